Context: an optimization exercise on an open-source flow, tuned for small area and a short achievable clock period. The choices shown serve that exercise and are no tape-out recipe. At most, simulation tests tie the RTL to the original design; equivalence was not proved. Runs are listed by start time; runs that overlapped did not see each other's results, and the first one shown may already differ from the original design. Some runs may be left out. An edit can pass the tests and still lose a function that they never use. Function not checked in run 1: the RTL went through the layout flow alone.

==> flow/design.v <==
`default_nettype none
package fifo_net_pkg;
    localparam int RX_W  = 64;               
    localparam int TX_W  = 32;               
    localparam int CTX_W = 2;                
    localparam logic [7:0] RX_MAGIC = 8'h77;    
    typedef enum logic [1:0] {
        RX_TLP  = 2'b00,
        RX_CFG  = 2'b01,                     
        RX_LOOP = 2'b10,
        RX_CMD  = 2'b11
    } rx_type_e;
    typedef enum logic [1:0] {
        SRC_NONE,
        SRC_TLP,
        SRC_LOOP,
        SRC_CMD
    } tx_src_e;
    localparam logic [15:0] RO_MAGIC = 16'hab89;
    localparam logic [15:0] RW_MAGIC = 16'hefcd;
    localparam int RO_BITS = 192;
    localparam int RW_BITS = 128;
    localparam int RO_OFS_MAGIC     = 'h00;
    localparam int RO_OFS_BYTECOUNT = 'h04;
    localparam int RO_OFS_VER_MAJOR = 'h08;
    localparam int RO_OFS_VER_MINOR = 'h09;
    localparam int RO_OFS_DEVICE_ID = 'h0A;
    localparam int RO_OFS_UPTIME    = 'h10;    
    localparam int RW_OFS_MAGIC          = 'h00;
    localparam int RW_OFS_BYTECOUNT      = 'h04;
    localparam int RW_OFS_SUBSYS_VEND_ID = 'h08;
    localparam int RW_OFS_VEND_ID        = 'h0A;
    localparam int RW_OFS_DEV_ID         = 'h0C;
    localparam int RW_OFS_REV_ID         = 'h0E;
    localparam logic [15:0] RW_DEF_SUBSYS_VEND_ID = 16'h10EE;
    localparam logic [15:0] RW_DEF_VEND_ID        = 16'h10EE;
    localparam logic [15:0] RW_DEF_DEV_ID         = 16'h0666;
    localparam logic [7:0]  RW_DEF_REV_ID         = 8'h02;
    localparam int CMD_READ_BIT  = 12;
    localparam int CMD_WRITE_BIT = 13;
    localparam int CMD_ADDR_LSB  = 16;       
    localparam int ADDR_RW_BIT   = 15;       
    localparam int ADDR_NOWR_BIT = 14;       
endpackage
`default_nettype wire
`default_nettype none
module sync_fifo #(
    parameter int WIDTH     = 34,
    parameter int DEPTH     = 16,
    parameter int AFULL     = 14,
    parameter bit NEVER_FULL = 1'b0      
) (
    input  wire              clk,
    input  wire              rst,
    input  wire              i_wr_en,       
    input  wire [WIDTH-1:0]  i_din,
    output logic             o_afull,       
    output logic [WIDTH-1:0] out_data,
    output logic             out_valid,
    input  wire              out_pop        
);
    localparam int PW = $clog2(DEPTH);
    localparam int CW = $clog2(DEPTH + 1);
    logic [WIDTH-1:0] mem [DEPTH];
    logic [PW-1:0]    wr_ptr;       
    logic [PW-1:0]    rd_ptr;
    logic [CW-1:0]    total;        
    logic [CW-1:0]    remain;       
    logic             space;        
    logic             push;
    assign remain = total - {{(CW-1){1'b0}}, out_pop};
    assign space  = NEVER_FULL ? 1'b1 : ((total != DEPTH) | out_pop);
    assign push   = i_wr_en & space;
    assign out_data = mem[rd_ptr];
    always_ff @(posedge clk)
    begin
        if (space)
            mem[wr_ptr] <= i_din;
    end
    always_ff @(posedge clk)
    begin
        if (rst)
        begin
            wr_ptr    <= '0;
            rd_ptr    <= '0;
            total     <= '0;
            out_valid <= 1'b0;
            o_afull   <= 1'b0;
        end
        else
        begin
            if (push)
                wr_ptr <= wr_ptr + 1'b1;
            if (out_pop)
                rd_ptr <= rd_ptr + 1'b1;
            total     <= remain + {{(CW-1){1'b0}}, push};
            out_valid <= (remain != '0);
            o_afull   <= (remain >= AFULL);
        end
    end
endmodule
`default_nettype wire
`default_nettype none
module rx_router (
    input  wire                           clk,
    input  wire                           rst,
    input  wire  [fifo_net_pkg::RX_W-1:0] i_rx_data,
    input  wire                           i_rx_valid,
    output logic [fifo_net_pkg::TX_W-1:0] o_tlp_data,
    output logic                          o_tlp_last,
    output logic                          o_tlp_valid,
    output logic                          o_loop_hit,    
    output logic                          o_cmd_hit      
);
    logic accept;
    assign accept     = i_rx_valid & (i_rx_data[7:0] == fifo_net_pkg::RX_MAGIC);
    assign o_loop_hit = accept & (i_rx_data[9:8] == fifo_net_pkg::RX_LOOP);
    assign o_cmd_hit  = accept & (i_rx_data[9:8] == fifo_net_pkg::RX_CMD);
    always_ff @(posedge clk)
    begin
        if (rst)
            o_tlp_valid <= 1'b0;
        else
            o_tlp_valid <= accept & (i_rx_data[9:8] == fifo_net_pkg::RX_TLP);
    end
    always_ff @(posedge clk)
    begin
        o_tlp_data <= i_rx_data[63:32];
        o_tlp_last <= i_rx_data[10];
    end
endmodule
`default_nettype wire
`default_nettype none
module cmd_regfile #(
    parameter logic [7:0] DEVICE_ID     = 8'd0,
    parameter logic [7:0] VERSION_MAJOR = 8'd0,
    parameter logic [7:0] VERSION_MINOR = 8'd0,
    parameter int         FIFO_DEPTH    = 16
) (
    input  wire                           clk,
    input  wire                           rst,
    input  wire                           i_cmd_hit,     
    input  wire  [fifo_net_pkg::RX_W-1:0] i_rx_data,
    output logic [fifo_net_pkg::TX_W-1:0] resp_data,
    output logic                          resp_valid,
    input  wire                           resp_pop,
    output logic [15:0]                   o_subsys_vend_id,
    output logic [15:0]                   o_vend_id,
    output logic [15:0]                   o_dev_id,
    output logic [7:0]                    o_rev_id
);
    logic [49:0]  cmd_din;
    logic [49:0]  cmd;
    logic         cmd_valid;
    logic         resp_afull;
    logic         pop;
    logic [15:0]  addr;
    logic [7:0]   val_lo, val_hi;      
    logic [7:0]   msk_lo, msk_hi;
    logic         is_read;
    logic         is_write;
    logic         is_up_write;
    logic         rw_in;               
    logic         ro_in;               
    logic [7:0]   rw_b  [16];
    logic [7:0]   ro_b  [33];          
    logic [63:0]  uptime;
    logic [7:0]   rd_lo, rd_hi;
    assign cmd_din = {i_rx_data[13:12], i_rx_data[31:16], i_rx_data[63:32]};
    sync_fifo #(.WIDTH(50), .DEPTH(FIFO_DEPTH)) u_cmd_fifo (
        .clk       (clk),
        .rst       (rst),
        .i_wr_en   (i_cmd_hit),
        .i_din     (cmd_din),
        .o_afull   (),
        .out_data  (cmd),
        .out_valid (cmd_valid),
        .out_pop   (pop)
    );
    assign pop    = cmd_valid & ~resp_afull;
    assign addr   = cmd[47:32];
    assign val_lo = cmd[31:24];
    assign val_hi = cmd[23:16];
    assign msk_lo = cmd[15:8];
    assign msk_hi = cmd[7:0];
    assign is_read     = pop & cmd[48];
    assign is_write    = pop & cmd[49] & addr[15];
    assign is_up_write = pop & cmd[49] & ~addr[15];
    assign rw_in       = (addr[14:4] == '0);
    assign ro_in       = (addr[14:5] == '0);
    always_comb
    begin
        for (int k = 0; k < 33; k++)
            ro_b[k] = 8'h00;
        ro_b[0]  = fifo_net_pkg::RO_MAGIC[7:0];
        ro_b[1]  = fifo_net_pkg::RO_MAGIC[15:8];
        ro_b[4]  = 8'(fifo_net_pkg::RO_BITS / 8);
        ro_b[8]  = VERSION_MAJOR;
        ro_b[9]  = VERSION_MINOR;
        ro_b[10] = DEVICE_ID;
        for (int k = 0; k < 8; k++)
            ro_b[16 + k] = uptime[8*k +: 8];
    end
    always_comb
    begin
        if (addr[15])
        begin
            rd_lo = rw_in ? rw_b[addr[3:0]] : 8'h00;
            rd_hi = (rw_in && addr[3:0] != 4'hF) ? rw_b[addr[3:0] + 4'd1] : 8'h00;
        end
        else
        begin
            rd_lo = ro_in ? ro_b[addr[4:0]] : 8'h00;
            rd_hi = ro_in ? ro_b[{1'b0, addr[4:0]} + 6'd1] : 8'h00;
        end
    end
    for (genvar j = 0; j < 16; j++)
    begin : g_rw
        logic [7:0] init;
        logic       sel_lo;
        logic       sel_hi;
        logic [7:0] m;
        logic [7:0] v;
        always_comb
        begin
            case (j)
                0:  init = fifo_net_pkg::RW_MAGIC[7:0];
                1:  init = fifo_net_pkg::RW_MAGIC[15:8];
                4:  init = 8'(fifo_net_pkg::RW_BITS / 8);
                8:  init = fifo_net_pkg::RW_DEF_SUBSYS_VEND_ID[7:0];
                9:  init = fifo_net_pkg::RW_DEF_SUBSYS_VEND_ID[15:8];
                10: init = fifo_net_pkg::RW_DEF_VEND_ID[7:0];
                11: init = fifo_net_pkg::RW_DEF_VEND_ID[15:8];
                12: init = fifo_net_pkg::RW_DEF_DEV_ID[7:0];
                13: init = fifo_net_pkg::RW_DEF_DEV_ID[15:8];
                14: init = fifo_net_pkg::RW_DEF_REV_ID;
                default: init = 8'h00;
            endcase
        end
        assign sel_lo = is_write & rw_in & (addr[3:0] == j);
        assign sel_hi = (j > 0) && (is_write & rw_in & (addr[3:0] == 4'(j - 1)));
        assign m      = sel_lo ? msk_lo : (sel_hi ? msk_hi : 8'h00);
        assign v      = sel_lo ? val_lo : val_hi;
        always_ff @(posedge clk)
        begin
            if (rst)
                rw_b[j] <= init;
            else
                rw_b[j] <= (rw_b[j] & ~m) | (v & m);
        end
    end
    logic [63:0] up_mask;
    logic [63:0] up_val;
    for (genvar j = 0; j < 8; j++)
    begin : g_up
        logic sel_lo;
        logic sel_hi;
        assign sel_lo = is_up_write & ro_in & (addr[4:0] == 5'(16 + j));
        assign sel_hi = is_up_write & ro_in & (addr[4:0] == 5'(15 + j));
        assign up_mask[8*j +: 8] = sel_lo ? msk_lo : (sel_hi ? msk_hi : 8'h00);
        assign up_val[8*j +: 8]  = sel_lo ? val_lo : val_hi;
    end
    always_ff @(posedge clk)
    begin
        if (rst)
            uptime <= '0;
        else
            uptime <= ((uptime + 1'b1) & ~up_mask) | (up_val & up_mask);
    end
    sync_fifo #(.WIDTH(32), .DEPTH(FIFO_DEPTH), .AFULL(FIFO_DEPTH - 2), .NEVER_FULL(1'b1)) u_resp_fifo (
        .clk       (clk),
        .rst       (rst),
        .i_wr_en   (is_read),
        .i_din     ({addr, rd_lo, rd_hi}),
        .o_afull   (resp_afull),
        .out_data  (resp_data),
        .out_valid (resp_valid),
        .out_pop   (resp_pop)
    );
    assign o_subsys_vend_id = {rw_b[9],  rw_b[8]};
    assign o_vend_id        = {rw_b[11], rw_b[10]};
    assign o_dev_id         = {rw_b[13], rw_b[12]};
    assign o_rev_id         = rw_b[14];
endmodule
`default_nettype wire
`default_nettype none
module tx_arbiter (
    input  wire         clk,
    input  wire         rst,
    input  wire  [31:0] tlp_data,
    input  wire         tlp_last,
    input  wire         tlp_valid,
    output logic        tlp_ready,
    input  wire  [31:0] loop_data,
    input  wire  [1:0]  loop_ctx,
    input  wire         loop_valid,
    output logic        loop_ready,
    input  wire  [31:0] resp_data,
    input  wire         resp_valid,
    output logic        resp_ready,
    output logic [31:0] o_tx_data,
    output logic [1:0]  o_tx_ctx,
    output logic        o_tx_valid,
    input  wire         i_tx_ready
);
    logic load_en;
    assign load_en    = ~o_tx_valid | i_tx_ready;
    assign tlp_ready  = load_en & tlp_valid;
    assign loop_ready = load_en & ~tlp_valid & loop_valid;
    assign resp_ready = load_en & ~tlp_valid & ~loop_valid & resp_valid;
    always_ff @(posedge clk)
    begin
        if (rst)
            o_tx_valid <= 1'b0;
        else if (load_en)
            o_tx_valid <= tlp_valid | loop_valid | resp_valid;
    end
    always_ff @(posedge clk)
    begin
        if (load_en)
        begin
            if (tlp_valid)
            begin
                o_tx_data <= tlp_data;
                o_tx_ctx  <= {1'b0, tlp_last};
            end
            else if (loop_valid)
            begin
                o_tx_data <= loop_data;
                o_tx_ctx  <= loop_ctx;
            end
            else
            begin
                o_tx_data <= resp_data;
                o_tx_ctx  <= 2'b00;
            end
        end
    end
endmodule
`default_nettype wire
`default_nettype none
module fifo_net_top #(
    parameter logic [7:0] DEVICE_ID     = 8'd0,
    parameter logic [7:0] VERSION_MAJOR = 8'd0,
    parameter logic [7:0] VERSION_MINOR = 8'd0,
    parameter int         FIFO_DEPTH    = 16
) (
    input  wire         clk,
    input  wire         rst,
    input  wire  [63:0] i_rx_data,
    input  wire         i_rx_valid,
    output logic [31:0] o_tlp_data,
    output logic        o_tlp_last,
    output logic        o_tlp_valid,
    input  wire  [31:0] i_tlp_in_data,
    input  wire         i_tlp_in_last,
    input  wire         i_tlp_in_valid,
    output logic        o_tlp_in_ready,
    output logic [31:0] o_tx_data,
    output logic [1:0]  o_tx_ctx,
    output logic        o_tx_valid,
    input  wire         i_tx_ready,
    output logic [15:0] o_subsys_vend_id,
    output logic [15:0] o_vend_id,
    output logic [15:0] o_dev_id,
    output logic [7:0]  o_rev_id
);
    logic        loop_hit;
    logic        cmd_hit;
    logic [33:0] loop_word;
    logic        loop_valid;
    logic        loop_pop;
    logic [31:0] resp_data;
    logic        resp_valid;
    logic        resp_pop;
    rx_router u_rx_router (
        .clk         (clk),
        .rst         (rst),
        .i_rx_data   (i_rx_data),
        .i_rx_valid  (i_rx_valid),
        .o_tlp_data  (o_tlp_data),
        .o_tlp_last  (o_tlp_last),
        .o_tlp_valid (o_tlp_valid),
        .o_loop_hit  (loop_hit),
        .o_cmd_hit   (cmd_hit)
    );
    sync_fifo #(.WIDTH(34), .DEPTH(FIFO_DEPTH)) u_loop_fifo (
        .clk       (clk),
        .rst       (rst),
        .i_wr_en   (loop_hit),
        .i_din     ({i_rx_data[11:10], i_rx_data[63:32]}),
        .o_afull   (),
        .out_data  (loop_word),
        .out_valid (loop_valid),
        .out_pop   (loop_pop)
    );
    cmd_regfile #(
        .DEVICE_ID     (DEVICE_ID),
        .VERSION_MAJOR (VERSION_MAJOR),
        .VERSION_MINOR (VERSION_MINOR),
        .FIFO_DEPTH    (FIFO_DEPTH)
    ) u_cmd_regfile (
        .clk              (clk),
        .rst              (rst),
        .i_cmd_hit        (cmd_hit),
        .i_rx_data        (i_rx_data),
        .resp_data        (resp_data),
        .resp_valid       (resp_valid),
        .resp_pop         (resp_pop),
        .o_subsys_vend_id (o_subsys_vend_id),
        .o_vend_id        (o_vend_id),
        .o_dev_id         (o_dev_id),
        .o_rev_id         (o_rev_id)
    );
    tx_arbiter u_tx_arbiter (
        .clk        (clk),
        .rst        (rst),
        .tlp_data   (i_tlp_in_data),
        .tlp_last   (i_tlp_in_last),
        .tlp_valid  (i_tlp_in_valid),
        .tlp_ready  (o_tlp_in_ready),
        .loop_data  (loop_word[31:0]),
        .loop_ctx   (loop_word[33:32]),
        .loop_valid (loop_valid),
        .loop_ready (loop_pop),
        .resp_data  (resp_data),
        .resp_valid (resp_valid),
        .resp_ready (resp_pop),
        .o_tx_data  (o_tx_data),
        .o_tx_ctx   (o_tx_ctx),
        .o_tx_valid (o_tx_valid),
        .i_tx_ready (i_tx_ready)
    );
endmodule
`default_nettype wire
==> flow/run.sh <==
#!/bin/bash
# synth_recipe.tcl (not shown) runs the flow's synth.tcl, then flattens the netlist and writes it again
# the make line also repeats each setting of config.mk as NAME=value (left out here)
make -C /OpenROAD-flow-scripts/flow DESIGN_CONFIG=/design/flow/config.mk WORK_HOME=/design/flow/orfs CLKGATE_MAP_FILE= SYNTH_SCRIPT=/design/flow/synth_recipe.tcl finish
==> flow/config.mk <==
export PLATFORM = sky130hd
export DESIGN_NAME = fifo_net_top
export DESIGN_NICKNAME = fifo_net_top
export VERILOG_FILES = /design/flow/design.v
export SDC_FILE = /design/flow/constraint.sdc
export NUM_CORES = 4
export LEC_CHECK = 0
export CAP_MARGIN = 20
export CORE_MARGIN = 2
export CORE_UTILIZATION = 40
export SLEW_MARGIN = 20
==> flow/constraint.sdc <==
create_clock -name core_clock -period 7.0 [get_ports {clk}]
set_input_delay 1.4000 -clock core_clock [delete_from_list [all_inputs] [get_ports {clk}]]
set_output_delay 1.4000 -clock core_clock [all_outputs]
set_load 0.01 [all_outputs]
==> results of run 1 <==
-- cell type report --
cell class              count  area, sq um
diodes                     11         27.5
clock buffers             309         6120
clock inverters           111         1590
fillers                 19400       122000
inverters                  58          219
multi-input cells        2733        27000
flip-flops and latches   2172        62400
well taps                3009         3760
repair buffers            468         4160
-- layout by cell type, fill, tap and decap left out, drive strengths merged, types with 58 or more instances in the layout --
cell type and n:
a221oi 70, a211oi 79, nor4 58, clkdlybuf4s50 216, o21ai 161, mux4 557
a22oi 150, mux2i 134, nand2 224, buf 252, dfxtp 282, clkbuf 309
edfxtp 1890, nor2 288, nand3 65, nor3 151, inv 61, a21oi 193
clkinv 63
-- metrics by stage --
| step | hold slack (ns) | util |
|---|---|---|
| after floorplan | 0.438 | - |
| after global placement | 0.456 | 0.430 |
| after detailed placement | 0.471 | 0.430 |
| after CTS | 0.481 | 0.464 |
| after global routing | 0.514 | 0.464 |
| final | 0.487 | 0.464 |
-- worst max path at each step --
stage	from	end	slack, ns	depth (start not counted)
6_report	flop	u_cmd_regfile.u_resp_fifo.mem[1][15]	1.11	9
4_1_cts	flop	u_cmd_regfile.u_resp_fifo.mem[0][15]	0.96	9
2_1_floorplan	i_tlp_in_valid	u_loop_fifo.mem[7][0]	1.86	6
3_5_place_dp	flop	u_cmd_regfile.u_resp_fifo.mem[0][15]	1.05	9
3_3_place_gp	flop	u_cmd_regfile.u_resp_fifo.mem[10][13]	1.06	9
5_1_grt	flop	u_cmd_regfile.u_resp_fifo.mem[2][15]	0.69	9
-- state kept, by name, summed over array words and instances, names as in the netlist, 2 cells and up, named ones only --
register	count
u_rx_router.o_tlp_data	32
u_cmd_regfile.u_resp_fifo.rd_ptr	4
u_cmd_regfile.u_cmd_fifo.total	5
u_loop_fifo.wr_ptr	4
u_cmd_regfile.u_cmd_fifo.mem	800
u_cmd_regfile.u_cmd_fifo.rd_ptr	4
u_loop_fifo.mem	544
u_cmd_regfile.u_cmd_fifo.wr_ptr	4
u_cmd_regfile.u_resp_fifo.mem	512
u_tx_arbiter.o_tx_ctx	2
u_loop_fifo.rd_ptr	4
u_loop_fifo.total	5
u_cmd_regfile.u_resp_fifo.wr_ptr	4
u_cmd_regfile.uptime	64
u_tx_arbiter.o_tx_data	32
u_cmd_regfile.u_resp_fifo.total	5
-- kinds of logic after synthesis --
family,after synthesis,share of synthesized area
AO/OA/AOI/OAI,920,0.0695
XOR/XNOR,95,0.00915
adder cells (fa/ha/maj),30,0.00413
multiplexers,715,0.156
flip-flops,2172,0.686
buffers and inverters,447,0.0213
AND/OR/NAND/NOR,973,0.0543
-- metal layers --
layer  GRT usage  share of wire  vias up
met5           0        0.00029        -
met4       0.100          0.044       10
met3      0.0481          0.085      667
met2       0.379           0.46     2944
met1       0.336           0.41    28500
li1            -              -    22500
-- tightest hold or removal path: cells and delay by family (launching register included) --
kind | cells | cell delay [ns]
flip-flops | 1 | 0.31
AO/OA/AOI/OAI | 2 | 0.13
==> impl_metrics.py, run 1 <==
metrics = {
    "die": {
        "placementRows": 175,
        "initial_core_util": 0.401,
        "fp.dieH_um": 481,
        "design.core.area_sq_um": 227000,
        "dieArea_sq_um": 231000,
        "num_io_pins": 228,
        "chipWidth_um": 481,
    },
    "critical_path": {
        "r2r_cells": 9,
        "cpMaxStageDelayCell": "o31ai_2",
        "crit_path_end_kind": "flop",
        "start_kind": "flop",
        "critPathMaxFanout": 70,
        "critical_path_arrival_ns": 6.39,
        "rr_endpoint": "u_cmd_regfile.u_resp_fifo.mem[1][15]",
        "cp_top_family": "simple AND/OR/NAND/NOR gates",
        "rrSetupSlack_ns": 1.11,
        "cpMostUsedCell": "nand2_1",
        "critPathMaxStageDelay_ns": 0.97,
        "crit_chain": "buf_12 > mux4_2 > a22oi_1 > nand2_1 > nor4_4 > nand2_1 > nor2_1 > inv_1 > o31ai_2",
        "path_buf_inv": 2,
        "crit_type": "reg -> reg",
        "crit_required_ns": 7.50,
    },
    "placed_design": {
        "hpwl_mm": 172,
        "gp_congestion": 0.994,
        "io_buffers": 225,
        "place_area_sq_um": 97600,
        "post-place-ws_ns": 1.05,
        "place_inst": 8439,
    },
    "synthesis": {
        "async_flop_share": 0,
        "ys.flop_type": "edfxtp_1",
        "synth_area_leaders": "edfxtp_1 (62%), mux4_2 (14%), dfxtp_1 (6.2%)",
        "synth_top_area_share": 0.624,
        "yosysMostFrequentCell": "edfxtp_1",
        "synth_edf_count": 1890,
        "synth_nets": 5484,
        "yosys_warnings": 8,
        "netlist_area_sq_um": 91000,
        "synthesis.instances": 5352,
        "ys_top_cells_by_count": "edfxtp_1 (1,890), mux4_2 (557), dfxtp_1 (282)",
        "netlist.top_cell.by_area": "edfxtp_1",
        "yosysSeqAreaShare": 0.686,
        "syn_area_per_cell_sq_um": 17.0,
        "ys_types": 84,
        "synth.ff_latch_count": 2172,
    },
    "outcome": {
        "outcome": "finished clean",
    },
    "route": {
        "drtAntennaViolNets": 0,
        "vias": 54600,
        "drc": 0,
        "drt_first_iter_violations": 7008,
        "dr.pass1.iters": 6,
        "vias_per_cell": 6.15,
        "wl_per_cell_um": 32.2,
        "routed_wl_mm": 286,
    },
    "global_routing": {
        "grt_overflow": 0,
        "grt_max_degree": 101,
        "first_global_vias": 53700,
        "grt_pass1_wl_mm": 403,
        "grt_usage": 0.244,
        "antenna_found_initial": 11,
    },
    "final_layout": {
        "syn_to_final_growth_pct": 15.8,
        "drive_gt1_frac": 0.229,
        "final_cells": 8871,
        "fin_nets": 5786,
        "stdcell_area_sq_um": 105000,
    },
    "hold_path": {
        "whs_path_depth": 2,
        "hold_path.class": "reg -> reg",
    },
    "timing": {
        "setup_ws_ns": 1.11,
        "slew_violations": 0,
        "finalSetupViolations": 0,
        "rsz0062_at_grt": "false",
        "fin_crit_ns": 5.89,
        "worst_pin_slew_ns": 1.17,
        "period_share": 0.841,
        "fin_skew_ns": 0.0615,
        "fmax_mhz": 170,
        "hold_viol": 0,
        "fin_setup_tns_ns": 0,
        "relSlewSlack": 0.213,
    },
    "cts": {
        "clock-root-buffer": "clkbuf_16",
        "cts_resized": 0,
        "tritoncts": "built",
        "cts_inserted_buffers": 221,
        "clock_path_buffers": 3,
        "cts_sinks": 2172,
        "clkTransAtPathRegs_ns": 0.06,
        "htree_levels": 4,
        "post_cts_buffers": 0,
        "cts_hold_buf": 0,
        "clkLatencyLatePin_ns": 0.87,
    },
    "run": {
        "cap_viol_max_count": 0,
    },
}
Power of run 1 is not shown: the default activity estimate is doubtful for this run.
==> run 2: changes to the inputs <==
--- a/flow/design.v
+++ b/flow/design.v
@@ -47,6 +47,4 @@
 module sync_fifo #(
-    parameter int WIDTH     = 34,
-    parameter int DEPTH     = 16,
-    parameter int AFULL     = 14,
-    parameter bit NEVER_FULL = 1'b0      
+    parameter int WIDTH = 34,
+    parameter int DEPTH = 16
 ) (
@@ -56,3 +54,2 @@
     input  wire [WIDTH-1:0]  i_din,
-    output logic             o_afull,       
     output logic [WIDTH-1:0] out_data,
@@ -65,3 +62,3 @@
     logic [PW-1:0]    wr_ptr;       
-    logic [PW-1:0]    rd_ptr;
+    logic [DEPTH-1:0] rd_oh;
     logic [CW-1:0]    total;        
@@ -71,5 +68,10 @@
     assign remain = total - {{(CW-1){1'b0}}, out_pop};
-    assign space  = NEVER_FULL ? 1'b1 : ((total != DEPTH) | out_pop);
+    assign space  = (total != DEPTH) | out_pop;
     assign push   = i_wr_en & space;
-    assign out_data = mem[rd_ptr];
+    always_comb
+    begin
+        out_data = '0;
+        for (int i = 0; i < DEPTH; i++)
+            out_data = out_data | (mem[i] & {WIDTH{rd_oh[i]}});
+    end
     always_ff @(posedge clk)
@@ -84,6 +86,5 @@
             wr_ptr    <= '0;
-            rd_ptr    <= '0;
+            rd_oh     <= {{(DEPTH-1){1'b0}}, 1'b1};
             total     <= '0;
             out_valid <= 1'b0;
-            o_afull   <= 1'b0;
         end
@@ -94,6 +95,127 @@
             if (out_pop)
-                rd_ptr <= rd_ptr + 1'b1;
+                rd_oh <= {rd_oh[DEPTH-2:0], rd_oh[DEPTH-1]};
             total     <= remain + {{(CW-1){1'b0}}, push};
             out_valid <= (remain != '0);
-            o_afull   <= (remain >= AFULL);
+        end
+    end
+endmodule
+module resp_fifo #(
+    parameter int WIDTH = 32,
+    parameter int DEPTH = 16,
+    parameter int AFULL = 14
+) (
+    input  wire              clk,
+    input  wire              rst,
+    input  wire              i_push,
+    input  wire [WIDTH-1:0]  i_din,
+    output logic             o_afull,       
+    output logic [WIDTH-1:0] out_data,
+    output logic             out_valid,
+    input  wire              out_pop
+);
+    localparam int PW = $clog2(DEPTH);
+    localparam int CW = $clog2(DEPTH + 1);
+    logic [WIDTH-1:0] mem [DEPTH];
+    logic [PW-1:0]    wr_ptr;
+    logic [DEPTH-1:0] rd_oh;
+    logic [CW-1:0]    count;
+    logic [CW-1:0]    cnt_nopop;
+    logic [CW-1:0]    cnt_pop;
+    assign cnt_nopop = count + {{(CW-1){1'b0}}, i_push};
+    assign cnt_pop   = cnt_nopop - 1'b1;
+    always_comb
+    begin
+        out_data = '0;
+        for (int i = 0; i < DEPTH; i++)
+            out_data = out_data | (mem[i] & {WIDTH{rd_oh[i]}});
+    end
+    always_ff @(posedge clk)
+    begin
+        mem[wr_ptr] <= i_din;
+    end
+    always_ff @(posedge clk)
+    begin
+        if (rst)
+        begin
+            wr_ptr    <= '0;
+            rd_oh     <= {{(DEPTH-1){1'b0}}, 1'b1};
+            count     <= '0;
+            out_valid <= 1'b0;
+            o_afull   <= 1'b0;
+        end
+        else
+        begin
+            if (i_push)
+                wr_ptr <= wr_ptr + 1'b1;
+            if (out_pop)
+                rd_oh <= {rd_oh[DEPTH-2:0], rd_oh[DEPTH-1]};
+            count     <= out_pop ? cnt_pop : cnt_nopop;
+            out_valid <= out_pop ? (cnt_pop != '0) : (cnt_nopop != '0);
+            o_afull   <= out_pop ? (cnt_pop >= AFULL) : (cnt_nopop >= AFULL);
+        end
+    end
+endmodule
+module cmd_fifo #(
+    parameter int WIDTH = 50,
+    parameter int DEPTH = 16
+) (
+    input  wire              clk,
+    input  wire              rst,
+    input  wire              i_wr_en,       
+    input  wire [WIDTH-1:0]  i_din,
+    output logic [WIDTH-1:0] out_data,
+    output logic             out_valid,
+    input  wire              out_pop
+);
+    localparam int SLOTS = DEPTH - 1;
+    localparam int PW    = $clog2(SLOTS);
+    logic [WIDTH-1:0] mem [SLOTS];
+    logic [PW-1:0]    wr_ptr;
+    logic [SLOTS-1:0] rd_oh;
+    logic [PW-1:0]    n_slots;      
+    logic             slots_nz;
+    logic             space;
+    logic             push;
+    logic             hload;
+    logic [WIDTH-1:0] rd_data;
+    assign hload = (~out_valid | out_pop) & slots_nz;
+    assign space = (n_slots != PW'(SLOTS)) | out_pop;
+    assign push  = i_wr_en & space;
+    always_comb
+    begin
+        rd_data = '0;
+        for (int i = 0; i < SLOTS; i++)
+            rd_data = rd_data | (mem[i] & {WIDTH{rd_oh[i]}});
+    end
+    always_ff @(posedge clk)
+    begin
+        if (space)
+            mem[wr_ptr] <= i_din;
+    end
+    always_ff @(posedge clk)
+    begin
+        if (hload)
+            out_data <= rd_data;
+    end
+    logic [PW-1:0] n_next;
+    assign n_next = n_slots - PW'(hload) + PW'(push);
+    always_ff @(posedge clk)
+    begin
+        if (rst)
+        begin
+            wr_ptr    <= '0;
+            rd_oh     <= {{(SLOTS-1){1'b0}}, 1'b1};
+            n_slots   <= '0;
+            slots_nz  <= 1'b0;
+            out_valid <= 1'b0;
+        end
+        else
+        begin
+            if (push)
+                wr_ptr <= (wr_ptr == PW'(SLOTS - 1)) ? '0 : wr_ptr + 1'b1;
+            if (hload)
+                rd_oh <= {rd_oh[SLOTS-2:0], rd_oh[SLOTS-1]};
+            n_slots   <= n_next;
+            slots_nz  <= (n_next != '0);
+            out_valid <= hload | (out_valid & ~out_pop);
         end
@@ -169,3 +291,3 @@
     assign cmd_din = {i_rx_data[13:12], i_rx_data[31:16], i_rx_data[63:32]};
-    sync_fifo #(.WIDTH(50), .DEPTH(FIFO_DEPTH)) u_cmd_fifo (
+    cmd_fifo #(.WIDTH(50), .DEPTH(FIFO_DEPTH)) u_cmd_fifo (
         .clk       (clk),
@@ -174,3 +296,2 @@
         .i_din     (cmd_din),
-        .o_afull   (),
         .out_data  (cmd),
@@ -269,7 +390,21 @@
     end
-    sync_fifo #(.WIDTH(32), .DEPTH(FIFO_DEPTH), .AFULL(FIFO_DEPTH - 2), .NEVER_FULL(1'b1)) u_resp_fifo (
+    logic        resp_push;
+    logic [31:0] resp_word;
+    always_ff @(posedge clk)
+    begin
+        if (rst)
+            resp_push <= 1'b0;
+        else
+            resp_push <= is_read;
+    end
+    always_ff @(posedge clk)
+    begin
+        if (is_read)
+            resp_word <= {addr, rd_lo, rd_hi};
+    end
+    resp_fifo #(.WIDTH(32), .DEPTH(FIFO_DEPTH), .AFULL(FIFO_DEPTH - 2)) u_resp_fifo (
         .clk       (clk),
         .rst       (rst),
-        .i_wr_en   (is_read),
-        .i_din     ({addr, rd_lo, rd_hi}),
+        .i_push    (resp_push),
+        .i_din     (resp_word),
         .o_afull   (resp_afull),
@@ -391,3 +526,2 @@
         .i_din     ({i_rx_data[11:10], i_rx_data[63:32]}),
-        .o_afull   (),
         .out_data  (loop_word),
--- a/flow/config.mk
+++ b/flow/config.mk
@@ -10,2 +10,3 @@
 export CORE_UTILIZATION = 40
+export SETUP_SLACK_MARGIN = 4.0
 export SLEW_MARGIN = 20
==> impl_metrics.py, run 2 <==
metrics = {
    "synthesis": {
        "synth_nets": 6004,
        "async_flop_share": 0,
        "yosysSeqAreaShare": 0.728,
        "ys.flop_type": "edfxtp_1",
        "synth_edf_count": 1922,
        "ys_types": 75,
        "yosysMostFrequentCell": "edfxtp_1",
        "synth-simple-area-share": 0.0634,
        "netlist.top_cell.by_area": "edfxtp_1",
        "synth_mux_area_frac": 0.0253,
        "synth-xor-area-share": 0.00770,
        "synthesis.instances": 5874,
        "netlist_area_sq_um": 87600,
        "synth_top_area_share": 0.659,
        "synth_comb_area_leader": "compound AO/OA/AOI/OAI gates",
        "syn_area_per_cell_sq_um": 14.9,
        "yosys.area_share.adder": 0.00408,
        "synth_compound_area_frac": 0.148,
        "synth_area_leaders": "edfxtp_1 (66%), dfxtp_1 (7.0%), a22oi_1 (4.2%)",
        "yosys_warnings": 8,
        "ys_top_cells_by_count": "edfxtp_1 (1,922), a22oi_1 (496), clkbuf_1 (429)",
        "synth.ff_latch_count": 2228,
    },
    "cts": {
        "clkLatencyLatePin_ns": 0.88,
        "htree_levels": 4,
        "cts_sinks": 2228,
        "clock_path_buffers": 3,
        "cts_hold_buf": 0,
        "cts_inserted_buffers": 223,
        "clock-root-buffer": "clkbuf_16",
        "tritoncts": "built",
        "clkTransAtPathRegs_ns": 0.06,
    },
    "placed_design": {
        "hpwl_mm": 157,
        "io_buffers": 225,
        "gp_congestion": 0.948,
        "place_area_sq_um": 93700,
        "post-place-ws_ns": 1.90,
    },
    "route": {
        "drtAntennaViolNets": 0,
        "vias": 58600,
        "wl_per_cell_um": 32.0,
        "drt_first_iter_violations": 8590,
        "routed_wl_mm": 294,
        "drc": 0,
        "vias_per_cell": 6.39,
        "dr.pass1.iters": 9,
    },
    "critical_path": {
        "critical_path_arrival_ns": 1.88,
        "critPathMaxFanout": 2,
        "rrSetupSlack_ns": 4.03,
        "rr_endpoint": "u_cmd_regfile.resp_word[4]",
        "crit_required_ns": 5.60,
        "start_kind": "input port",
        "r2r-start": "u_cmd_regfile.u_cmd_fifo.out_data[32]",
        "crit_type": "in -> out",
        "crit_path_end_kind": "primary output",
        "startpoint": "i_tlp_in_valid",
        "r2r_cells": 9,
        "worstSetupEndpoint": "o_tlp_in_ready",
    },
    "timing": {
        "relSlewSlack": 0.186,
        "slew_violations": 0,
        "worst_pin_slew_ns": 1.22,
        "fin_skew_ns": 0.0678,
        "setup_ws_ns": 3.72,
        "period_share": 0.469,
        "hold_viol": 0,
        "finalSetupViolations": 0,
        "fmax_mhz": 305,
        "fin_crit_ns": 3.28,
        "fin_setup_tns_ns": 0,
        "hold_ws_ns": 0.442,
        "rsz0062_at_grt": "true",
    },
    "run": {
        "cap_viol_max_count": 0,
    },
    "final_layout": {
        "stdcell_area_sq_um": 102000,
        "drive_gt1_frac": 0.150,
        "regMostFlops": "u_cmd_regfile.u_cmd_fifo.mem",
        "reg.largest.list": "u_cmd_regfile.u_cmd_fifo.mem x750, u_loop_fifo.mem x544, u_cmd_regfile.u_resp_fifo.mem x512",
        "largest_register_ff_count": 750,
        "final_common_cell": "edfxtp_1",
        "layout_common_cells": "edfxtp_1 (1,922), a22oi_1 (494), a22o_1 (319)",
        "syn_to_final_growth_pct": 16.5,
        "fill_cells": 18600,
        "fin_nets": 6251,
    },
    "die": {
        "design.core.area_sq_um": 217000,
        "fp.dieH_um": 472,
        "initial_core_util": 0.403,
        "chipWidth_um": 472,
        "num_io_pins": 228,
        "placementRows": 171,
        "dieArea_sq_um": 223000,
    },
    "global_routing": {
        "first_global_vias": 56000,
        "grt_pass1_wl_mm": 412,
        "grt_max_degree": 106,
        "grt_overflow": 0,
        "antenna_found_initial": 11,
        "grt_usage": 0.254,
    },
    "outcome": {
        "outcome": "finished clean",
    },
    "hold_path": {
        "hold_path.class": "reg -> reg",
    },
}
## run 2: cell count changes after synthesis, moves of 92 or more
cell / change
mux4_2: -554
nor2_1: -92
a22o_1: +269
a22oi_1: +346
clkbuf_1: +204
a221oi_1: +221
nand4_1: +112
## run 2: worst min-delay path by stage
stage                                                startpoint                            endpoint  slack, ns  cells past startpoint
final                         u_cmd_regfile.u_cmd_fifo.slots_nz  u_cmd_regfile.u_cmd_fifo.out_valid       0.44                      2
after global routing                                       flop                                flop       0.48                      2
after CTS                     u_cmd_regfile.u_cmd_fifo.slots_nz  u_cmd_regfile.u_cmd_fifo.out_valid       0.45                      2
after detailed placement                   u_loop_fifo.rd_oh[7]                u_loop_fifo.rd_oh[8]       0.45                      2
after global placement                     u_loop_fifo.rd_oh[7]                u_loop_fifo.rd_oh[8]       0.44                      2
after floorplan           u_cmd_regfile.u_cmd_fifo.out_data[33]         u_cmd_regfile.resp_word[17]       0.42                      0
## run 2: cell type report
cell class	instances	area, sq um	area share
timing repair buffer	501	4430	0.0434
antenna	3	7.51	0.0000735
sequential	2228	64000	0.627
clock buffer	294	6070	0.0595
inverter	42	181	0.00178
clock inverter	124	1160	0.0114
timing repair inverter	1	5.00	0.0000490
tap	2854	3570	0.0350
multi-input combinational	3124	22700	0.222
## run 2: kinds of logic (layout without fill, tap and decap cells)
group                      Yosys count  count (layout)
buffers and inverters              533             962
xor gates and xnor gates            77              77
other                                0               3
muxes                              211             211
AOI/OAI and AO/OA                 1720            1720
adders and majority gates           28              28
DFF                               2228            2228
and+or+nand+nor                   1077            1088
## run 2: timing repair
action                     4_1_cts  5_1_grt
pin swaps                       26       16
cloned                           7        8
setup endpoints to repair     1019      524
gates resized for setup        394       48
setup buffers                   51       21
## run 2: routing by layer
layer  wire [um]  up-vias  share of wire  GRT usage
li1            -    24400              -          -
met1      118000    30200           0.40      0.352
met2      137000     3464           0.47      0.405
met3       28100      572          0.096     0.0443
met4       10600        8          0.036     0.0838
met5          55        -        0.00019          0
## run 2: per-stage QoR
stage / util / std cells
2_1_floorplan: - / 5874
4_1_cts: 0.468 / 9139
3_5_place_dp: 0.431 / 8663
6_report: 0.470 / 9171
3_3_place_gp: 0.431 / 8660
5_1_grt: 0.470 / 9168
## run 2: critical path, cell delays in order
cell and delay (ns):
buf_8 0.08, buf_12 0.10, clkinvlp_4 0.08, nor2_1 0.08
buf_2 0.15
Power of run 2 is not shown: the default activity estimate is doubtful for this run.
==> run 3: changes to the inputs <==
--- a/flow/design.v
+++ b/flow/design.v
@@ -47,4 +47,6 @@
 module sync_fifo #(
-    parameter int WIDTH = 34,
-    parameter int DEPTH = 16
+    parameter int WIDTH      = 34,
+    parameter int DEPTH      = 16,
+    parameter int AFULL      = 14,
+    parameter bit NEVER_FULL = 1'b0      
 ) (
@@ -54,2 +56,3 @@
     input  wire [WIDTH-1:0]  i_din,
+    output logic             o_afull,       
     output logic [WIDTH-1:0] out_data,
@@ -68,3 +71,3 @@
     assign remain = total - {{(CW-1){1'b0}}, out_pop};
-    assign space  = (total != DEPTH) | out_pop;
+    assign space  = NEVER_FULL ? 1'b1 : ((total != DEPTH) | out_pop);
     assign push   = i_wr_en & space;
@@ -89,2 +92,3 @@
             out_valid <= 1'b0;
+            o_afull   <= 1'b0;
         end
@@ -98,58 +102,3 @@
             out_valid <= (remain != '0);
-        end
-    end
-endmodule
-module resp_fifo #(
-    parameter int WIDTH = 32,
-    parameter int DEPTH = 16,
-    parameter int AFULL = 14
-) (
-    input  wire              clk,
-    input  wire              rst,
-    input  wire              i_push,
-    input  wire [WIDTH-1:0]  i_din,
-    output logic             o_afull,       
-    output logic [WIDTH-1:0] out_data,
-    output logic             out_valid,
-    input  wire              out_pop
-);
-    localparam int PW = $clog2(DEPTH);
-    localparam int CW = $clog2(DEPTH + 1);
-    logic [WIDTH-1:0] mem [DEPTH];
-    logic [PW-1:0]    wr_ptr;
-    logic [DEPTH-1:0] rd_oh;
-    logic [CW-1:0]    count;
-    logic [CW-1:0]    cnt_nopop;
-    logic [CW-1:0]    cnt_pop;
-    assign cnt_nopop = count + {{(CW-1){1'b0}}, i_push};
-    assign cnt_pop   = cnt_nopop - 1'b1;
-    always_comb
-    begin
-        out_data = '0;
-        for (int i = 0; i < DEPTH; i++)
-            out_data = out_data | (mem[i] & {WIDTH{rd_oh[i]}});
-    end
-    always_ff @(posedge clk)
-    begin
-        mem[wr_ptr] <= i_din;
-    end
-    always_ff @(posedge clk)
-    begin
-        if (rst)
-        begin
-            wr_ptr    <= '0;
-            rd_oh     <= {{(DEPTH-1){1'b0}}, 1'b1};
-            count     <= '0;
-            out_valid <= 1'b0;
-            o_afull   <= 1'b0;
-        end
-        else
-        begin
-            if (i_push)
-                wr_ptr <= wr_ptr + 1'b1;
-            if (out_pop)
-                rd_oh <= {rd_oh[DEPTH-2:0], rd_oh[DEPTH-1]};
-            count     <= out_pop ? cnt_pop : cnt_nopop;
-            out_valid <= out_pop ? (cnt_pop != '0) : (cnt_nopop != '0);
-            o_afull   <= out_pop ? (cnt_pop >= AFULL) : (cnt_nopop >= AFULL);
+            o_afull   <= (remain >= AFULL);
         end
@@ -390,21 +339,7 @@
     end
-    logic        resp_push;
-    logic [31:0] resp_word;
-    always_ff @(posedge clk)
-    begin
-        if (rst)
-            resp_push <= 1'b0;
-        else
-            resp_push <= is_read;
-    end
-    always_ff @(posedge clk)
-    begin
-        if (is_read)
-            resp_word <= {addr, rd_lo, rd_hi};
-    end
-    resp_fifo #(.WIDTH(32), .DEPTH(FIFO_DEPTH), .AFULL(FIFO_DEPTH - 2)) u_resp_fifo (
+    sync_fifo #(.WIDTH(32), .DEPTH(FIFO_DEPTH), .AFULL(FIFO_DEPTH - 2), .NEVER_FULL(1'b1)) u_resp_fifo (
         .clk       (clk),
         .rst       (rst),
-        .i_push    (resp_push),
-        .i_din     (resp_word),
+        .i_wr_en   (is_read),
+        .i_din     ({addr, rd_lo, rd_hi}),
         .o_afull   (resp_afull),
@@ -526,2 +461,3 @@
         .i_din     ({i_rx_data[11:10], i_rx_data[63:32]}),
+        .o_afull   (),
         .out_data  (loop_word),
--- a/flow/config.mk
+++ b/flow/config.mk
@@ -10,2 +10,4 @@
 export CORE_UTILIZATION = 40
+export CTS_CLUSTER_DIAMETER = 100
+export CTS_CLUSTER_SIZE = 25
 export SETUP_SLACK_MARGIN = 4.0
==> impl_metrics.py, run 3 <==
metrics = {
    "critical_path": {
        "crit_path_end_kind": "primary output",
        "path_buf_inv": 3,
        "start_kind": "input port",
        "critPathMaxStageDelay_ns": 0.12,
        "rr_endpoint": "u_cmd_regfile.u_cmd_fifo.slots_nz",
        "cp_top_family": "buffers and inverters",
        "r2r_cells": 11,
        "critPathMaxFanout": 3,
        "critical_path_arrival_ns": 1.86,
        "r2r-start": "u_cmd_regfile.u_resp_fifo.o_afull",
        "cpMaxStageDelayCell": "buf_12",
        "crit_chain": "buf_8 > buf_12 > nor2b_4 > buf_6",
        "crit_required_ns": 5.60,
        "crit_type": "in -> out",
        "rrSetupSlack_ns": 3.97,
    },
    "cts": {
        "clock-root-buffer": "clkbuf_16",
        "clock_path_buffers": 3,
        "cts_inserted_buffers": 102,
        "clkLatencyLatePin_ns": 0.82,
        "cts_hold_buf": 0,
        "htree_levels": 3,
        "clkTransAtPathRegs_ns": 0.11,
        "tritoncts": "built",
        "cts_sinks": 2195,
    },
    "timing": {
        "slew_violations": 0,
        "setup_ws_ns": 3.74,
        "relSlewSlack": 0.184,
        "worst_pin_slew_ns": 1.22,
        "finalSetupViolations": 0,
        "fmax_mhz": 307,
        "fin_crit_ns": 3.26,
        "period_share": 0.465,
        "fin_setup_tns_ns": 0,
        "rsz0062_at_grt": "true",
        "hold_viol": 0,
        "fin_skew_ns": 0.0624,
    },
    "global_routing": {
        "grt_usage": 0.269,
        "first_global_vias": 54900,
        "antenna_found_initial": 16,
        "grt_overflow": 0,
        "grt_max_degree": 111,
        "grt_pass1_wl_mm": 424,
    },
    "hold_path": {
        "whs_path_depth": 2,
        "hp-start": "u_cmd_regfile.u_cmd_fifo.slots_nz",
        "hold_path.class": "reg -> reg",
        "hold_path_end": "u_cmd_regfile.u_cmd_fifo.out_valid",
    },
    "die": {
        "dieArea_sq_um": 220000,
        "num_io_pins": 228,
        "fp.dieH_um": 469,
        "placementRows": 170,
        "design.core.area_sq_um": 215000,
        "chipWidth_um": 469,
        "initial_core_util": 0.403,
    },
    "placed_design": {
        "hpwl_mm": 168,
        "place_area_sq_um": 92900,
        "gp_congestion": 0.972,
        "io_buffers": 225,
        "post-place-ws_ns": 1.99,
    },
    "final_layout": {
        "syn_to_final_growth_pct": 13.3,
        "largest_register_ff_count": 750,
        "fill_cells": 18800,
        "final_common_cell": "edfxtp_1",
        "reg.largest.list": "u_cmd_regfile.u_cmd_fifo.mem x750, u_loop_fifo.mem x544, u_cmd_regfile.u_resp_fifo.mem x512",
        "fin_nets": 6214,
        "drive_gt1_frac": 0.132,
        "regMostFlops": "u_cmd_regfile.u_cmd_fifo.mem",
        "layout_common_cells": "edfxtp_1 (1,890), a22oi_1 (475), nand2_1 (378)",
        "stdcell_area_sq_um": 98000,
    },
    "synthesis": {
        "synth_nets": 6034,
        "synthesis.instances": 5907,
        "yosysSeqAreaShare": 0.727,
        "ys_top_cells_by_count": "edfxtp_1 (1,890), a22oi_1 (475), clkbuf_1 (421)",
        "syn_area_per_cell_sq_um": 14.6,
        "synth_top_area_share": 0.656,
        "async_flop_share": 0,
        "ys.flop_type": "edfxtp_1",
        "yosysMostFrequentCell": "edfxtp_1",
        "synth.ff_latch_count": 2195,
        "synth_edf_count": 1890,
        "netlist.top_cell.by_area": "edfxtp_1",
        "ys_types": 74,
        "synth_area_leaders": "edfxtp_1 (66%), dfxtp_1 (7.1%), a22oi_1 (4.1%)",
        "yosys_warnings": 8,
        "netlist_area_sq_um": 86500,
    },
    "route": {
        "dr.pass1.iters": 8,
        "drc": 0,
        "drtAntennaViolNets": 0,
        "routed_wl_mm": 306,
        "wl_per_cell_um": 33.9,
        "drt_first_iter_violations": 8937,
        "vias_per_cell": 6.48,
        "vias": 58400,
    },
    "run": {
        "cap_viol_max_count": 0,
    },
    "outcome": {
        "outcome": "finished clean",
    },
}
## run 3: stage by stage
step           utilization  cells  hold slack [ns]
3_3_place_gp         0.433   8702            0.446
6_report             0.456   9019            0.465
4_1_cts              0.453   8972            0.472
3_5_place_dp         0.433   8702            0.455
5_1_grt              0.456   9013            0.498
2_1_floorplan            -   5907            0.436
## run 3: worst max-delay path by stage
stage,from,slack [ns],to,depth (start not counted)
finish,i_tlp_in_valid,3.74,o_tlp_in_ready,4
global route,i_tlp_in_valid,3.74,o_tlp_in_ready,4
CTS,i_tlp_in_valid,3.75,o_tlp_in_ready,4
detailed placement,i_rx_data[2],1.99,u_cmd_regfile.u_cmd_fifo.slots_nz,11
global placement,i_rx_data[7],1.98,u_cmd_regfile.u_cmd_fifo.slots_nz,12
floorplan,i_tlp_in_valid,3.08,u_loop_fifo.mem[12][0],4
## run 3: worst reg2reg max path, delay by kind of cell, from the launching register on
family,cells,cell delay (ns)
and+or+nand+nor,4,1.34
adders and majority gates,3,0.70
DFF,1,0.52
buffers and inverters,3,0.22
xor gates and xnor gates,1,0.15
## run 3: final cells by class
type / count / area [sq um] / share of cell area
sequential: 2195 / 63100 / 0.643
multi-input combinational: 3178 / 22800 / 0.233
timing repair buffer: 569 / 5290 / 0.0539
clock inverter: 17 / 254 / 0.00259
antenna: 6 / 15.0 / 0.000153
tap: 2838 / 3550 / 0.0362
inverter: 40 / 181 / 0.00185
clock buffer: 175 / 2850 / 0.0291
timing repair inverter: 1 / 5.00 / 0.0000511
## run 3: kinds of logic (layout without fill, tap and decap cells)
logic type	Yosys count	count (layout)	synth area share
DFF	2195	2195	0.727
AOI/OAI and AO/OA	1760	1761	0.154
and+or+nand+nor	1170	1175	0.0675
buffers and inverters	540	802	0.0239
muxes	136	136	0.0163
xor gates and xnor gates	81	81	0.00820
adders and majority gates	25	25	0.00370
other	0	6	0
## run 3: repair_timing
action                                  CTS  global route
pin swaps                                45            19
cloned                                   10             6
gates resized for setup                 393            48
setup endpoints to repair              1427           746
endpoints found under the hold margin     0             0
setup buffers                            68            33
## run 3: routing by layer
metal / wire length (um) / up-vias / global-route usage
met5: 51 / - / 0
met4: 13100 / 8 / 0.0999
met3: 29400 / 588 / 0.0411
met2: 141000 / 3629 / 0.423
met1: 123000 / 30100 / 0.378
li1: - / 24200 / -
Power of run 3 is not shown: the default activity estimate is doubtful for this run.
==> run 4: changes to the inputs <==
--- a/flow/design.v
+++ b/flow/design.v
@@ -107,10 +107,13 @@
 module cmd_fifo #(
-    parameter int WIDTH = 50,
-    parameter int DEPTH = 16
+    parameter int WIDTH  = 40,              
+    parameter int HWIDTH = 50,              
+    parameter int DEPTH  = 16
 ) (
-    input  wire              clk,
-    input  wire              rst,
-    input  wire              i_wr_en,       
-    input  wire [WIDTH-1:0]  i_din,
-    output logic [WIDTH-1:0] out_data,
+    input  wire               clk,
+    input  wire               rst,
+    input  wire               i_wr_en,      
+    input  wire [WIDTH-1:0]   i_din,
+    output logic [WIDTH-1:0]  o_slot_data,  
+    input  wire [HWIDTH-1:0]  i_head_din,   
+    output logic [HWIDTH-1:0] out_data,
     output logic             out_valid,
@@ -143,2 +146,3 @@
     end
+    assign o_slot_data = rd_data;
     always_ff @(posedge clk)
@@ -146,3 +150,3 @@
         if (hload)
-            out_data <= rd_data;
+            out_data <= i_head_din;
     end
@@ -222,3 +226,5 @@
 );
-    logic [49:0]  cmd_din;
+    logic [39:0]  cmd_din;
+    logic [39:0]  cmd_slot;
+    logic [49:0]  cmd_head_din;
     logic [49:0]  cmd;
@@ -236,11 +242,26 @@
     logic [7:0]   rw_b  [16];
-    logic [7:0]   ro_b  [33];          
     logic [63:0]  uptime;
     logic [7:0]   rd_lo, rd_hi;
-    assign cmd_din = {i_rx_data[13:12], i_rx_data[31:16], i_rx_data[63:32]};
-    cmd_fifo #(.WIDTH(50), .DEPTH(FIFO_DEPTH)) u_cmd_fifo (
-        .clk       (clk),
-        .rst       (rst),
-        .i_wr_en   (i_cmd_hit),
-        .i_din     (cmd_din),
+    logic         a0;
+    logic [7:0]   v_ev, v_od;          
+    logic [7:0]   m_ev, m_od;          
+    logic [15:0] in_addr;
+    logic        in_we;
+    assign in_addr = i_rx_data[31:16];
+    assign in_we   = i_rx_data[fifo_net_pkg::CMD_WRITE_BIT] & (in_addr[14:5] == '0)
+                   & (in_addr[15] ? ~in_addr[4]
+                                  : (in_addr[4:0] >= 5'h0F && in_addr[4:0] <= 5'h17));
+    assign cmd_din = {in_we, i_rx_data[fifo_net_pkg::CMD_READ_BIT], in_addr[15], in_addr[4:0],
+                      i_rx_data[63:42],
+                      in_we ? i_rx_data[41:32] : in_addr[14:5]};
+    assign cmd_head_din = {cmd_slot[39:38], cmd_slot[37],
+                           cmd_slot[39] ? 10'd0 : cmd_slot[9:0],
+                           cmd_slot[36:32], cmd_slot[31:0]};
+    cmd_fifo #(.WIDTH(40), .HWIDTH(50), .DEPTH(FIFO_DEPTH)) u_cmd_fifo (
+        .clk         (clk),
+        .rst         (rst),
+        .i_wr_en     (i_cmd_hit),
+        .i_din       (cmd_din),
+        .o_slot_data (cmd_slot),
+        .i_head_din  (cmd_head_din),
         .out_data  (cmd),
@@ -255,2 +276,7 @@
     assign msk_hi = cmd[7:0];
+    assign a0     = addr[0];
+    assign v_ev = a0 ? val_hi : val_lo;
+    assign v_od = a0 ? val_lo : val_hi;
+    assign m_ev = a0 ? msk_hi : msk_lo;
+    assign m_od = a0 ? msk_lo : msk_hi;
     assign is_read     = pop & cmd[48];
@@ -260,15 +286,35 @@
     assign ro_in       = (addr[14:5] == '0);
+    logic [7:0] rw_ev [9];              
+    logic [7:0] rw_od [8];
+    logic [7:0] ro_ev [17];             
+    logic [7:0] ro_od [16];
+    logic [3:0] rw_ei;                  
+    logic [4:0] ro_ei;
+    logic [7:0] rd_ev, rd_od;
     always_comb
     begin
-        for (int k = 0; k < 33; k++)
-            ro_b[k] = 8'h00;
-        ro_b[0]  = fifo_net_pkg::RO_MAGIC[7:0];
-        ro_b[1]  = fifo_net_pkg::RO_MAGIC[15:8];
-        ro_b[4]  = 8'(fifo_net_pkg::RO_BITS / 8);
-        ro_b[8]  = VERSION_MAJOR;
-        ro_b[9]  = VERSION_MINOR;
-        ro_b[10] = DEVICE_ID;
-        for (int k = 0; k < 8; k++)
-            ro_b[16 + k] = uptime[8*k +: 8];
+        for (int i = 0; i < 8; i++)
+        begin
+            rw_ev[i] = rw_b[2*i];
+            rw_od[i] = rw_b[2*i + 1];
+        end
+        rw_ev[8] = 8'h00;
+        for (int i = 0; i < 16; i++)
+            ro_od[i] = 8'h00;
+        for (int i = 0; i < 17; i++)
+            ro_ev[i] = 8'h00;
+        ro_ev[0] = fifo_net_pkg::RO_MAGIC[7:0];
+        ro_od[0] = fifo_net_pkg::RO_MAGIC[15:8];
+        ro_ev[2] = 8'(fifo_net_pkg::RO_BITS / 8);
+        ro_ev[4] = VERSION_MAJOR;
+        ro_od[4] = VERSION_MINOR;
+        ro_ev[5] = DEVICE_ID;
+        for (int i = 0; i < 4; i++)
+        begin
+            ro_ev[8 + i] = uptime[16*i +: 8];
+            ro_od[8 + i] = uptime[16*i + 8 +: 8];
+        end
     end
+    assign rw_ei = {1'b0, addr[3:1]} + {3'b000, a0};
+    assign ro_ei = {1'b0, addr[4:1]} + {4'b0000, a0};
     always_comb
@@ -277,4 +323,4 @@
         begin
-            rd_lo = rw_in ? rw_b[addr[3:0]] : 8'h00;
-            rd_hi = (rw_in && addr[3:0] != 4'hF) ? rw_b[addr[3:0] + 4'd1] : 8'h00;
+            rd_ev = rw_in ? rw_ev[rw_ei] : 8'h00;
+            rd_od = rw_in ? rw_od[addr[3:1]] : 8'h00;
         end
@@ -282,6 +328,8 @@
         begin
-            rd_lo = ro_in ? ro_b[addr[4:0]] : 8'h00;
-            rd_hi = ro_in ? ro_b[{1'b0, addr[4:0]} + 6'd1] : 8'h00;
+            rd_ev = ro_in ? ro_ev[ro_ei] : 8'h00;
+            rd_od = ro_in ? ro_od[addr[4:1]] : 8'h00;
         end
     end
+    assign rd_lo = a0 ? rd_od : rd_ev;
+    assign rd_hi = a0 ? rd_ev : rd_od;
     for (genvar j = 0; j < 16; j++)
@@ -289,4 +337,3 @@
         logic [7:0] init;
-        logic       sel_lo;
-        logic       sel_hi;
+        logic       sel;                
         logic [7:0] m;
@@ -309,6 +356,20 @@
         end
-        assign sel_lo = is_write & rw_in & (addr[3:0] == j);
-        assign sel_hi = (j > 0) && (is_write & rw_in & (addr[3:0] == 4'(j - 1)));
-        assign m      = sel_lo ? msk_lo : (sel_hi ? msk_hi : 8'h00);
-        assign v      = sel_lo ? val_lo : val_hi;
+        if (j % 2 == 1)
+        begin : g_od
+            assign sel = is_write & rw_in & (addr[3:1] == 3'(j / 2));
+            assign m   = m_od;
+            assign v   = v_od;
+        end
+        else if (j == 0)
+        begin : g_ev0
+            assign sel = is_write & rw_in & (addr[3:0] == 4'd0);
+            assign m   = m_ev;
+            assign v   = v_ev;
+        end
+        else
+        begin : g_ev
+            assign sel = is_write & rw_in & (addr[3:0] == 4'(j) || addr[3:0] == 4'(j - 1));
+            assign m   = m_ev;
+            assign v   = v_ev;
+        end
         always_ff @(posedge clk)
@@ -318,3 +379,7 @@
             else
-                rw_b[j] <= (rw_b[j] & ~m) | (v & m);
+            begin
+                for (int b = 0; b < 8; b++)
+                    if (sel & m[b])
+                        rw_b[j][b] <= v[b];
+            end
         end
@@ -325,8 +390,7 @@
     begin : g_up
-        logic sel_lo;
-        logic sel_hi;
-        assign sel_lo = is_up_write & ro_in & (addr[4:0] == 5'(16 + j));
-        assign sel_hi = is_up_write & ro_in & (addr[4:0] == 5'(15 + j));
-        assign up_mask[8*j +: 8] = sel_lo ? msk_lo : (sel_hi ? msk_hi : 8'h00);
-        assign up_val[8*j +: 8]  = sel_lo ? val_lo : val_hi;
+        logic sel;                      
+        assign sel = is_up_write & ro_in
+                   & (addr[4:0] == 5'(16 + j) || addr[4:0] == 5'(15 + j));
+        assign up_mask[8*j +: 8] = sel ? ((j % 2 == 1) ? m_od : m_ev) : 8'h00;
+        assign up_val[8*j +: 8]  = (j % 2 == 1) ? v_od : v_ev;
     end
@@ -339,3 +403,6 @@
     end
-    sync_fifo #(.WIDTH(32), .DEPTH(FIFO_DEPTH), .AFULL(FIFO_DEPTH - 2), .NEVER_FULL(1'b1)) u_resp_fifo (
+    logic [22:0] resp_entry;
+    logic [22:0] resp_head;
+    assign resp_entry = {ro_in, addr[15], addr[4:0], ro_in ? {rd_lo, rd_hi} : {6'd0, addr[14:5]}};
+    sync_fifo #(.WIDTH(23), .DEPTH(FIFO_DEPTH), .AFULL(FIFO_DEPTH - 2), .NEVER_FULL(1'b1)) u_resp_fifo (
         .clk       (clk),
@@ -343,5 +410,5 @@
         .i_wr_en   (is_read),
-        .i_din     ({addr, rd_lo, rd_hi}),
+        .i_din     (resp_entry),
         .o_afull   (resp_afull),
-        .out_data  (resp_data),
+        .out_data  (resp_head),
         .out_valid (resp_valid),
@@ -349,2 +416,4 @@
     );
+    assign resp_data = {resp_head[21], resp_head[9:0] & {10{~resp_head[22]}}, resp_head[20:16],
+                        resp_head[15:0] & {16{resp_head[22]}}};
     assign o_subsys_vend_id = {rw_b[9],  rw_b[8]};
==> impl_metrics.py, run 4 <==
metrics = {
    "synthesis": {
        "yosysMostFrequentCell": "edfxtp_1",
        "synth_nets": 4870,
        "synth.ff_latch_count": 1901,
        "yosysSeqAreaShare": 0.744,
        "synth_mux_area_frac": 0.0279,
        "synth-simple-area-share": 0.0681,
        "netlist_area_sq_um": 72600,
        "async_flop_share": 0,
        "ys.flop_type": "edfxtp_1",
        "yosys.area_share.adder": 0.00510,
        "synthesis.instances": 4739,
        "ys_types": 79,
        "synth_area_leaders": "edfxtp_1 (66%), dfxtp_1 (8.4%), a22oi_1 (3.9%)",
        "syn_area_per_cell_sq_um": 15.3,
        "synth-xor-area-share": 0.00965,
        "synth_top_area_share": 0.660,
        "ys_top_cells_by_count": "edfxtp_1 (1,596), a22oi_1 (373), dfxtp_1 (305)",
        "yosys_warnings": 11,
        "synth_edf_count": 1596,
        "synth_compound_area_frac": 0.126,
        "synth_comb_area_leader": "compound AO/OA/AOI/OAI gates",
        "netlist.top_cell.by_area": "edfxtp_1",
    },
    "die": {
        "design.core.area_sq_um": 181000,
        "dieArea_sq_um": 185000,
        "num_io_pins": 228,
        "initial_core_util": 0.402,
        "chipWidth_um": 430,
        "placementRows": 156,
        "fp.dieH_um": 430,
    },
    "placed_design": {
        "io_buffers": 225,
        "gp_congestion": 0.906,
        "hpwl_mm": 130,
    },
    "hold_path": {
        "hold_path.class": "reg -> reg",
        "hp-start": "u_cmd_regfile.rw_b[6][3]",
    },
    "route": {
        "drtAntennaViolNets": 0,
        "vias_per_cell": 6.18,
        "routed_wl_mm": 233,
        "drt_first_iter_violations": 5999,
        "dr.pass1.iters": 6,
        "vias": 46000,
        "drc": 0,
        "wl_per_cell_um": 31.3,
    },
    "critical_path": {
        "startpoint": "i_tx_ready",
        "crit_path_end_kind": "primary output",
        "crit_type": "in -> out",
        "critPathMaxFanout": 2,
        "start_kind": "input port",
        "r2r-start": "u_cmd_regfile.u_cmd_fifo.out_data[33]",
        "crit_required_ns": 5.60,
        "critical_path_arrival_ns": 2.19,
    },
    "cts": {
        "clkTransAtPathRegs_ns": 0.10,
        "cts_inserted_buffers": 87,
        "clock-root-buffer": "clkbuf_16",
        "cts_sinks": 1901,
        "clkLatencyLatePin_ns": 0.76,
        "tritoncts": "built",
        "htree_levels": 3,
        "clock_path_buffers": 3,
    },
    "final_layout": {
        "largest_register_ff_count": 600,
        "regMostFlops": "u_cmd_regfile.u_cmd_fifo.mem",
        "drive_gt1_frac": 0.139,
        "regArea_sq_um": 54100,
        "layout_common_cells": "edfxtp_1 (1,596), a22oi_1 (366), nand2_1 (289)",
        "multi_input_area_sq_um": 18300,
        "final_common_cell": "edfxtp_1",
        "fill_cells": 15700,
        "syn_to_final_growth_pct": 14.0,
        "reg.largest.list": "u_cmd_regfile.u_cmd_fifo.mem x600, u_loop_fifo.mem x544, u_cmd_regfile.u_resp_fifo.mem x368",
        "fin_nets": 5128,
    },
    "timing": {
        "finalSetupViolations": 0,
        "relSlewSlack": 0.151,
        "slew_violations": 0,
        "period_share": 0.513,
        "rsz0062_at_grt": "true",
        "fmax_mhz": 278,
        "fin_skew_ns": 0.0471,
        "fin_setup_tns_ns": 0,
        "fin_crit_ns": 3.59,
        "hold_viol": 0,
        "worst_pin_slew_ns": 1.27,
    },
    "outcome": {
        "outcome": "finished clean",
    },
    "global_routing": {
        "antenna_found_initial": 8,
        "grt_overflow": 0,
        "grt_pass1_wl_mm": 322,
        "grt_usage": 0.241,
        "first_global_vias": 43300,
        "grt_max_degree": 107,
    },
    "run": {
        "cap_viol_max_count": 0,
    },
}
run 4: cell types whose count changed after synthesis, sizes merged, moves of 43 or more:
cell	previous run	this run
a221oi	304	185
a22o	332	168
a22oi	475	373
clkbuf	422	237
edfxtp	1890	1596
nand2	384	297
nand3	72	174
nand4	147	87
o21ai	183	140
run 4: final cells by class:
| type | count | area share |
|---|---|---|
| Tap cell | 2370 | 0.0358 |
| Clock inverter | 7 | 0.00110 |
| Multi-Input combinational cell | 2479 | 0.221 |
| Timing Repair inverter | 1 | 0.0000604 |
| Sequential cell | 1901 | 0.654 |
| Timing Repair Buffer | 465 | 0.0541 |
| Inverter | 62 | 0.00357 |
| Antenna cell | 4 | 0.000121 |
| Clock buffer | 152 | 0.0303 |
run 4: worst paths after layout:
| kind | to | slack [ns] | cells past startpoint |
|---|---|---|---|
| min reg2reg | u_cmd_regfile.rw_b[6][3] | 0.48 | 2 |
| max | o_tlp_in_ready | 3.41 | 6 |
| max reg2reg | u_cmd_regfile.u_resp_fifo.mem[7][11] | 3.76 | 13 |
| min | u_cmd_regfile.rw_b[6][3] | 0.48 | 2 |
run 4: cells by family (layout without fill, tap and decap cells):
logic type | Yosys count | count (layout)
AO/OA/AOI/OAI | 1231 | 1235
XOR/XNOR | 80 | 80
adder cells (fa/ha/maj) | 29 | 29
buffers and inverters | 364 | 687
flip-flops | 1901 | 1901
multiplexers | 161 | 161
other | 0 | 4
AND/OR/NAND/NOR | 973 | 974
run 4: stage by stage:
stage               instance area, sq um   util  std cells  hold slack [ns]  setup slack (ns)
finish                             82800  0.459       7441            0.479              3.41
global route                       82800  0.459       7439            0.490              3.38
CTS                                81800  0.453       7381            0.478              3.43
detailed placement                 78300  0.434       7169            0.452              2.13
global placement                   78300  0.434       7169            0.439              2.10
floorplan                          73200      -       4739            0.432              3.03
run 4: metal layers:
metal  vias to the layer above  wire (um)  global-route usage
li1                      19500          -                   -
met3                       365      18700              0.0328
met2                      2367     112000               0.400
met5                         -         26                   0
met1                     23800      92600               0.325
met4                         4       9300              0.0824
run 4: critical path, cell delays in order:
cell and delay [ns]:
buf_8 0.10, nor2b_4 0.16, clkinvlp_4 0.14, buf_12 0.14, and2_4 0.14, buf_6 0.11
run 4: timing repair:
item | 4_1_cts | 5_1_grt
endpoints found under the setup margin | 1040 | 548
pin swaps | 31 | 30
resized for setup | 294 | 85
hold buffers | 0 | 0
cloned | 9 | 7
setup buffers | 44 | 47
Power of run 4 is not shown: the default activity estimate is doubtful for this run.
==> run 5: changes to the inputs <==
--- a/flow/config.mk
+++ b/flow/config.mk
@@ -9,5 +9,5 @@
 export CORE_MARGIN = 2
-export CORE_UTILIZATION = 40
+export CORE_UTILIZATION = 60
 export CTS_CLUSTER_DIAMETER = 100
-export CTS_CLUSTER_SIZE = 25
+export CTS_CLUSTER_SIZE = 20
 export SETUP_SLACK_MARGIN = 4.0
==> impl_metrics.py, run 5 <==
metrics = {
    "global_routing": {
        "antenna_found_initial": 8,
        "grt_overflow": 0,
        "grt_usage": 0.349,
        "grt_max_degree": 87,
        "grt_pass1_wl_mm": 312,
        "first_global_vias": 43500,
    },
    "final_layout": {
        "fin_nets": 5112,
        "layout_common_cells": "edfxtp_1 (1,596), a22oi_1 (367), nand2_1 (289)",
        "drive_gt1_frac": 0.131,
        "largest_register_ff_count": 600,
        "reg.largest.list": "u_cmd_regfile.u_cmd_fifo.mem x600, u_loop_fifo.mem x544, u_cmd_regfile.u_resp_fifo.mem x368",
        "syn_to_final_growth_pct": 12.7,
        "fill_cells": 8357,
        "regMostFlops": "u_cmd_regfile.u_cmd_fifo.mem",
        "final_common_cell": "edfxtp_1",
    },
    "route": {
        "highest_layer": "met5",
        "drc": 0,
        "vias": 46600,
        "wl_per_cell_um": 33.2,
        "wl_met2_mm": 103,
        "met1Wirelength_mm": 87.4,
        "vias_per_cell": 6.96,
        "wl_met3_mm": 24.8,
        "drt_first_iter_violations": 7059,
        "dr.pass1.iters": 8,
        "drtAntennaViolNets": 0,
        "routed_wl_mm": 222,
    },
    "timing": {
        "fin_skew_ns": 0.0375,
        "worst_pin_slew_ns": 1.12,
        "finalSetupViolations": 0,
        "hold_viol": 0,
        "period_share": 0.511,
        "relSlewSlack": 0.244,
        "fin_setup_tns_ns": 0,
        "fmax_mhz": 279,
        "slew_violations": 0,
        "rsz0062_at_grt": "true",
        "fin_crit_ns": 3.58,
    },
    "synthesis": {
        "netlist.top_cell.by_area": "edfxtp_1",
        "yosys.area_share.adder": 0.00510,
        "yosysMostFrequentCell": "edfxtp_1",
        "synth_top_area_share": 0.660,
        "synth_comb_area_leader": "compound AO/OA/AOI/OAI gates",
        "syn_area_per_cell_sq_um": 15.3,
        "yosysSeqAreaShare": 0.744,
        "netlist_area_sq_um": 72600,
        "synthesis.instances": 4739,
        "synth-simple-area-share": 0.0681,
        "synth_nets": 4870,
        "ys_top_cells_by_count": "edfxtp_1 (1,596), a22oi_1 (373), dfxtp_1 (305)",
        "yosys_warnings": 11,
        "async_flop_share": 0,
        "synth_compound_area_frac": 0.126,
        "synth.ff_latch_count": 1901,
        "ys_types": 79,
        "ys.flop_type": "edfxtp_1",
        "synth_edf_count": 1596,
        "synth-xor-area-share": 0.00965,
        "synth_area_leaders": "edfxtp_1 (66%), dfxtp_1 (8.4%), a22oi_1 (3.9%)",
        "synth_mux_area_frac": 0.0279,
    },
    "cts": {
        "clkLatencyLatePin_ns": 0.78,
        "cts_hold_buf": 0,
        "clock_path_buffers": 3,
        "htree_levels": 3,
        "clkTransAtPathRegs_ns": 0.08,
        "cts_sinks": 1901,
        "clock-root-buffer": "clkbuf_16",
        "cts_inserted_buffers": 105,
        "tritoncts": "built",
    },
    "die": {
        "dieArea_sq_um": 124000,
        "initial_core_util": 0.605,
        "chipWidth_um": 352,
        "placementRows": 127,
        "design.core.area_sq_um": 120000,
        "fp.dieH_um": 352,
        "num_io_pins": 228,
    },
    "critical_path": {
        "start_kind": "input port",
        "crit_path_end_kind": "primary output",
        "crit_required_ns": 5.60,
        "rrSetupSlack_ns": 3.87,
        "crit_type": "in -> out",
        "critPathMaxFanout": 2,
        "critical_path_arrival_ns": 2.18,
    },
    "outcome": {
        "outcome": "finished clean",
    },
    "hold_path": {
        "hold_path.class": "reg -> reg",
    },
    "placed_design": {
        "io_buffers": 225,
        "gp_congestion": 0.936,
        "hpwl_mm": 119,
    },
    "run": {
        "cap_viol_max_count": 0,
    },
}
==> run 5: worst paths after layout <==
| check | start | endpoint | cells past startpoint |
|---|---|---|---|
| setup / recovery | i_tx_ready | o_tlp_in_ready | 5 |
| hold / removal | u_cmd_regfile.u_cmd_fifo.rd_oh[12] | u_cmd_regfile.u_cmd_fifo.rd_oh[12] | 2 |
| setup reg to reg | u_cmd_regfile.u_cmd_fifo.out_data[33] | u_cmd_regfile.u_resp_fifo.mem[13][15] | 14 |
| hold reg to reg | u_cmd_regfile.u_cmd_fifo.rd_oh[12] | u_cmd_regfile.u_cmd_fifo.rd_oh[12] | 2 |
==> run 5: critical path, cell delays in order <==
cell	delay, ns
buf_6	0.10
nor2b_4	0.22
clkinvlp_4	0.16
and2_4	0.17
buf_6	0.12
==> run 5: per-layer routing <==
metal  vias to the layer above  global-route usage
met2                      2999               0.542
met3                       362              0.0627
met1                     23700               0.509
met4                         2               0.100
met5                         -                   0
li1                      19500                   -
==> run 5: cell families (layout without fill, tap and decap cells) <==
kind of cell	count (synthesis)	count (layout)
flip-flops	1901	1901
AO/OA/AOI/OAI	1231	1236
AND/OR/NAND/NOR	973	974
buffers and inverters	364	690
multiplexers	161	161
XOR/XNOR	80	80
adder cells (fa/ha/maj)	29	29
other	0	6
==> run 5: repair_timing <==
action | CTS | global route
gates resized for setup | 285 | 80
setup endpoints to repair | 687 | 561
setup buffers | 52 | 24
pin swaps | 36 | 24
cloned | 7 | 4
==> run 5: final cells by class <==
class                      instances  area [sq um]  share of cell area
antenna                            6          15.0            0.000183
clock buffer                     190          2980              0.0364
clock inverter                     7           134             0.00164
inverter                          62           295             0.00361
multi-input combinational       2480         18400               0.224
sequential                      1901         54100               0.661
tap                             1612          2020              0.0246
timing repair buffer             430          3940              0.0481
timing repair inverter             1          5.00           0.0000611
==> run 5: per-stage QoR <==
stage	hold slack [ns]	instances	worst slack, ns	utilization	area, sq um
5_1_grt	0.502	6684	3.43	0.682	81800
3_3_place_gp	0.440	6399	2.26	0.644	77300
2_1_floorplan	0.432	4739	3.03	-	73200
3_5_place_dp	0.446	6399	2.25	0.644	77300
6_report	0.468	6689	3.42	0.682	81900
4_1_cts	0.462	6655	3.44	0.678	81300
Power of run 5 is not shown: the default activity estimate is doubtful for this run.
==> run 6: changes to the inputs <==
--- a/flow/design.v
+++ b/flow/design.v
@@ -445,3 +445,4 @@
     logic load_en;
-    assign load_en    = ~o_tx_valid | i_tx_ready;
+    logic tx_idle;          
+    assign load_en    = tx_idle | i_tx_ready;
     assign tlp_ready  = load_en & tlp_valid;
@@ -452,5 +453,11 @@
         if (rst)
+        begin
             o_tx_valid <= 1'b0;
+            tx_idle    <= 1'b1;
+        end
         else if (load_en)
+        begin
             o_tx_valid <= tlp_valid | loop_valid | resp_valid;
+            tx_idle    <= ~(tlp_valid | loop_valid | resp_valid);
+        end
     end
==> impl_metrics.py, run 6 <==
metrics = {
    "critical_path": {
        "critPathMaxStageDelay_ns": 0.20,
        "crit_required_ns": 5.60,
        "start_kind": "input port",
        "cpMostUsedCell": "buf_6",
        "cp_top_family": "simple AND/OR/NAND/NOR gates",
        "crit_path_end_kind": "primary output",
        "crit_type": "in -> out",
        "crit_chain": "buf_6 > nor2_4 > nor2b_4 > buf_6",
        "critPathMaxFanout": 2,
        "critical_path_arrival_ns": 1.92,
        "cpMaxStageDelayCell": "nor2_4",
        "path_buf_inv": 2,
    },
    "final_layout": {
        "stdcell_area_sq_um": 82700,
        "syn_to_final_growth_pct": 13.9,
        "layout_common_cells": "edfxtp_1 (1,596), a22oi_1 (364), dfxtp_1 (246)",
        "fin_nets": 5173,
        "largest_register_ff_count": 600,
        "reg.largest.list": "u_cmd_regfile.u_cmd_fifo.mem x600, u_loop_fifo.mem x544, u_cmd_regfile.u_resp_fifo.mem x368",
        "final_common_cell": "edfxtp_1",
        "final_cells": 6743,
        "fill_cells": 8180,
        "drive_gt1_frac": 0.145,
        "regMostFlops": "u_cmd_regfile.u_cmd_fifo.mem",
    },
    "synthesis": {
        "ys_top_cells_by_count": "edfxtp_1 (1,596), a22oi_1 (368), dfxtp_1 (306)",
        "netlist_area_sq_um": 72600,
        "yosysSeqAreaShare": 0.744,
        "yosys_warnings": 11,
        "synth_area_leaders": "edfxtp_1 (66%), dfxtp_1 (8.4%), a22oi_1 (3.8%)",
        "netlist.top_cell.by_area": "edfxtp_1",
        "yosysMostFrequentCell": "edfxtp_1",
        "synth_edf_count": 1596,
        "ys_types": 86,
        "synth_nets": 4884,
        "synth.ff_latch_count": 1902,
        "synth_top_area_share": 0.660,
        "syn_area_per_cell_sq_um": 15.3,
        "synthesis.instances": 4753,
        "async_flop_share": 0,
        "ys.flop_type": "edfxtp_1",
    },
    "timing": {
        "worst_pin_slew_ns": 1.15,
        "relSlewSlack": 0.208,
        "finalSetupViolations": 0,
        "fmax_mhz": 301,
        "fin_skew_ns": 0.0494,
        "hold_ws_ns": 0.468,
        "period_share": 0.474,
        "fin_crit_ns": 3.32,
        "hold_viol": 0,
        "rsz0062_at_grt": "true",
        "slew_violations": 0,
        "fin_setup_tns_ns": 0,
    },
    "global_routing": {
        "antenna_found_initial": 14,
        "grt_pass1_wl_mm": 322,
        "grt_usage": 0.366,
        "grt_max_degree": 89,
        "grt_overflow": 0,
        "first_global_vias": 44300,
    },
    "cts": {
        "clkTransAtPathRegs_ns": 0.08,
        "clock_path_buffers": 3,
        "cts_inserted_buffers": 105,
        "tritoncts": "built",
        "cts_hold_buf": 0,
        "clkLatencyLatePin_ns": 0.75,
        "cts_sinks": 1902,
        "clock-root-buffer": "clkbuf_16",
        "htree_levels": 3,
    },
    "hold_path": {
        "hold_path.class": "reg -> reg",
    },
    "route": {
        "dr.pass1.iters": 8,
        "drc": 0,
        "vias": 47800,
        "drtAntennaViolNets": 0,
        "vias_per_cell": 7.09,
        "drt_first_iter_violations": 7480,
        "routed_wl_mm": 230,
        "wl_per_cell_um": 34.1,
    },
    "die": {
        "design.core.area_sq_um": 120000,
        "fp.dieH_um": 352,
        "chipWidth_um": 352,
        "placementRows": 127,
        "num_io_pins": 228,
        "initial_core_util": 0.605,
        "dieArea_sq_um": 124000,
    },
    "placed_design": {
        "place_area_sq_um": 77300,
        "hpwl_mm": 123,
        "gp_congestion": 0.937,
        "io_buffers": 225,
        "place_inst": 6395,
    },
    "run": {
        "cap_viol_max_count": 0,
    },
    "outcome": {
        "outcome": "finished clean",
    },
}
run 6: cells by family (layout without fill, tap and decap cells):
group | Yosys count | after routing | synth area share
DFF | 1902 | 1902 | 0.744
adders and majority gates | 29 | 29 | 0.00510
AOI/OAI and AO/OA | 1357 | 1362 | 0.136
muxes | 112 | 112 | 0.0198
buffers and inverters | 357 | 725 | 0.0188
other | 0 | 3 | 0
and+or+nand+nor | 915 | 917 | 0.0658
xor gates and xnor gates | 81 | 81 | 0.00977
run 6: cell type report:
cell class / instances / area [sq um] / area share
antenna: 3 / 7.51 / 0.0000907
clock buffer: 185 / 2950 / 0.0356
clock inverter: 8 / 139 / 0.00168
inverter: 43 / 218 / 0.00263
multi-input combinational: 2501 / 18600 / 0.225
sequential: 1902 / 54100 / 0.654
tap: 1612 / 2020 / 0.0244
timing repair buffer: 487 / 4620 / 0.0559
timing repair inverter: 2 / 10.0 / 0.000121
run 6: worst paths after layout:
kind | from | endpoint | slack, ns | cells after the start
worst min-delay path | u_cmd_regfile.u_cmd_fifo.rd_oh[9] | u_cmd_regfile.u_cmd_fifo.rd_oh[10] | 0.47 | 2
worst min register to register | u_cmd_regfile.u_cmd_fifo.rd_oh[9] | u_cmd_regfile.u_cmd_fifo.rd_oh[10] | 0.47 | 2
worst max-delay path | i_tx_ready | o_tlp_in_ready | 3.68 | 4
worst max register to register | u_cmd_regfile.u_cmd_fifo.out_data[33] | u_cmd_regfile.u_resp_fifo.mem[0][7] | 3.84 | 13
run 6: layer usage:
metal,vias up,track usage,part of all wire
li1,19800,-,-
met1,24300,0.525,0.38
met2,3230,0.568,0.46
met3,470,0.0641,0.11
met4,12,0.138,0.042
met5,-,0,0.00032
run 6: repair_timing:
action | in CTS | in global routing
endpoints found under the setup margin | 1299 | 563
gates resized for setup | 319 | 83
setup buffers | 91 | 46
pin swaps | 55 | 48
cloned | 11 | 4
run 6: tightest hold or removal path, stage by stage (launching register included):
cell and delay (ns):
dfxtp_2 0.33, nand2_1 0.05, a21oi_1 0.05
run 6: metrics by stage:
step	worst slack (ns)	utilization
after floorplan	2.96	-
after global placement	2.10	0.644
after detailed placement	2.08	0.644
after CTS	3.70	0.683
after global routing	3.67	0.690
final	3.68	0.690
Power of run 6 is not shown: the default activity estimate is doubtful for this run.
==> run 7: changes to the inputs <==
--- a/flow/design.v
+++ b/flow/design.v
@@ -81,3 +81,3 @@
     begin
-        if (space)
+        if (NEVER_FULL ? i_wr_en : space)
             mem[wr_ptr] <= i_din;
@@ -97,3 +97,3 @@
             if (push)
-                wr_ptr <= wr_ptr + 1'b1;
+                wr_ptr <= (wr_ptr == PW'(DEPTH - 1)) ? '0 : wr_ptr + 1'b1;
             if (out_pop)
@@ -406,3 +406,3 @@
     assign resp_entry = {ro_in, addr[15], addr[4:0], ro_in ? {rd_lo, rd_hi} : {6'd0, addr[14:5]}};
-    sync_fifo #(.WIDTH(23), .DEPTH(FIFO_DEPTH), .AFULL(FIFO_DEPTH - 2), .NEVER_FULL(1'b1)) u_resp_fifo (
+    sync_fifo #(.WIDTH(23), .DEPTH(FIFO_DEPTH - 1), .AFULL(FIFO_DEPTH - 2), .NEVER_FULL(1'b1)) u_resp_fifo (
         .clk       (clk),
==> impl_metrics.py, run 7 <==
metrics = {
    "outcome": {
        "outcome": "finished clean",
    },
    "final_layout": {
        "final_common_cell": "edfxtp_1",
        "final_cells": 6804,
        "reg.largest.list": "u_cmd_regfile.u_cmd_fifo.mem x600, u_loop_fifo.mem x544, u_cmd_regfile.u_resp_fifo.mem x345",
        "multi_input_area_sq_um": 18900,
        "layout_common_cells": "edfxtp_1 (1,573), a22oi_1 (414), dfxtp_1 (258)",
        "syn_to_final_growth_pct": 14.7,
        "regArea_sq_um": 53400,
        "largest_register_ff_count": 600,
        "fill_cells": 8173,
        "regMostFlops": "u_cmd_regfile.u_cmd_fifo.mem",
        "drive_gt1_frac": 0.154,
        "fin_nets": 5228,
        "stdcell_area_sq_um": 82500,
    },
    "synthesis": {
        "netlist_area_sq_um": 71900,
        "synth_comb_area_leader": "compound AO/OA/AOI/OAI gates",
        "yosys_warnings": 11,
        "synth_compound_area_frac": 0.132,
        "synth-simple-area-share": 0.0729,
        "synth_top_area_share": 0.657,
        "synthesis.instances": 4792,
        "async_flop_share": 0,
        "synth_edf_count": 1573,
        "synth.ff_latch_count": 1877,
        "synth_area_leaders": "edfxtp_1 (66%), dfxtp_1 (8.5%), a22oi_1 (4.3%)",
        "synth_mux_area_frac": 0.0205,
        "synth-xor-area-share": 0.00926,
        "ys_top_cells_by_count": "edfxtp_1 (1,573), a22oi_1 (416), dfxtp_1 (304)",
        "yosysMostFrequentCell": "edfxtp_1",
        "yosysSeqAreaShare": 0.741,
        "netlist.top_cell.by_area": "edfxtp_1",
        "yosys.area_share.adder": 0.00445,
        "ys.flop_type": "edfxtp_1",
        "syn_area_per_cell_sq_um": 15.0,
        "ys_types": 87,
        "synth_nets": 4919,
    },
    "cts": {
        "clkLatencyLatePin_ns": 0.75,
        "cts_sinks": 1877,
        "clock_path_buffers": 3,
        "tritoncts": "built",
        "cts_inserted_buffers": 104,
        "htree_levels": 3,
        "clkTransAtPathRegs_ns": 0.08,
        "clock-root-buffer": "clkbuf_16",
        "cts_hold_buf": 0,
    },
    "critical_path": {
        "r2r_cells": 16,
        "start_kind": "input port",
        "rr_endpoint": "u_cmd_regfile.u_resp_fifo.mem[0][7]",
        "crit_type": "in -> reg",
        "rrSetupSlack_ns": 3.82,
        "crit_required_ns": 7.58,
        "critical_path_arrival_ns": 3.95,
        "critPathMaxFanout": 2,
        "r2r-start": "u_cmd_regfile.u_cmd_fifo.out_data[33]",
        "crit_path_end_kind": "flop",
    },
    "timing": {
        "hold_ws_ns": 0.471,
        "fin_crit_ns": 3.36,
        "slew_violations": 0,
        "finalSetupViolations": 0,
        "fmax_mhz": 297,
        "fin_setup_tns_ns": 0,
        "hold_viol": 0,
        "rsz0062_at_grt": "true",
        "worst_pin_slew_ns": 1.23,
        "period_share": 0.481,
        "relSlewSlack": 0.158,
        "fin_skew_ns": 0.0422,
    },
    "die": {
        "dieArea_sq_um": 123000,
        "chipWidth_um": 350,
        "placementRows": 127,
        "initial_core_util": 0.603,
        "design.core.area_sq_um": 119000,
        "num_io_pins": 228,
        "fp.dieH_um": 350,
    },
    "global_routing": {
        "antenna_found_initial": 17,
        "grt_usage": 0.366,
        "grt_pass1_wl_mm": 319,
        "grt_max_degree": 99,
        "grt_overflow": 0,
        "first_global_vias": 43900,
    },
    "placed_design": {
        "place_area_sq_um": 76700,
        "hpwl_mm": 123,
        "gp_congestion": 1.00,
        "place_inst": 6444,
        "io_buffers": 225,
    },
    "hold_path": {
        "hold_path_end": "u_cmd_regfile.u_cmd_fifo.out_valid",
        "hold_path.class": "reg -> reg",
        "whs_path_depth": 2,
        "hp-start": "u_cmd_regfile.u_cmd_fifo.slots_nz",
    },
    "route": {
        "routed_wl_mm": 231,
        "highest_layer": "met5",
        "drt_first_iter_violations": 7729,
        "met1Wirelength_mm": 89.2,
        "vias_per_cell": 7.02,
        "wl_met2_mm": 105,
        "vias": 47800,
        "wl_per_cell_um": 34.0,
        "drtAntennaViolNets": 0,
        "wl_met3_mm": 28.1,
        "dr.pass1.iters": 8,
        "drc": 0,
    },
    "run": {
        "cap_viol_max_count": 0,
    },
}
run 7: cell types whose count changed in the layout (fill, tap and decap cells not counted), moves of 20 or more:
cell	before	now
nor2_1	108	149
buf_12	32	52
a22oi_1	364	414
nand2_1	203	238
a22o_1	175	124
mux2i_1	46	67
a222oi_1	40	63
a221oi_1	175	125
a311oi_1	62	40
edfxtp_1	1596	1573
run 7: worst max-delay path, cell delays in order:
cell and delay (ns):
buf_6 0.09, nand4b_1 0.20, nor4_4 0.18, nand2_2 0.19, nor3b_4 0.25, inv_2 0.08, ha_4 0.25, inv_4 0.05
ha_4 0.12, inv_2 0.03, fa_2 0.53, nor2_2 0.04, or4_1 0.54
run 7: metal layers:
metal  track usage  up-vias
met3        0.0779      455
met1         0.533    24200
li1              -    19800
met4         0.110        8
met2         0.562     3311
met5             0        -
run 7: worst max-delay path by stage:
stage,to,cells after the start,start
global placement,u_cmd_regfile.u_cmd_fifo.slots_nz,14,i_rx_data[2]
floorplan,u_cmd_regfile.u_cmd_fifo.slots_nz,13,i_rx_data[7]
global route,u_cmd_regfile.u_cmd_fifo.slots_nz,13,i_rx_data[7]
CTS,u_cmd_regfile.u_cmd_fifo.slots_nz,13,i_rx_data[7]
finish,u_cmd_regfile.u_cmd_fifo.slots_nz,13,i_rx_data[7]
detailed placement,u_cmd_regfile.u_cmd_fifo.slots_nz,14,i_rx_data[2]
run 7: timing repair:
item / 4_1_cts / 5_1_grt
pin swaps: 46 / 41
cloned: 14 / 8
setup buffers: 99 / 42
resized for setup: 304 / 113
setup endpoints to repair: 1284 / 758
run 7: cell type report:
| class | count | share of cell area |
|---|---|---|
| timing repair buffer | 500 | 0.0607 |
| clock inverter | 8 | 0.00164 |
| inverter | 33 | 0.00217 |
| multi-input combinational | 2584 | 0.229 |
| timing repair inverter | 1 | 0.0000606 |
| clock buffer | 183 | 0.0354 |
| tap | 1612 | 0.0244 |
| antenna | 6 | 0.000182 |
| sequential | 1877 | 0.647 |
run 7: kinds of logic after synthesis:
logic type	after synthesis
multiplexers	130
AND/OR/NAND/NOR	1019
adder cells (fa/ha/maj)	25
AO/OA/AOI/OAI	1319
XOR/XNOR	76
buffers and inverters	346
flip-flops	1877
run 7: metrics by stage:
step / setup WS (ns) / util
final: 3.64 / 0.691
after detailed placement: 2.20 / 0.643
after global routing: 3.52 / 0.691
after global placement: 2.24 / 0.643
after floorplan: 3.04 / -
after CTS: 3.67 / 0.682
Power of run 7 is not shown: the default activity estimate is doubtful for this run.
==> run 8: changes to the inputs <==
--- a/flow/design.v
+++ b/flow/design.v
@@ -228,4 +228,3 @@
     logic [39:0]  cmd_slot;
-    logic [49:0]  cmd_head_din;
-    logic [49:0]  cmd;
+    logic [39:0]  cmd;
     logic         cmd_valid;
@@ -256,6 +255,3 @@
                       in_we ? i_rx_data[41:32] : in_addr[14:5]};
-    assign cmd_head_din = {cmd_slot[39:38], cmd_slot[37],
-                           cmd_slot[39] ? 10'd0 : cmd_slot[9:0],
-                           cmd_slot[36:32], cmd_slot[31:0]};
-    cmd_fifo #(.WIDTH(40), .HWIDTH(50), .DEPTH(FIFO_DEPTH)) u_cmd_fifo (
+    cmd_fifo #(.WIDTH(40), .HWIDTH(40), .DEPTH(FIFO_DEPTH)) u_cmd_fifo (
         .clk         (clk),
@@ -265,3 +261,3 @@
         .o_slot_data (cmd_slot),
-        .i_head_din  (cmd_head_din),
+        .i_head_din  (cmd_slot),
         .out_data  (cmd),
@@ -271,3 +267,3 @@
     assign pop    = cmd_valid & ~resp_afull;
-    assign addr   = cmd[47:32];
+    assign addr   = {cmd[37], cmd[39] ? 10'd0 : cmd[9:0], cmd[36:32]};
     assign val_lo = cmd[31:24];
@@ -281,5 +277,5 @@
     assign m_od = a0 ? msk_lo : msk_hi;
-    assign is_read     = pop & cmd[48];
-    assign is_write    = pop & cmd[49] & addr[15];
-    assign is_up_write = pop & cmd[49] & ~addr[15];
+    assign is_read     = pop & cmd[38];
+    assign is_write    = pop & cmd[39] & addr[15];
+    assign is_up_write = pop & cmd[39] & ~addr[15];
     assign rw_in       = (addr[14:4] == '0);
@@ -447,3 +443,3 @@
     assign load_en    = tx_idle | i_tx_ready;
-    assign tlp_ready  = load_en & tlp_valid;
+    assign tlp_ready  = tlp_valid & (~o_tx_valid | i_tx_ready);
     assign loop_ready = load_en & ~tlp_valid & loop_valid;
==> impl_metrics.py, run 8 <==
metrics = {
    "route": {
        "vias": 47200,
        "drtAntennaViolNets": 0,
        "dr.pass1.iters": 9,
        "routed_wl_mm": 222,
        "drt_first_iter_violations": 7308,
        "vias_per_cell": 6.98,
        "wl_per_cell_um": 32.9,
        "drc": 0,
    },
    "critical_path": {
        "start_kind": "input port",
        "crit_type": "in -> out",
        "crit_path_end_kind": "primary output",
        "crit_required_ns": 5.60,
        "critPathMaxFanout": 2,
        "critical_path_arrival_ns": 1.87,
    },
    "synthesis": {
        "netlist.top_cell.by_area": "edfxtp_1",
        "netlist_area_sq_um": 71500,
        "synth_top_area_share": 0.657,
        "ys_top_cells_by_count": "edfxtp_1 (1,563), a22oi_1 (419), nand2_1 (348)",
        "ys_types": 90,
        "synth_nets": 4973,
        "yosysMostFrequentCell": "edfxtp_1",
        "yosys_warnings": 11,
        "synth_area_leaders": "edfxtp_1 (66%), dfxtp_1 (8.5%), a22oi_1 (4.4%)",
        "syn_area_per_cell_sq_um": 14.7,
        "yosysSeqAreaShare": 0.742,
        "ys.flop_type": "edfxtp_1",
        "synth_edf_count": 1563,
        "async_flop_share": 0,
        "synthesis.instances": 4846,
        "synth.ff_latch_count": 1867,
    },
    "global_routing": {
        "first_global_vias": 43600,
        "grt_pass1_wl_mm": 310,
        "antenna_found_initial": 13,
        "grt_overflow": 0,
        "grt_usage": 0.354,
        "grt_max_degree": 156,
    },
    "cts": {
        "tritoncts": "built",
        "htree_levels": 3,
        "clock_path_buffers": 3,
        "cts_inserted_buffers": 103,
        "clock-root-buffer": "clkbuf_16",
        "clkTransAtPathRegs_ns": 0.08,
        "cts_sinks": 1867,
        "clkLatencyLatePin_ns": 0.76,
    },
    "placed_design": {
        "gp_congestion": 0.923,
        "hpwl_mm": 119,
        "io_buffers": 225,
    },
    "timing": {
        "fin_skew_ns": 0.0539,
        "worst_pin_slew_ns": 1.18,
        "rsz0062_at_grt": "true",
        "fin_crit_ns": 3.27,
        "slew_violations": 0,
        "fmax_mhz": 305,
        "fin_setup_tns_ns": 0,
        "period_share": 0.468,
        "hold_viol": 0,
        "finalSetupViolations": 0,
        "relSlewSlack": 0.190,
    },
    "die": {
        "dieArea_sq_um": 122000,
        "fp.dieH_um": 349,
        "chipWidth_um": 349,
        "design.core.area_sq_um": 118000,
        "num_io_pins": 228,
        "placementRows": 126,
        "initial_core_util": 0.605,
    },
    "final_layout": {
        "largest_register_ff_count": 600,
        "fin_nets": 5261,
        "syn_to_final_growth_pct": 14.4,
        "reg.largest.list": "u_cmd_regfile.u_cmd_fifo.mem x600, u_loop_fifo.mem x544, u_cmd_regfile.u_resp_fifo.mem x345",
        "drive_gt1_frac": 0.145,
        "regMostFlops": "u_cmd_regfile.u_cmd_fifo.mem",
        "final_common_cell": "edfxtp_1",
        "layout_common_cells": "edfxtp_1 (1,563), a22oi_1 (415), nand2_1 (341)",
    },
    "run": {
        "cap_viol_max_count": 0,
    },
    "outcome": {
        "outcome": "finished clean",
    },
    "hold_path": {
        "hold_path.class": "reg -> reg",
    },
}
## run 8: routing by layer
metal,track usage,vias to the layer above,part of all wire
li1,-,19800,-
met1,0.520,23700,0.39
met2,0.547,3171,0.46
met3,0.0610,464,0.12
met5,0,-,0.000059
met4,0.110,2,0.037
## run 8: worst paths after layout
path                                               from                                   end  slack, ns  cells past startpoint
setup / recovery                         i_tlp_in_valid                        o_tlp_in_ready       3.73                      4
hold / removal        u_cmd_regfile.u_cmd_fifo.rd_oh[5]     u_cmd_regfile.u_cmd_fifo.rd_oh[6]       0.46                      2
setup reg to reg  u_cmd_regfile.u_cmd_fifo.out_data[32]  u_cmd_regfile.u_resp_fifo.mem[10][6]       3.74                     12
hold reg to reg       u_cmd_regfile.u_cmd_fifo.rd_oh[5]     u_cmd_regfile.u_cmd_fifo.rd_oh[6]       0.46                      2
## run 8: cell type report
cell class	count	area, sq um
Inverter	37	186
Sequential cell	1867	53100
Multi-Input combinational cell	2623	18600
Timing Repair Buffer	501	4940
Fill cell	8021	36300
Antenna cell	3	7.51
Clock inverter	9	168
Timing Repair inverter	1	5.00
Clock buffer	183	2880
Tap cell	1536	1920
## run 8: through the flow
| step | area, sq um | hold slack, ns | instances | worst slack, ns | util |
|---|---|---|---|---|---|
| finish | 81800 | 0.459 | 6760 | 3.73 | 0.693 |
| global route | 81800 | 0.478 | 6758 | 3.71 | 0.692 |
| CTS | 80800 | 0.466 | 6696 | 3.72 | 0.684 |
| detailed placement | 76100 | 0.453 | 6410 | 2.28 | 0.644 |
| global placement | 76100 | 0.443 | 6409 | 2.23 | 0.644 |
| floorplan | 72100 | 0.436 | 4846 | 2.82 | - |
## run 8: logic make-up after synthesis
family | synth area share
xor+xnor | 0.00882
compound gates | 0.129
flops | 0.742
simple gates | 0.0784
mux | 0.0178
fa+ha+maj | 0.00448
buf+inv | 0.0199
## run 8: repair_timing
item	CTS	global route
gates cloned	13	5
hold buffers	0	0
setup buffers	81	53
pin swaps	50	42
resized for setup	313	94
endpoints found under the setup margin	938	530
## run 8: worst max-delay path, cell delays in order
cell      delay (ns)
buf_12          0.11
buf_12          0.11
a21boi_4        0.12
buf_2           0.13
Power of run 8 is not shown: the default activity estimate is doubtful for this run.
==> run 9: changes to the inputs <==
--- a/flow/design.v
+++ b/flow/design.v
@@ -67,6 +67,14 @@
     logic [CW-1:0]    total;        
-    logic [CW-1:0]    remain;       
     logic             space;        
     logic             push;
-    assign remain = total - {{(CW-1){1'b0}}, out_pop};
+    logic [CW-1:0]    total_inc;
+    logic [CW-1:0]    total_dec;
+    logic             total_le1;
+    logic             afull_now;
+    logic             afull_dec;
+    assign total_inc = total + 1'b1;
+    assign total_dec = total - 1'b1;
+    assign total_le1 = (total <= CW'(1));
+    assign afull_now = (total >= CW'(AFULL));
+    assign afull_dec = (total >= CW'(AFULL + 1));
     assign space  = NEVER_FULL ? 1'b1 : ((total != DEPTH) | out_pop);
@@ -100,5 +108,9 @@
                 rd_oh <= {rd_oh[DEPTH-2:0], rd_oh[DEPTH-1]};
-            total     <= remain + {{(CW-1){1'b0}}, push};
-            out_valid <= (remain != '0);
-            o_afull   <= (remain >= AFULL);
+            case ({push, out_pop})
+                2'b10:   total <= total_inc;
+                2'b01:   total <= total_dec;
+                default: total <= total;
+            endcase
+            out_valid <= out_pop ? ~total_le1 : (total != '0);
+            o_afull   <= out_pop ? afull_dec : afull_now;
         end
@@ -152,4 +164,8 @@
     end
-    logic [PW-1:0] n_next;
-    assign n_next = n_slots - PW'(hload) + PW'(push);
+    logic [PW-1:0] n_inc;
+    logic [PW-1:0] n_dec;
+    logic          n_le1;
+    assign n_inc = n_slots + 1'b1;
+    assign n_dec = n_slots - 1'b1;
+    assign n_le1 = (n_slots <= PW'(1));
     always_ff @(posedge clk)
@@ -170,4 +186,8 @@
                 rd_oh <= {rd_oh[SLOTS-2:0], rd_oh[SLOTS-1]};
-            n_slots   <= n_next;
-            slots_nz  <= (n_next != '0);
+            case ({push, hload})
+                2'b10:   n_slots <= n_inc;
+                2'b01:   n_slots <= n_dec;
+                default: n_slots <= n_slots;
+            endcase
+            slots_nz  <= push | (hload ? ~n_le1 : slots_nz);
             out_valid <= hload | (out_valid & ~out_pop);
==> impl_metrics.py, run 9 <==
metrics = {
    "die": {
        "chipWidth_um": 349,
        "initial_core_util": 0.605,
        "dieArea_sq_um": 122000,
        "num_io_pins": 228,
        "fp.dieH_um": 349,
        "placementRows": 126,
        "design.core.area_sq_um": 118000,
    },
    "cts": {
        "cts_sinks": 1867,
        "htree_levels": 3,
        "clkLatencyLatePin_ns": 0.74,
        "tritoncts": "built",
        "clock-root-buffer": "clkbuf_16",
        "clock_path_buffers": 3,
        "clkTransAtPathRegs_ns": 0.09,
        "cts_hold_buf": 0,
        "cts_inserted_buffers": 103,
    },
    "critical_path": {
        "start_kind": "input port",
        "crit_type": "in -> out",
        "crit_required_ns": 5.60,
        "cp_top_family": "buffers and inverters",
        "critPathMaxFanout": 2,
        "cpMaxStageDelayCell": "a21boi_4",
        "path_buf_inv": 3,
        "crit_chain": "buf_12 > buf_12 > a21boi_4 > buf_6",
        "critPathMaxStageDelay_ns": 0.13,
        "cpMostUsedCell": "buf_12",
        "critical_path_arrival_ns": 1.85,
        "crit_path_end_kind": "primary output",
    },
    "synthesis": {
        "synth_nets": 4971,
        "synth_edf_count": 1563,
        "synth_top_area_share": 0.658,
        "ys_types": 76,
        "synthesis.instances": 4844,
        "synth.ff_latch_count": 1867,
        "synth_area_leaders": "edfxtp_1 (66%), dfxtp_1 (8.5%), a22oi_1 (4.4%)",
        "ys_top_cells_by_count": "edfxtp_1 (1,563), a22oi_1 (414), nand2_1 (319)",
        "async_flop_share": 0,
        "yosys_warnings": 11,
        "yosysMostFrequentCell": "edfxtp_1",
        "ys.flop_type": "edfxtp_1",
        "yosysSeqAreaShare": 0.744,
        "syn_area_per_cell_sq_um": 14.7,
        "netlist_area_sq_um": 71300,
        "netlist.top_cell.by_area": "edfxtp_1",
    },
    "timing": {
        "hold_viol": 0,
        "slew_violations": 0,
        "relSlewSlack": 0.229,
        "period_share": 0.465,
        "fin_skew_ns": 0.0331,
        "rsz0062_at_grt": "true",
        "fin_crit_ns": 3.25,
        "finalSetupViolations": 0,
        "fmax_mhz": 308,
        "fin_setup_tns_ns": 0,
        "hold_ws_ns": 0.462,
        "worst_pin_slew_ns": 1.15,
    },
    "run": {
        "cap_viol_max_count": 0,
    },
    "route": {
        "dr.pass1.iters": 8,
        "vias_per_cell": 7.04,
        "drt_first_iter_violations": 7505,
        "routed_wl_mm": 223,
        "drtAntennaViolNets": 0,
        "wl_per_cell_um": 33.1,
        "vias": 47500,
        "drc": 0,
    },
    "global_routing": {
        "antenna_found_initial": 16,
        "grt_overflow": 0,
        "grt_usage": 0.356,
        "first_global_vias": 44000,
        "grt_pass1_wl_mm": 311,
        "grt_max_degree": 87,
    },
    "placed_design": {
        "gp_congestion": 0.946,
        "hpwl_mm": 114,
        "io_buffers": 225,
    },
    "final_layout": {
        "final_common_cell": "edfxtp_1",
        "drive_gt1_frac": 0.135,
        "layout_common_cells": "edfxtp_1 (1,563), a22oi_1 (412), nand2_1 (313)",
        "fill_cells": 8060,
        "syn_to_final_growth_pct": 14.2,
        "post-route-util": 0.690,
        "regMostFlops": "u_cmd_regfile.u_cmd_fifo.mem",
        "fin_nets": 5253,
        "reg.largest.list": "u_cmd_regfile.u_cmd_fifo.mem x600, u_loop_fifo.mem x544, u_cmd_regfile.u_resp_fifo.mem x345",
        "largest_register_ff_count": 600,
    },
    "hold_path": {
        "hold_path.class": "reg -> reg",
    },
    "outcome": {
        "outcome": "finished clean",
    },
}
[run 9: final timing paths]
check | startpoint | to | slack [ns] | cells past startpoint
setup / recovery | i_tlp_in_valid | o_tlp_in_ready | 3.75 | 4
hold / removal | u_cmd_regfile.rw_b[5][6] | u_cmd_regfile.rw_b[5][6] | 0.46 | 2
setup reg to reg | u_cmd_regfile.u_cmd_fifo.out_data[32] | u_cmd_regfile.u_resp_fifo.mem[2][6] | 3.78 | 12
hold reg to reg | u_cmd_regfile.rw_b[5][6] | u_cmd_regfile.rw_b[5][6] | 0.46 | 2
[run 9: area by class of cell]
| cell class | instances | area (sq um) | share of cell area |
|---|---|---|---|
| antenna | 1 | 2.50 | 0.0000307 |
| clock buffer | 181 | 2910 | 0.0358 |
| clock inverter | 7 | 97.6 | 0.00120 |
| inverter | 32 | 159 | 0.00195 |
| multi-input combinational | 2628 | 18300 | 0.224 |
| sequential | 1867 | 53100 | 0.652 |
| tap | 1536 | 1920 | 0.0236 |
| timing repair buffer | 493 | 4960 | 0.0609 |
| timing repair inverter | 1 | 5.00 | 0.0000615 |
[run 9: metrics by stage]
step                      std cells  instance area [sq um]  setup slack [ns]
final                          6746                  81400              3.75
after floorplan                4844                  71800              3.59
after global routing           6746                  81400              3.74
after detailed placement       6401                  75700              2.08
after CTS                      6682                  80400              3.73
after global placement         6399                  75700              2.11
[run 9: worst register-to-register path, delay by kind of cell (launching register included)]
family                   cells  cell delay [ns]
AO/OA/AOI/OAI                5             0.89
adder cells (fa/ha/maj)      2             0.37
buffers and inverters        3             0.46
flip-flops                   1             0.45
AND/OR/NAND/NOR              2             0.71
[run 9: repair_timing]
| action | in CTS | in global routing |
|---|---|---|
| gates cloned | 23 | 6 |
| gates resized for setup | 275 | 98 |
| pin swaps | 36 | 37 |
| setup buffers | 70 | 57 |
| setup endpoints to repair | 1144 | 617 |
[run 9: routing by layer]
layer / track usage / vias up / wire [um]
met1: 0.521 / 24000 / 86700
met5: 0 / - / 13
met4: 0.105 / 2 / 7500
met3: 0.0634 / 472 / 26800
li1: - / 19800 / -
met2: 0.554 / 3223 / 102000
[run 9: cells by family (layout without fill, tap and decap cells)]
family	Yosys count	after routing	share of synthesized area
other	0	1	0
flip-flops	1867	1867	0.744
AO/OA/AOI/OAI	1212	1214	0.126
buffers and inverters	364	714	0.0195
adder cells (fa/ha/maj)	25	25	0.00439
XOR/XNOR	73	73	0.00907
multiplexers	106	106	0.0173
AND/OR/NAND/NOR	1197	1210	0.0805
Power of run 9 is not shown: the default activity estimate is doubtful for this run.
==> run 10: changes to the inputs <==
--- a/flow/config.mk
+++ b/flow/config.mk
@@ -9,3 +9,3 @@
 export CORE_MARGIN = 2
-export CORE_UTILIZATION = 60
+export CORE_UTILIZATION = 70
 export CTS_CLUSTER_DIAMETER = 100
==> impl_metrics.py, run 10 <==
metrics = {
    "outcome": {
        "outcome": "finished clean",
    },
    "final_layout": {
        "fin_nets": 5230,
        "regMostFlops": "u_cmd_regfile.u_cmd_fifo.mem",
        "stdcell_area_sq_um": 80700,
        "layout_common_cells": "edfxtp_1 (1,563), a22oi_1 (411), nand2_1 (316)",
        "final_common_cell": "edfxtp_1",
        "fill_cells": 5694,
        "largest_register_ff_count": 600,
        "final_cells": 6552,
        "reg.largest.list": "u_cmd_regfile.u_cmd_fifo.mem x600, u_loop_fifo.mem x544, u_cmd_regfile.u_resp_fifo.mem x345",
        "syn_to_final_growth_pct": 13.1,
        "drive_gt1_frac": 0.131,
    },
    "run": {
        "cap_viol_max_count": 0,
    },
    "route": {
        "drc": 0,
        "drtAntennaViolNets": 0,
        "dr.pass1.iters": 8,
        "drt_first_iter_violations": 8771,
        "wl_per_cell_um": 32.9,
        "vias_per_cell": 7.34,
        "routed_wl_mm": 216,
        "vias": 48100,
    },
    "critical_path": {
        "rr_endpoint": "u_cmd_regfile.u_resp_fifo.mem[8][4]",
        "crit_type": "reg -> reg",
        "rrSetupSlack_ns": 3.83,
        "critPathMaxFanout": 15,
        "critPathMaxStageDelay_ns": 0.44,
        "crit_path_end_kind": "flop",
        "crit_chain": "buf_12 > ha_4 > ha_4 > buf_6 > or2_2 > o221ai_2 > o31ai_4 > o211a_1 > or3_1 > o2bb2ai_1 > buf_6",
        "cpMaxStageDelayCell": "edfxtp_1",
        "r2r_cells": 11,
        "r2r-start": "u_cmd_regfile.u_cmd_fifo.out_data[33]",
        "cp.depth": 11,
        "critical_path_arrival_ns": 3.63,
        "start_kind": "flop",
        "path_buf_inv": 3,
        "cp_top_family": "compound AO/OA/AOI/OAI gates",
        "crit_required_ns": 7.46,
    },
    "synthesis": {
        "synth_nets": 4971,
        "yosys_warnings": 11,
        "netlist.top_cell.by_area": "edfxtp_1",
        "syn_area_per_cell_sq_um": 14.7,
        "ys_top_cells_by_count": "edfxtp_1 (1,563), a22oi_1 (414), nand2_1 (319)",
        "synth.ff_latch_count": 1867,
        "ys.flop_type": "edfxtp_1",
        "ys_types": 76,
        "synthesis.instances": 4844,
        "synth_top_area_share": 0.658,
        "yosysMostFrequentCell": "edfxtp_1",
        "yosysSeqAreaShare": 0.744,
        "async_flop_share": 0,
        "synth_area_leaders": "edfxtp_1 (66%), dfxtp_1 (8.5%), a22oi_1 (4.4%)",
        "synth_edf_count": 1563,
        "netlist_area_sq_um": 71300,
    },
    "cts": {
        "clkLatencyLatePin_ns": 0.76,
        "cts_inserted_buffers": 103,
        "clkTransAtPathRegs_ns": 0.09,
        "clock_path_buffers": 3,
        "clock-root-buffer": "clkbuf_16",
        "tritoncts": "built",
        "htree_levels": 3,
        "cts_sinks": 1867,
    },
    "global_routing": {
        "gr-max-usage-layer": "met2",
        "met3_usage": 0.0933,
        "grt_usage": 0.399,
        "grtUsageMet1": 0.564,
        "first_global_vias": 43900,
        "antenna_found_initial": 13,
        "use_met2": 0.611,
        "grt_pass1_wl_mm": 298,
        "grt_max_degree": 90,
        "grt_overflow": 0,
    },
    "timing": {
        "worst_pin_slew_ns": 1.29,
        "rsz0062_at_grt": "true",
        "fin_setup_tns_ns": 0,
        "slew_violations": 0,
        "hold_viol": 0,
        "setup_ws_ns": 3.83,
        "finalSetupViolations": 0,
        "period_share": 0.452,
        "fmax_mhz": 316,
        "relSlewSlack": 0.129,
        "fin_crit_ns": 3.17,
        "fin_skew_ns": 0.0473,
    },
    "die": {
        "chipWidth_um": 323,
        "num_io_pins": 228,
        "design.core.area_sq_um": 101000,
        "fp.dieH_um": 323,
        "placementRows": 117,
        "dieArea_sq_um": 104000,
        "initial_core_util": 0.703,
    },
    "placed_design": {
        "post-place-ws_ns": 2.09,
        "place_area_sq_um": 75400,
        "hpwl_mm": 112,
        "place_inst": 6224,
        "gp_congestion": 0.961,
        "io_buffers": 225,
    },
    "hold_path": {
        "whs_path_depth": 2,
        "hold_path.class": "reg -> reg",
        "hold_path_end": "u_cmd_regfile.rw_b[5][0]",
        "hp-start": "u_cmd_regfile.rw_b[5][0]",
    },
}
## run 10: cell counts after synthesis
No cell type changed its count.
## run 10: what timing repair did
action	in CTS	in global routing
hold buffers	0	0
setup buffers	61	53
endpoints found under the setup margin	1222	896
pin swaps	38	27
gates cloned	11	17
resized for setup	237	124
## run 10: cells by family after synthesis
logic type	count (synthesis)	share of synthesized area
DFF	1867	0.744
buffers and inverters	364	0.0195
xor gates and xnor gates	73	0.00907
and+or+nand+nor	1197	0.0805
AOI/OAI and AO/OA	1212	0.126
muxes	106	0.0173
adders and majority gates	25	0.00439
## run 10: per-layer routing
| metal | routed length [um] | vias up | part of all wire |
|---|---|---|---|
| met1 | 76000 | 23600 | 0.35 |
| met4 | 10000 | 8 | 0.047 |
| li1 | - | 19800 | - |
| met3 | 31500 | 668 | 0.15 |
| met2 | 97900 | 4050 | 0.45 |
| met5 | 98 | - | 0.00045 |
## run 10: layout make-up
class,instances,area [sq um],share of cell area
clock inverter,10,145,0.00180
clock buffer,171,2830,0.0351
timing repair inverter,1,5.00,0.0000620
sequential,1867,53100,0.658
timing repair buffer,465,4460,0.0552
inverter,32,155,0.00192
tap,1368,1710,0.0212
antenna,5,12.5,0.000155
multi-input combinational,2633,18300,0.227
## run 10: stage by stage
| step | utilization | hold WS (ns) |
|---|---|---|
| global placement | 0.743 | 0.440 |
| finish | 0.795 | 0.461 |
| detailed placement | 0.743 | 0.451 |
| floorplan | - | 0.431 |
| CTS | 0.784 | 0.463 |
| global route | 0.795 | 0.484 |
## run 10: how the worst max path moves through the flow
stage | slack, ns | startpoint | to
5_1_grt | 3.84 | i_tlp_in_valid | o_tlp_in_ready
6_report | 3.83 | u_cmd_regfile.u_cmd_fifo.out_data[33] | u_cmd_regfile.u_resp_fifo.mem[8][4]
3_5_place_dp | 2.09 | u_cmd_regfile.u_cmd_fifo.out_data[32] | u_cmd_regfile.u_resp_fifo.mem[12][9]
2_1_floorplan | 3.59 | u_cmd_regfile.u_cmd_fifo.out_valid | u_cmd_regfile.u_cmd_fifo.mem[8][0]
3_3_place_gp | 2.11 | u_cmd_regfile.u_cmd_fifo.out_data[32] | u_cmd_regfile.u_resp_fifo.mem[12][2]
4_1_cts | 3.84 | i_tlp_in_valid | o_tlp_in_ready
## run 10: worst register-to-register path, delay by kind of cell, from the launching register on
| family | cells | cell delay (ns) |
|---|---|---|
| AO/OA/AOI/OAI | 4 | 0.94 |
| AND/OR/NAND/NOR | 2 | 0.70 |
| buffers and inverters | 3 | 0.45 |
| flip-flops | 1 | 0.44 |
| adder cells (fa/ha/maj) | 2 | 0.35 |
Power of run 10 is not shown: the default activity estimate is doubtful for this run.

==> static timing again, ports no longer ideal <==
No port has a modelled driver above. Below, the same layouts with a new extraction and two added sets of constraints.
Step 1, drivers: a clkbuf_16 drives clk and a buf_2 each remaining input, both assumed.
Step 2 times the ports against the registers' clock, not the clock port: input delays grow and output delays shrink by t, the midpoint of the rising clock arrivals with the driver on.
Slacks: ideal ports / drivers / drivers and shift; pairs: ideal ports / drivers.
run | shift t [ns] | slack for setup (ns) | slew at the worst register clock pin (ns) | worst data-port slew with drivers (ns)
run 1 | 0.939 | 1.110 / 1.110 / 1.110 | 0.07 / 0.07 | 0.13
run 2 | 0.941 | 3.718 / 3.666 / 2.876 | 0.07 / 0.07 | 0.08
run 3 | 0.884 | 3.744 / 3.704 / 3.053 | 0.12 / 0.12 | 0.10
run 4 | 0.825 | 3.407 / 3.367 / 2.903 | 0.12 / 0.12 | 0.11
run 5 | 0.845 | 3.421 / 3.388 / 2.950 | 0.10 / 0.10 | 0.10
run 6 | 0.805 | 3.683 / 3.615 / 2.987 | 0.10 / 0.10 | 0.15
run 7 | 0.805 | 3.635 / 3.619 / 2.877 | 0.10 / 0.10 | 0.12
run 8 | 0.807 | 3.726 / 3.675 / 3.099 | 0.10 / 0.10 | 0.08
run 9 | 0.803 | 3.748 / 3.697 / 3.264 | 0.10 / 0.10 | 0.10
run 10 | 0.809 | 3.834 / 3.791 / 3.235 | 0.11 / 0.11 | 0.09
After both steps setup and hold are still met in every run listed. For run 2, which loses most, drivers alone change the setup slack by -0.052 ns; drivers and shift together by -0.842 ns.
